What follows belongs to an exercise in optimizing a design on an open flow for small area; a production flow would make more cautious choices.
Only simulation tests tie the RTL to the original design; equivalence was not proved.
Order is by start time. A run may have started before the one above it ended, and the first run may already hold edits.
Not every run is shown, and edits may drop behaviour that the tests do not exercise.
Power figures rest on the tool's default switching activity, not on a simulated workload.

### flow/design.v
module reg_file_32x32 #(
  parameter int                DATA_W   = 32,
  parameter int                SP_IDX   = 29,
  parameter logic [DATA_W-1:0] SP_RESET = 'h0000_0FFC
) (
  input  logic              clk,
  input  logic              rst_n,
  input  logic [4:0]        rd_addr_a,
  input  logic [4:0]        rd_addr_b,
  output logic [DATA_W-1:0] rd_data_a,
  output logic [DATA_W-1:0] rd_data_b,
  input  logic              wr_en,
  input  logic [4:0]        wr_addr,
  input  logic [DATA_W-1:0] wr_data,
  output logic [15:0]       wr_count
);
  logic [DATA_W-1:0] r_regs [1:31];
  logic [15:0]       r_wr_count;
  logic [DATA_W-1:0] w_regs [0:31];
  logic              w_wr_hit;
  logic              w_byp_a;
  logic              w_byp_b;
  assign w_wr_hit = wr_en && (wr_addr != 5'd0);
  always_ff @(posedge clk or negedge rst_n) begin
    if (!rst_n) begin
      for (int i = 1; i < 32; i++) begin
        r_regs[i] <= (i == SP_IDX) ? SP_RESET : '0;
      end
      r_wr_count <= '0;
    end else if (w_wr_hit) begin
      for (int i = 1; i < 32; i++) begin
        if (wr_addr == 5'(i)) begin
          r_regs[i] <= wr_data;
        end
      end
      r_wr_count <= r_wr_count + 16'd1;
    end
  end
  always_comb begin
    w_regs[0] = '0;
    for (int i = 1; i < 32; i++) begin
      w_regs[i] = r_regs[i];
    end
  end
  assign w_byp_a = rst_n && w_wr_hit && (wr_addr == rd_addr_a);
  assign w_byp_b = rst_n && w_wr_hit && (wr_addr == rd_addr_b);
  assign rd_data_a = w_byp_a ? wr_data : w_regs[rd_addr_a];
  assign rd_data_b = w_byp_b ? wr_data : w_regs[rd_addr_b];
  assign wr_count  = r_wr_count;
endmodule
### flow/run.sh
#!/bin/bash
# synth_recipe.tcl (not shown) runs the flow's synth.tcl, then flattens the netlist and writes it again
# the make line also repeats each setting of config.mk as NAME=value (left out here)
make -C /OpenROAD-flow-scripts/flow DESIGN_CONFIG=/design/flow/config.mk WORK_HOME=/design/flow/orfs CLKGATE_MAP_FILE= SYNTH_SCRIPT=/design/flow/synth_recipe.tcl finish
### flow/config.mk
export PLATFORM = sky130hd
export DESIGN_NAME = reg_file_32x32
export DESIGN_NICKNAME = reg_file_32x32
export VERILOG_FILES = /design/flow/design.v
export SDC_FILE = /design/flow/constraint.sdc
export NUM_CORES = 4
export LEC_CHECK = 0
export CAP_MARGIN = 20
export CORE_MARGIN = 2
export CORE_UTILIZATION = 35
export SETUP_SLACK_MARGIN = 0.3
export SLEW_MARGIN = 20
### flow/constraint.sdc
create_clock -name core_clock -period 7.0 [get_ports {clk}]
set_input_delay 1.4000 -clock core_clock [delete_from_list [all_inputs] [get_ports {clk}]]
set_output_delay 1.4000 -clock core_clock [all_outputs]
set_load 0.01 [all_outputs]
==> results of run 1 <==
==> cells in the mapped netlist (6+ instances only) <==
library cell	number
nor3b_1	9
dfrtp_1	998
and3_1	317
nand3_1	134
or3b_1	6
nor2_2	25
a2111oi_2	12
a2111oi_0	89
buf_1	37
a22o_1	11
and2_1	6
o21ai_1	60
and4_1	6
nand4_1	127
xor2_1	7
buf_6	14
o21ai_0	15
mux2_1	34
nor2_1	76
a32oi_1	17
nand3b_1	19
a21oi_1	24
a22oi_1	659
mux2_2	965
nand2_1	147
clkbuf_1	236
nand2b_1	14
a221oi_1	6
nor3_1	14
nor2b_1	13
xnor2_1	18
buf_2	145
dfstp_2	10
nor4_1	64
mux2i_1	30
buf_4	9
==> final timing paths <==
path                                                  from                         end  slack (ns)  cells past startpoint
worst max-delay path                          rd_addr_a[2]               rd_data_a[30]        0.18                      9
worst min-delay path            r_wr_count[15]$_DFFE_PN0P_  r_wr_count[15]$_DFFE_PN0P_        0.49                      1
worst max register to register   r_wr_count[2]$_DFFE_PN0P_  r_wr_count[11]$_DFFE_PN0P_        5.43                      5
worst min register to register  r_wr_count[15]$_DFFE_PN0P_  r_wr_count[15]$_DFFE_PN0P_        0.49                      1
max in group asynchronous                            rst_n    r_regs[6][1]$_DFFE_PN0P_        3.51                      4
min in group asynchronous                            rst_n  r_regs[29][15]$_DFFE_PN0P_        0.51                      1
==> power breakdown <==
group          switching, mW  internal [mW]
Combinational           1.32           1.34
Clock                   2.67           3.67
Sequential              1.16           6.98
==> metrics by stage <==
stage / std cells / util / cell area, µm²
floorplan: 4457 / - / 51800
global placement: 6375 / 0.386 / 56900
detailed placement: 6375 / 0.386 / 56900
CTS: 6583 / 0.412 / 60700
global route: 6591 / 0.413 / 60800
finish: 6609 / 0.413 / 60900
==> state kept, by name, indices dropped and copies added, names as in the netlist <==
name	count
r_regs	992
r_wr_count	16
==> cell usage in the layout, fill, tap and decap left out, types with 14 or more instances in the layout <==
cell / instances
buf_12: 35
and3_1: 314
clkbuf_8: 26
mux2i_1: 30
a22oi_1: 659
nor2_4: 78
buf_2: 21
o21ai_0: 15
nor2_1: 21
a32oi_1: 17
nor4_1: 62
nand3b_1: 19
nand2_1: 136
dfrtp_1: 998
o21ai_1: 60
diode_2: 19
nand4_1: 127
clkinv_2: 19
buf_4: 271
clkdlybuf4s50_1: 107
mux2_2: 965
a2111oi_0: 88
clkbuf_16: 112
clkbuf_1: 22
a21oi_1: 24
xnor2_1: 18
mux2_1: 34
nand3_1: 133
nand2b_1: 14
==> final cells by class <==
cell class	instances	share of cell area
multi-input cells	3001	0.415
flip-flops and latches	1008	0.415
repair buffers	438	0.0656
clock buffers	160	0.0533
well taps	1930	0.0397
clock inverters	48	0.0103
diodes	19	0.000781
inverters	5	0.000308
==> critical path, cell delays in order <==
cell             delay (ns)
clkdlybuf4s50_1        0.63
buf_6                  0.32
nand3b_2               0.38
nor2_4                 0.97
a22oi_1                0.19
nand4_1                0.18
nor4_1                 0.08
o21ai_1                0.56
clkdlybuf4s50_1        0.68
==> cell families after synthesis <==
| family | Yosys count |
|---|---|
| buf+inv | 448 |
| compound gates | 934 |
| simple gates | 1012 |
| mux | 1029 |
| flops | 1008 |
| fa+ha+maj | 1 |
| xor+xnor | 25 |
==> repair_timing <==
action / in CTS / in global routing
setup buffers: 0 / 4
pin swaps: 0 / 1
resized for setup: 2 / 1
endpoints found under the setup margin: 2 / 15
==> metal layers <==
| metal | vias to the layer above | part of all wire |
|---|---|---|
| li1 | 17400 | - |
| met1 | 24000 | 0.37 |
| met2 | 4781 | 0.39 |
| met3 | 1317 | 0.16 |
| met4 | 20 | 0.078 |
| met5 | - | 0.00062 |
==> impl_metrics.json, run 1 <==
{
  "relSlewSlack": 0.144,
  "fmax_mhz": 147,
  "syn_area_um2": 51800,
  "hold_viol": 0,
  "yosysTopAreaCell": "dfrtp_1",
  "period_needed_ns": 6.82,
  "drt_wl_total_mm": 276,
  "grt_usage": 0.355,
  "ys_types": 77,
  "hpwl_mm": 168,
  "root_buffer": "clkbuf_16",
  "post-place-ws_ns": 0.198,
  "grt_pass1_vias": 44700,
  "die_w_um": 389,
  "period_share": 0.974,
  "yosys_warnings": 3,
  "cts_tree": "built",
  "clk_latency_ns": 0.77,
  "fp.coreArea_um2": 147000,
  "rows": 141,
  "start_kind": "primary input",
  "synth.avg_cell_area_um2": 11.6,
  "fin_ws_ns": 0.180,
  "ctsHoldBuffers": 0,
  "use_met2": 0.479,
  "dieArea_um2": 151000,
  "grt_antenna_before_repair": 24,
  "synth-compound-area-share": 0.136,
  "area_growth_pct": 17.4,
  "crit_required_ns": 5.60,
  "path_class": "primary input to output pin",
  "fin_nets": 4616,
  "drt-initial-drc-count": 9248,
  "cts_inserted_buffers": 111,
  "hold_ws_ns": 0.487,
  "async_reset_ff_frac": 1.00,
  "rsz0062_at_grt": "false",
  "setup_violations": 0,
  "hold_class": "register to register",
  "start_util": 0.352,
  "multi_input_area_um2": 25300,
  "drv_slew": 0,
  "pin_count": 130,
  "synth_flop_cell": "dfrtp_1",
  "critPathMaxFanout": 35,
  "drc": 0,
  "synthCells": 4457,
  "synth-xor-area-share": 0.00422,
  "port_buffers": 129,
  "grt-ovfl-total": 0,
  "arrival_ns": 5.42,
  "drive_gt1_frac": 0.350,
  "synth_edf_count": 0,
  "gr-usage-met1": 0.462,
  "skew_ns": 0.0250,
  "h-tree-depth": 3,
  "gp_congestion": 0.999,
  "clkSinkCount": 1008,
  "p_per_area_nw_per_um2": 282,
  "synth.ff_latch_count": 1008,
  "muxShareOfSynthArea": 0.223,
  "fillCellCount": 13900,
  "synth.area.top_cells": "dfrtp_1 48%, mux2_2 21%, a22oi_1 9.5%, and3_1 3.8%, clkbuf_1 1.7%",
  "yosys.area_share.simple": 0.111,
  "grt_pass1_wl_mm": 374,
  "leakagePower_nw": 26.7,
  "p_total_mw": 17.1,
  "die_y_um": 389,
  "synth_comb_area_leader": "multiplexers",
  "drt_first_pass_iters": 13,
  "max_cap_viol_count": 0,
  "status": "no timing/DRC/antenna violations",
  "clkTransAtPathRegs_ns": 0.06,
  "tns_ns": 0,
  "worstSetupEndpointType": "output pin",
  "drt-wirelength-per-cell_um": 41.8,
  "via_per_inst": 7.19,
  "vias": 47500,
  "grt_use_met3": 0.149,
  "postRouteAntennaNets": 0,
  "grt_start_max_net_pins": 169,
  "cts_buffer_depth": 3,
  "worstMarginPinSlew_ns": 1.28,
  "syn-num-nets": 4508,
  "seq_area_um2": 25200,
  "grt.busiest_layer": "met2",
  "ir_drop_mv": 0.210,
  "ys_seq_area_frac": 0.487,
  "synth_top_area_share": 0.482,
  "synthAdderAreaFrac": 0.000241
}
==> inputs of run 2 (changes only) <==
==> flow/design.v (replaced) <==
module reg_file_32x32 #(
  parameter int                DATA_W   = 32,
  parameter int                SP_IDX   = 29,
  parameter logic [DATA_W-1:0] SP_RESET = 'h0000_0FFC
) (
  input  logic              clk,
  input  logic              rst_n,
  input  logic [4:0]        rd_addr_a,
  input  logic [4:0]        rd_addr_b,
  output logic [DATA_W-1:0] rd_data_a,
  output logic [DATA_W-1:0] rd_data_b,
  input  logic              wr_en,
  input  logic [4:0]        wr_addr,
  input  logic [DATA_W-1:0] wr_data,
  output logic [15:0]       wr_count
);
  logic [31:1]       r_vld;
  logic [15:0]       r_wr_count;
  logic [31:1]       w_we;
  logic [31:1]       w_keep;
  logic              w_wr_hit;
  assign w_wr_hit = wr_en && (wr_addr != 5'd0);
  logic [31:0]       w_sel_a, w_sel_b;
  logic              w_byp_a, w_byp_b;
  logic              w_sp_a,  w_sp_b;
  assign w_byp_a = rst_n && w_wr_hit && (wr_addr == rd_addr_a);
  assign w_byp_b = rst_n && w_wr_hit && (wr_addr == rd_addr_b);
  assign w_sel_a[0] = w_byp_a;
  assign w_sel_b[0] = w_byp_b;
  assign w_sp_a = !w_byp_a && (rd_addr_a == 5'(SP_IDX)) && !r_vld[SP_IDX];
  assign w_sp_b = !w_byp_b && (rd_addr_b == 5'(SP_IDX)) && !r_vld[SP_IDX];
  logic [31:0]       w_col [DATA_W];
  for (genvar i = 1; i < 32; i++) begin : g_row
    logic [DATA_W-1:0] r_q;
    logic [DATA_W-1:0] w_d;
    assign w_we[i]   = wr_en && (wr_addr == 5'(i));
    assign w_keep[i] = !w_we[i];
    rf_load_row #(.W(DATA_W)) u_load (
      .we(w_we[i]), .keep(w_keep[i]), .d(wr_data), .q(r_q), .o(w_d)
    );
    always_ff @(posedge clk) begin
      r_q <= w_d;
    end
    always_ff @(posedge clk or negedge rst_n) begin
      if (!rst_n)       r_vld[i] <= 1'b0;
      else if (w_we[i]) r_vld[i] <= 1'b1;
    end
    assign w_sel_a[i] = !w_byp_a && (rd_addr_a == 5'(i)) && r_vld[i];
    assign w_sel_b[i] = !w_byp_b && (rd_addr_b == 5'(i)) && r_vld[i];
    for (genvar b = 0; b < DATA_W; b++) begin : g_bit
      assign w_col[b][i] = r_q[b];
    end
  end
  for (genvar b = 0; b < DATA_W; b++) begin : g_out
    assign w_col[b][0] = wr_data[b];
    if (SP_RESET[b]) begin : g_sp
      rf_read_or_sp u_rd_a (.s(w_sel_a), .x(w_col[b]), .c(w_sp_a), .y(rd_data_a[b]));
      rf_read_or_sp u_rd_b (.s(w_sel_b), .x(w_col[b]), .c(w_sp_b), .y(rd_data_b[b]));
    end else begin : g_nsp
      rf_read_or    u_rd_a (.s(w_sel_a), .x(w_col[b]), .y(rd_data_a[b]));
      rf_read_or    u_rd_b (.s(w_sel_b), .x(w_col[b]), .y(rd_data_b[b]));
    end
  end
  always_ff @(posedge clk or negedge rst_n) begin
    if (!rst_n)        r_wr_count <= '0;
    else if (w_wr_hit) r_wr_count <= r_wr_count + 16'd1;
  end
  assign wr_count = r_wr_count;
endmodule
module rf_load_row #(
  parameter int W = 32
) (
  input  logic         we,
  input  logic         keep,
  input  logic [W-1:0] d,
  input  logic [W-1:0] q,
  output logic [W-1:0] o
);
  assign o = ({W{we}} & d) | ({W{keep}} & q);
endmodule
module rf_read_or (
  input  logic [31:0] s,
  input  logic [31:0] x,
  output logic        y
);
  logic [10:0] n;
  logic [2:0]  m;
  for (genvar j = 0; j < 10; j++) begin : g_aoi
    rf_aoi222 u (.a1(s[3*j]), .b1(x[3*j]), .a2(s[3*j+1]), .b2(x[3*j+1]),
                 .a3(s[3*j+2]), .b3(x[3*j+2]), .y(n[j]));
  end
  rf_aoi22 u_last (.a1(s[30]), .b1(x[30]), .a2(s[31]), .b2(x[31]), .y(n[10]));
  rf_nand4 u_m0 (.a(n[0]), .b(n[1]), .c(n[2]), .d(n[3]), .y(m[0]));
  rf_nand4 u_m1 (.a(n[4]), .b(n[5]), .c(n[6]), .d(n[7]), .y(m[1]));
  rf_nand3 u_m2 (.a(n[8]), .b(n[9]), .c(n[10]), .y(m[2]));
  rf_or3   u_y  (.a(m[0]), .b(m[1]), .c(m[2]), .y(y));
endmodule
module rf_read_or_sp (
  input  logic [31:0] s,
  input  logic [31:0] x,
  input  logic        c,
  output logic        y
);
  logic [10:0] n;
  logic [2:0]  m;
  for (genvar j = 0; j < 10; j++) begin : g_aoi
    rf_aoi222 u (.a1(s[3*j]), .b1(x[3*j]), .a2(s[3*j+1]), .b2(x[3*j+1]),
                 .a3(s[3*j+2]), .b3(x[3*j+2]), .y(n[j]));
  end
  rf_aoi221 u_last (.a1(s[30]), .b1(x[30]), .a2(s[31]), .b2(x[31]), .c(c), .y(n[10]));
  rf_nand4 u_m0 (.a(n[0]), .b(n[1]), .c(n[2]), .d(n[3]), .y(m[0]));
  rf_nand4 u_m1 (.a(n[4]), .b(n[5]), .c(n[6]), .d(n[7]), .y(m[1]));
  rf_nand3 u_m2 (.a(n[8]), .b(n[9]), .c(n[10]), .y(m[2]));
  rf_or3   u_y  (.a(m[0]), .b(m[1]), .c(m[2]), .y(y));
endmodule
module rf_aoi222 (
  input  logic a1, b1, a2, b2, a3, b3,
  output logic y
);
  assign y = !((a1 && b1) || (a2 && b2) || (a3 && b3));
endmodule
module rf_aoi221 (
  input  logic a1, b1, a2, b2, c,
  output logic y
);
  assign y = !((a1 && b1) || (a2 && b2) || c);
endmodule
module rf_aoi22 (
  input  logic a1, b1, a2, b2,
  output logic y
);
  assign y = !((a1 && b1) || (a2 && b2));
endmodule
module rf_nand4 (
  input  logic a, b, c, d,
  output logic y
);
  assign y = !(a && b && c && d);
endmodule
module rf_nand3 (
  input  logic a, b, c,
  output logic y
);
  assign y = !(a && b && c);
endmodule
module rf_or3 (
  input  logic a, b, c,
  output logic y
);
  assign y = a || b || c;
endmodule
--- a/flow/config.mk
+++ b/flow/config.mk
@@ -7,6 +7,8 @@
 export LEC_CHECK = 0
 export CAP_MARGIN = 20
 export CORE_MARGIN = 2
-export CORE_UTILIZATION = 35
+export CORE_UTILIZATION = 50
 export SETUP_SLACK_MARGIN = 0.3
 export SLEW_MARGIN = 20
+export SYNTH_HIERARCHICAL = 1
+export SYNTH_MINIMUM_KEEP_SIZE = 0
==> run 2 against run 1 <==
Compared with the run above:
- hold slack worse by 0.012 ns
- via count is 9.2% lower
- register-to-register slack hardly changed
- core utilization is 21 points higher
- still clean on timing, DRC and antenna
- count of clock-buffer cells in the layout is 3 lower
- largest power group unchanged
- worst setup slack better by 0.038 ns
- critical endpoint is now rd_data_a[0]
- sequential share of layout area is 1.4 points lower
==> impl_metrics.json, run 2 <==
{
  "die_w_um": 296,
  "synth.area.top_cells": "dfxtp_1 47%, a22o_1 19%, a222oi_1 15%, buf_6 5.1%, dfrtp_1 2.8%",
  "r2r_end": "r_wr_count[13]$_DFFE_PN0P_",
  "hold_class": "register to register",
  "rows": 107,
  "critPathMaxFanout": 14,
  "synth_top_area_share": 0.466,
  "gp_congestion": 0.956,
  "worstSetupEndpointType": "output pin",
  "cts_tree": "built",
  "grt-ovfl-total": 0,
  "period_share": 0.969,
  "hpwl_mm": 130,
  "dp_cells": 4977,
  "port_buffers": 129,
  "fin_nets": 4061,
  "synth.ff_latch_count": 1039,
  "yosys_warnings": 9,
  "cts_inserted_buffers": 108,
  "fin_util": 0.618,
  "rrSetupSlack_ns": 5.42,
  "fin_ws_ns": 0.218,
  "ctsHoldBuffers": 0,
  "dieArea_um2": 87700,
  "post-place-ws_ns": -0.127,
  "start_kind": "primary input",
  "path_class": "primary input to output pin",
  "drv_slew": 0,
  "h-tree-depth": 3,
  "synth_most_common_cell": "dfxtp_1",
  "start_util": 0.502,
  "fp.coreArea_um2": 84900,
  "placed_area_um2": 47800,
  "drc": 0,
  "hp-start": "r_wr_count[15]$_DFFE_PN0P_",
  "ys_types": 38,
  "synthCells": 3531,
  "synth_flop_cell": "dfxtp_1",
  "via_per_inst": 8.22,
  "synth_edf_count": 0,
  "holdPathStages": 1,
  "final_cell_mix": "992 x dfxtp_1, 930 x a22o_1, 640 x a222oi_1",
  "die_y_um": 296,
  "grt_start_max_net_pins": 35,
  "layout_commonest_cell": "dfxtp_1",
  "grt_pass1_vias": 41800,
  "postRouteAntennaNets": 0,
  "area_growth_pct": 23.0,
  "rsz0062_at_grt": "true",
  "skew_ns": 0.00209,
  "syn-num-nets": 3582,
  "status": "no timing/DRC/antenna violations",
  "synth_commonest_cells": "992 x dfxtp_1, 930 x a22o_1, 640 x a222oi_1",
  "clkTransAtPathRegs_ns": 0.06,
  "async_reset_ff_frac": 0.0452,
  "leakagePower_nw": 21.5,
  "drt-wirelength-per-cell_um": 39.6,
  "synth.avg_cell_area_um2": 12.1,
  "crit_required_ns": 5.60,
  "period_needed_ns": 6.78,
  "root_buffer": "clkbuf_16",
  "grt_antenna_before_repair": 10,
  "fmax_mhz": 147,
  "syn_area_um2": 42700,
  "reg.largest.list": "g_row.r_q (992), r_vld (31), r_wr_count (16)",
  "ir_drop_mv": 0.250,
  "grt_usage": 0.454,
  "setup_violations": 0,
  "drive_gt1_frac": 0.211,
  "p_per_area_nw_per_um2": 315,
  "ys_seq_area_frac": 0.493,
  "grt_pass1_wl_mm": 293,
  "worstMarginPinSlew_ns": 1.17,
  "cts_buffer_depth": 3,
  "p_total_mw": 16.5,
  "clk_latency_ns": 0.68,
  "relSlewSlack": 0.220,
  "whs_endpoint": "r_wr_count[15]$_DFFE_PN0P_",
  "postLayoutCellArea_um2": 52500,
  "arrival_ns": 5.38,
  "rr_startpoint": "r_wr_count[2]$_DFFE_PN0P_",
  "hold_viol": 0,
  "pin_count": 130,
  "drt-initial-drc-count": 9639,
  "max_cap_viol_count": 0,
  "drt_wl_total_mm": 208,
  "instances_no_fill": 5249,
  "regMostFlops": "g_row.r_q",
  "fillCellCount": 6816,
  "drt_first_pass_iters": 13,
  "worst-r2r-cell-count": 4,
  "clkSinkCount": 1039,
  "vias": 43100,
  "largest_reg_flops": 992,
  "yosysTopAreaCell": "dfxtp_1"
}
## run 2: cell types whose count changed after synthesis, sizes merged, moves of 217 or more
cell    change
dfrtp     -951
mux2      -998
and3      -317
dfxtp     +992
a22oi     -615
clkbuf    -217
a22o      +981
a222oi    +636
## run 2: report_power, final
| group | leakage [nW] | internal [mW] | switching (mW) |
|---|---|---|---|
| clock network | 1.89 | 3.68 | 2.54 |
| logic | 10.8 | 1.17 | 0.984 |
| registers | 8.80 | 7.12 | 1.01 |
## run 2: cells by family (layout without fill, tap and decap cells)
kind of cell	after synthesis	in the layout	share of synthesized area
flops	1039	1039	0.493
other cells	0	6	0
fa+ha+maj	1	1	0.000293
mux	1	1	0.000264
buf+inv	253	820	0.0563
xor+xnor	25	25	0.00513
simple gates	512	513	0.0682
compound gates	1700	1700	0.377
## run 2: how the worst max path moves through the flow
stage	start	end	cells past startpoint
2_1_floorplan	wr_addr[0]	rd_data_b[0]	9
3_3_place_gp	wr_addr[0]	rd_data_a[31]	13
3_5_place_dp	wr_addr[0]	rd_data_a[31]	13
4_1_cts	wr_addr[4]	rd_data_a[31]	14
5_1_grt	wr_addr[4]	rd_data_a[0]	15
6_report	wr_addr[4]	rd_data_a[0]	15
## run 2: cell type report
class	instances	area (µm²)	share of cell area
clock inverter	42	562	0.0107
timing repair buffer	585	5890	0.112
multi-input combinational	2240	20100	0.384
sequential	1039	21000	0.401
antenna	6	15.0	0.000286
tap	1144	1430	0.0273
inverter	36	135	0.00258
clock buffer	157	3270	0.0624
## run 2: through the flow
step | hold WS [ns] | setup TNS (ns)
2_1_floorplan | 0.440 | 0
3_3_place_gp | 0.460 | -1.01
3_5_place_dp | 0.464 | -0.635
4_1_cts | 0.477 | 0
5_1_grt | 0.483 | 0
6_report | 0.475 | 0
## run 2: routing by layer
layer / part of all wire / up-vias / GRT usage
met5: 0.00037 / - / 0.00443
met1: 0.36 / 21200 / 0.574
li1: - / 16800 / -
met4: 0.085 / 8 / 0.324
met2: 0.41 / 4255 / 0.651
met3: 0.15 / 943 / 0.147
## run 2: critical path, cell delays in order
cell	delay, ns
clkdlybuf4s50_1	0.46
buf_4	0.16
or4_4	0.16
o21ai_4	0.09
buf_4	0.17
nor3_4	0.36
buf_6	0.22
buf_6	0.17
nor4_4	0.06
buf_4	0.19
buf_6	0.18
a222oi_1	0.43
nand4_1	0.33
or3_4	0.48
clkdlybuf4s50_1	0.49
## run 2: modules after synthesis, one instance, submodules excluded, excerpt
module	cell area [µm²]	copies in the design	flip-flops and latches	cells
reg_file_32x32	23000	1	1039	1393
rf_aoi221	15.0	20	0	1
rf_aoi22	12.5	44	0	1
rf_aoi222	10.0	640	0	1
rf_nand4	6.26	128	0	1
rf_nand3	5.00	64	0	1
## run 2: timing repair
item                       in CTS  in global routing
setup buffers                  34                 30
setup endpoints to repair      64                 57
gates cloned                    2                  1
pin swaps                      48                 50
gates resized for setup        24                 19
==> inputs of run 3 (changes only) <==
--- a/flow/design.v
+++ b/flow/design.v
@@ -27,8 +27,8 @@
   assign w_byp_b = rst_n && w_wr_hit && (wr_addr == rd_addr_b);
   assign w_sel_a[0] = w_byp_a;
   assign w_sel_b[0] = w_byp_b;
-  assign w_sp_a = !w_byp_a && (rd_addr_a == 5'(SP_IDX)) && !r_vld[SP_IDX];
-  assign w_sp_b = !w_byp_b && (rd_addr_b == 5'(SP_IDX)) && !r_vld[SP_IDX];
+  assign w_sp_a = (rd_addr_a == 5'(SP_IDX)) && !r_vld[SP_IDX] && !(rst_n && w_we[SP_IDX]);
+  assign w_sp_b = (rd_addr_b == 5'(SP_IDX)) && !r_vld[SP_IDX] && !(rst_n && w_we[SP_IDX]);
   logic [31:0]       w_col [DATA_W];
   for (genvar i = 1; i < 32; i++) begin : g_row
     logic [DATA_W-1:0] r_q;
@@ -45,8 +45,8 @@
       if (!rst_n)       r_vld[i] <= 1'b0;
       else if (w_we[i]) r_vld[i] <= 1'b1;
     end
-    assign w_sel_a[i] = !w_byp_a && (rd_addr_a == 5'(i)) && r_vld[i];
-    assign w_sel_b[i] = !w_byp_b && (rd_addr_b == 5'(i)) && r_vld[i];
+    assign w_sel_a[i] = (rd_addr_a == 5'(i)) && r_vld[i] && w_keep[i];
+    assign w_sel_b[i] = (rd_addr_b == 5'(i)) && r_vld[i] && w_keep[i];
     for (genvar b = 0; b < DATA_W; b++) begin : g_bit
       assign w_col[b][i] = r_q[b];
     end
==> flow/config.mk (replaced) <==
export PLATFORM = sky130hd
export DESIGN_NAME = reg_file_32x32
export DESIGN_NICKNAME = reg_file_32x32
export VERILOG_FILES = /design/flow/design.v
export SDC_FILE = /design/flow/constraint.sdc
export NUM_CORES = 4
export LEC_CHECK = 0
export CAP_MARGIN = 10
export CORE_MARGIN = 2
export CORE_UTILIZATION = 50
export CTS_BUF_LIST = sky130_fd_sc_hd__clkbuf_16
export CTS_CLUSTER_DIAMETER = 100
export CTS_CLUSTER_SIZE = 25
export SETUP_SLACK_MARGIN = 0.1
export SLEW_MARGIN = 10
export SYNTH_HIERARCHICAL = 1
export SYNTH_MINIMUM_KEEP_SIZE = 0
==> run 3 against run 2 <==
Compared with the run above:
- the layout now fails its checks (setup timing)
- first-iteration DRC count shrank 6.4%
- cell count down 6.8%
- combinational power hardly changed
- critical path type unchanged
- largest cell class unchanged
- largest power group unchanged
==> impl_metrics.json, run 3 <==
{
  "yosys_warnings": 9,
  "regMostFlops": "g_row.r_q",
  "ys_seq_area_frac": 0.496,
  "grt_pass1_vias": 40200,
  "area_growth_pct": 11.4,
  "p_clk_frac": 0.248,
  "syn_area_um2": 42400,
  "h-tree-depth": 2,
  "holdPathStages": 1,
  "status": "failed layout checks",
  "synth_commonest_cells": "992 x dfxtp_1, 930 x a22o_1, 640 x a222oi_1",
  "fmax_mhz": 141,
  "setup_violations": 1,
  "max_cap_viol_count": 0,
  "so_faults": "setup timing",
  "grt-ovfl-total": 0,
  "worstMarginPinSlew_ns": 1.39,
  "die_y_um": 295,
  "cts_tree": "built",
  "grt_antenna_before_repair": 21,
  "root_buffer": "clkbuf_16",
  "start_kind": "primary input",
  "layout_commonest_cell": "dfxtp_1",
  "reg.largest.list": "g_row.r_q (992), r_vld (31), r_wr_count (16)",
  "comb_power_share": 0.158,
  "gp_congestion": 0.976,
  "fin_ws_ns": -0.109,
  "synth.ff_latch_count": 1039,
  "cts_buffer_depth": 3,
  "synth.area.top_cells": "dfxtp_1 47%, a22o_1 19%, a222oi_1 15%, buf_6 4.9%, dfrtp_1 2.8%",
  "p_per_area_nw_per_um2": 289,
  "post-place-ws_ns": 0.192,
  "vias": 41900,
  "fp.coreArea_um2": 83800,
  "rrSetupSlack_ns": 5.37,
  "p_sw_mw": 4.08,
  "path_class": "primary input to output pin",
  "rsz0062_at_grt": "true",
  "fin_util": 0.563,
  "drive_gt1_frac": 0.148,
  "via_per_inst": 8.56,
  "ir_drop_mv": 0.272,
  "p_int_mw": 9.56,
  "p_sw_frac": 0.299,
  "rows": 106,
  "hp-start": "r_vld[8]$_DFFE_PN0N_",
  "tns_ns": -0.109,
  "ys_types": 40,
  "period_needed_ns": 7.11,
  "pwr-share-seq": 0.594,
  "async_reset_ff_frac": 0.0452,
  "synth.avg_cell_area_um2": 12.1,
  "final_cell_mix": "992 x dfxtp_1, 930 x a22o_1, 640 x a222oi_1",
  "die_w_um": 295,
  "drt-initial-drc-count": 9021,
  "port_buffers": 129,
  "hpwl_mm": 129,
  "hold_viol": 0,
  "synth_most_common_cell": "dfxtp_1",
  "clk_latency_ns": 0.67,
  "critPathMaxFanout": 15,
  "drv_slew": 0,
  "rr_startpoint": "r_wr_count[5]$_DFFE_PN0P_",
  "largest_reg_flops": 992,
  "fillCellCount": 7001,
  "seq_area_um2": 21000,
  "whs_endpoint": "r_vld[8]$_DFFE_PN0N_",
  "dieArea_um2": 87100,
  "multi_input_area_um2": 19600,
  "synth_flop_cell": "dfxtp_1",
  "relSlewSlack": 0.0660,
  "period_share": 1.02,
  "syn-num-nets": 3546,
  "clkSinkCount": 1039,
  "synthCells": 3495,
  "crit_required_ns": 5.60,
  "synth_edf_count": 0,
  "drc": 0,
  "postRouteAntennaNets": 0,
  "dp_cells": 4821,
  "synth_top_area_share": 0.469,
  "clkTransAtPathRegs_ns": 0.12,
  "yosysTopAreaCell": "dfxtp_1",
  "instances_no_fill": 4892,
  "leakagePower_nw": 18.8,
  "grt_start_max_net_pins": 35,
  "drt_wl_total_mm": 213,
  "start_util": 0.506,
  "p_total_mw": 13.6,
  "pin_count": 130,
  "grt_pass1_wl_mm": 296,
  "fin_nets": 3789,
  "hold_class": "register to register",
  "skew_ns": 0.0148,
  "r2r_end": "r_wr_count[13]$_DFFE_PN0P_",
  "drt_first_pass_iters": 12,
  "cts_inserted_buffers": 48,
  "worstSetupEndpointType": "output pin",
  "grt_usage": 0.469,
  "arrival_ns": 5.71,
  "drt-wirelength-per-cell_um": 43.5,
  "worst-r2r-cell-count": 4
}
==> run 3: cell types whose count changed after synthesis, sizes merged, moves of 3 or more <==
| cell | change |
|---|---|
| nor4 | -38 |
| nor3 | +36 |
| nand2 | -24 |
| nand3 | -17 |
| clkbuf | -15 |
| nor2 | +14 |
| nand3b | +5 |
| xnor2 | -4 |
| xor2 | +4 |
| nor2b | -3 |
| or2 | -3 |
| or3 | +3 |
==> run 3: repair_timing <==
action / 4_1_cts / 5_1_grt
setup endpoints to repair: 0 / 9
gates resized for setup: 0 / 2
setup buffers: 0 / 1
endpoints found under the hold margin: 0 / 0
hold buffers: 0 / 0
==> run 3: cells by family (layout without fill, tap and decap cells) <==
| family | Yosys count | in the layout | share of synthesized area |
|---|---|---|---|
| AO/OA/AOI/OAI | 1701 | 1701 | 0.379 |
| XOR/XNOR | 25 | 25 | 0.00517 |
| adder cells (fa/ha/maj) | 1 | 1 | 0.000295 |
| buffers and inverters | 237 | 492 | 0.0542 |
| flip-flops | 1039 | 1039 | 0.496 |
| other | 0 | 8 | 0 |
| AND/OR/NAND/NOR | 492 | 492 | 0.0649 |
==> run 3: worst max-delay path by stage <==
stage / start / endpoint / slack [ns] / depth (start not counted)
detailed placement: wr_addr[0] / rd_data_a[23] / 0.19 / 12
floorplan: wr_addr[0] / rd_data_b[10] / 0.47 / 9
CTS: wr_addr[0] / rd_data_a[23] / 0.17 / 12
global route: wr_addr[4] / rd_data_a[11] / 0.04 / 12
finish: wr_addr[4] / rd_data_a[11] / -0.11 / 12
global placement: wr_addr[0] / rd_data_a[23] / 0.17 / 12
==> run 3: routing by layer <==
layer  routed length (µm)  track usage
met5                  267      0.00333
met4                15400        0.264
met3                37200        0.207
met2                86500        0.677
met1                73500        0.581
==> run 3: metrics by stage <==
stage          area (µm²)  hold slack [ns]
3_5_place_dp        45800            0.452
3_3_place_gp        45800            0.452
2_1_floorplan       42400            0.435
5_1_grt             47200            0.492
4_1_cts             47200            0.479
6_report            47200            0.480
==> run 3: modules after synthesis (local to each module, per instance), a selection <==
module,cells inside,area (µm²)
rf_nand4,1,6.26
rf_or3,1,6.26
rf_nand3,1,5.00
reg_file_32x32,1357,22700
rf_aoi222,1,10.0
rf_aoi221,1,15.0
rf_aoi22,1,12.5
==> run 3: final cells by class <==
type | instances | share of cell area
Clock buffer | 50 | 0.0265
Multi-Input combinational cell | 2219 | 0.416
Antenna cell | 8 | 0.000424
Inverter | 34 | 0.00270
Timing Repair Buffer | 396 | 0.0768
Tap cell | 1134 | 0.0301
Clock inverter | 12 | 0.00231
Sequential cell | 1039 | 0.446
==> run 3: power by group through the flow <==
| stage | Sequential [mW] | Clock [mW] | Combinational [mW] |
|---|---|---|---|
| finish | 8.10 | 3.38 | 2.16 |
| global route | 8.21 | 3.56 | 2.25 |
| detailed placement | 8.15 | 0 | 2.08 |
| global placement | 8.08 | 0 | 2.01 |
| CTS | 8.04 | 3.36 | 2.08 |
| floorplan | 7.90 | 0 | 1.25 |
==> run 3: critical path, cell delays in order <==
cell and delay (ns):
clkdlybuf4s50_1 0.65, buf_4 0.27, nor2_1 0.07, buf_4 0.18
nand2_1 0.08, nand2_1 0.16, nor3_2 1.12, buf_4 0.47
a222oi_1 0.19, nand4_1 0.12, or3_1 0.35, clkdlybuf4s50_1 0.62
==> inputs of run 4 (changes only) <==
--- a/flow/design.v
+++ b/flow/design.v
@@ -22,13 +22,15 @@
   assign w_wr_hit = wr_en && (wr_addr != 5'd0);
   logic [31:0]       w_sel_a, w_sel_b;
   logic              w_byp_a, w_byp_b;
-  logic              w_sp_a,  w_sp_b;
+  logic              w_sp_a,  w_sp_b;    
   assign w_byp_a = rst_n && w_wr_hit && (wr_addr == rd_addr_a);
   assign w_byp_b = rst_n && w_wr_hit && (wr_addr == rd_addr_b);
   assign w_sel_a[0] = w_byp_a;
   assign w_sel_b[0] = w_byp_b;
-  assign w_sp_a = (rd_addr_a == 5'(SP_IDX)) && !r_vld[SP_IDX] && !(rst_n && w_we[SP_IDX]);
-  assign w_sp_b = (rd_addr_b == 5'(SP_IDX)) && !r_vld[SP_IDX] && !(rst_n && w_we[SP_IDX]);
+  logic              w_sp_vld_n;
+  assign w_sp_vld_n = !r_vld[SP_IDX];
+  assign w_sp_a = (rd_addr_a == 5'(SP_IDX)) && !(rst_n && w_we[SP_IDX]);
+  assign w_sp_b = (rd_addr_b == 5'(SP_IDX)) && !(rst_n && w_we[SP_IDX]);
   logic [31:0]       w_col [DATA_W];
   for (genvar i = 1; i < 32; i++) begin : g_row
     logic [DATA_W-1:0] r_q;
@@ -54,8 +56,8 @@
   for (genvar b = 0; b < DATA_W; b++) begin : g_out
     assign w_col[b][0] = wr_data[b];
     if (SP_RESET[b]) begin : g_sp
-      rf_read_or_sp u_rd_a (.s(w_sel_a), .x(w_col[b]), .c(w_sp_a), .y(rd_data_a[b]));
-      rf_read_or_sp u_rd_b (.s(w_sel_b), .x(w_col[b]), .c(w_sp_b), .y(rd_data_b[b]));
+      rf_read_or_sp u_rd_a (.s(w_sel_a), .x(w_col[b]), .c1(w_sp_a), .c2(w_sp_vld_n), .y(rd_data_a[b]));
+      rf_read_or_sp u_rd_b (.s(w_sel_b), .x(w_col[b]), .c1(w_sp_b), .c2(w_sp_vld_n), .y(rd_data_b[b]));
     end else begin : g_nsp
       rf_read_or    u_rd_a (.s(w_sel_a), .x(w_col[b]), .y(rd_data_a[b]));
       rf_read_or    u_rd_b (.s(w_sel_b), .x(w_col[b]), .y(rd_data_b[b]));
@@ -83,22 +85,24 @@
   input  logic [31:0] x,
   output logic        y
 );
-  logic [10:0] n;
+  logic [11:0] n;
   logic [2:0]  m;
   for (genvar j = 0; j < 10; j++) begin : g_aoi
     rf_aoi222 u (.a1(s[3*j]), .b1(x[3*j]), .a2(s[3*j+1]), .b2(x[3*j+1]),
                  .a3(s[3*j+2]), .b3(x[3*j+2]), .y(n[j]));
   end
-  rf_aoi22 u_last (.a1(s[30]), .b1(x[30]), .a2(s[31]), .b2(x[31]), .y(n[10]));
-  rf_nand4 u_m0 (.a(n[0]), .b(n[1]), .c(n[2]), .d(n[3]), .y(m[0]));
-  rf_nand4 u_m1 (.a(n[4]), .b(n[5]), .c(n[6]), .d(n[7]), .y(m[1]));
-  rf_nand3 u_m2 (.a(n[8]), .b(n[9]), .c(n[10]), .y(m[2]));
+  rf_nand2 u_n30 (.a(s[30]), .b(x[30]), .y(n[10]));
+  rf_nand2 u_n31 (.a(s[31]), .b(x[31]), .y(n[11]));
+  rf_nand4 u_m0 (.a(n[0]), .b(n[1]), .c(n[2]),  .d(n[3]),  .y(m[0]));
+  rf_nand4 u_m1 (.a(n[4]), .b(n[5]), .c(n[6]),  .d(n[7]),  .y(m[1]));
+  rf_nand4 u_m2 (.a(n[8]), .b(n[9]), .c(n[10]), .d(n[11]), .y(m[2]));
   rf_or3   u_y  (.a(m[0]), .b(m[1]), .c(m[2]), .y(y));
 endmodule
 module rf_read_or_sp (
   input  logic [31:0] s,
   input  logic [31:0] x,
-  input  logic        c,
+  input  logic        c1,
+  input  logic        c2,
   output logic        y
 );
   logic [10:0] n;
@@ -107,7 +111,7 @@
     rf_aoi222 u (.a1(s[3*j]), .b1(x[3*j]), .a2(s[3*j+1]), .b2(x[3*j+1]),
                  .a3(s[3*j+2]), .b3(x[3*j+2]), .y(n[j]));
   end
-  rf_aoi221 u_last (.a1(s[30]), .b1(x[30]), .a2(s[31]), .b2(x[31]), .c(c), .y(n[10]));
+  rf_aoi222 u_last (.a1(s[30]), .b1(x[30]), .a2(s[31]), .b2(x[31]), .a3(c1), .b3(c2), .y(n[10]));
   rf_nand4 u_m0 (.a(n[0]), .b(n[1]), .c(n[2]), .d(n[3]), .y(m[0]));
   rf_nand4 u_m1 (.a(n[4]), .b(n[5]), .c(n[6]), .d(n[7]), .y(m[1]));
   rf_nand3 u_m2 (.a(n[8]), .b(n[9]), .c(n[10]), .y(m[2]));
@@ -119,17 +123,11 @@
 );
   assign y = !((a1 && b1) || (a2 && b2) || (a3 && b3));
 endmodule
-module rf_aoi221 (
-  input  logic a1, b1, a2, b2, c,
+module rf_nand2 (
+  input  logic a, b,
   output logic y
 );
-  assign y = !((a1 && b1) || (a2 && b2) || c);
-endmodule
-module rf_aoi22 (
-  input  logic a1, b1, a2, b2,
-  output logic y
-);
-  assign y = !((a1 && b1) || (a2 && b2));
+  assign y = !(a && b);
 endmodule
 module rf_nand4 (
   input  logic a, b, c, d,
==> flow/flow/run.sh (new file) <==
#!/bin/bash
set -euo pipefail
cd "$(dirname "$0")/.."
export BUFFER_PORTS_ARGS="-buffer_cell sky130_fd_sc_hd__buf_1"
export CTS_ARGS="-sink_clustering_enable -repair_clock_nets -dont_use_dummy_load -buf_list sky130_fd_sc_hd__clkbuf_16 -sink_clustering_size 25 -sink_clustering_max_diameter 100"
bash standard.sh > make.log 2>&1
==> flow/standard.sh (new file) <==
#!/bin/bash
# synth_recipe.tcl (not shown) runs the flow's synth.tcl, then flattens the netlist and writes it again
# the make line also repeats each setting of config.mk as NAME=value (left out here)
make -C /OpenROAD-flow-scripts/flow DESIGN_CONFIG=/design/flow/config.mk WORK_HOME=/design/flow/orfs CLKGATE_MAP_FILE= SYNTH_SCRIPT=/design/flow/synth_recipe.tcl "${@:-finish}"
removed: flow/run.sh
==> run 4 against run 3 <==
Compared with the run above:
- hold slack lost 0.0037 ns
- global-route usage grew 0.55 points
- clock skew shrank 0.013 ns
- core utilization shrank 2.5 points
- non-clock buffer count shrank 88
- synthesized area shrank 0.58%
- first-iteration DRC count grew 14%
- synthesized cell count grew 1.3%
- the run now finishes clean
- largest power group unchanged
- via count is essentially flat
- design area shrank 4.7%
==> impl_metrics.json, run 4 <==
{
  "regMostFlops": "g_row.r_q",
  "largest_reg_flops": 992,
  "synth.area.top_cells": "dfxtp_1 47%, a22o_1 19%, a222oi_1 16%, buf_6 5.0%, dfrtp_1 2.8%",
  "reg.largest.list": "g_row.r_q (992), r_vld (31), r_wr_count (16)",
  "path_buf_inv": 4,
  "hold_class": "register to register",
  "setup_violations": 0,
  "h-tree-depth": 2,
  "grt-ovfl-total": 0,
  "clkTransAtPathRegs_ns": 0.09,
  "fin_nets": 3744,
  "fmax_mhz": 151,
  "drt_first_pass_iters": 15,
  "relSlewSlack": 0.102,
  "path_class": "primary input to output pin",
  "postLayoutCellArea_um2": 45000,
  "path_cells": "buf_1 -> nand4b_1 -> nor2_4 -> inv_1 -> nand2_1 -> nor3_4 -> buf_4 -> a222oi_1 -> nand4_1 -> or3_1 -> buf_1",
  "grt_usage": 0.474,
  "grt_pass1_wl_mm": 297,
  "crit_required_ns": 5.60,
  "ys_seq_area_frac": 0.499,
  "worst-r2r-cell-count": 4,
  "layout_commonest_cell": "dfxtp_1",
  "vias": 41900,
  "synth.ff_latch_count": 1039,
  "arrival_ns": 5.24,
  "start_util": 0.504,
  "status": "no timing/DRC/antenna violations",
  "synth_top_area_share": 0.471,
  "cp_slowest_cell": "nand4b_1",
  "area_growth_pct": 6.76,
  "worstSetupEndpointType": "output pin",
  "drt-initial-drc-count": 10300,
  "cts_inserted_buffers": 47,
  "hpwl_mm": 125,
  "drt-wirelength-per-cell_um": 44.9,
  "synth_most_common_cell": "dfxtp_1",
  "tns_ns": 0,
  "cts_tree": "built",
  "grt_start_max_net_pins": 50,
  "ys_types": 41,
  "rsz0062_at_grt": "false",
  "p_total_mw": 13.2,
  "holdPathStages": 1,
  "placed_area_um2": 43800,
  "leakagePower_nw": 17.9,
  "critPathMaxFanout": 32,
  "synth_flop_cell": "dfxtp_1",
  "synth_edf_count": 0,
  "cp.depth": 11,
  "grt_antenna_before_repair": 14,
  "root_buffer": "clkbuf_16",
  "cp_common_cell": "buf_1",
  "async_reset_ff_frac": 0.0452,
  "dieArea_um2": 86600,
  "cts_setup_buffers": 0,
  "syn_area_um2": 42100,
  "skew_ns": 0.00206,
  "drive_gt1_frac": 0.116,
  "cts_buffer_depth": 3,
  "grt_pass1_vias": 40000,
  "ctsHoldBuffers": 0,
  "syn-num-nets": 3590,
  "synth.avg_cell_area_um2": 11.9,
  "start_kind": "primary input",
  "hold_viol": 0,
  "pin_count": 130,
  "port_buffers": 129,
  "drt_wl_total_mm": 215,
  "synthCells": 3539,
  "postRouteAntennaNets": 0,
  "rrSetupSlack_ns": 5.48,
  "fp.coreArea_um2": 83600,
  "drc": 0,
  "die_y_um": 294,
  "clkSinkCount": 1039,
  "rows": 106,
  "yosys_warnings": 9,
  "cp_top_family": "simple AND/OR/NAND/NOR gates",
  "period_share": 0.948,
  "die_w_um": 294,
  "synth_commonest_cells": "992 x dfxtp_1, 930 x a22o_1, 660 x a222oi_1",
  "clk_latency_ns": 0.62,
  "via_per_inst": 8.77,
  "period_needed_ns": 6.64,
  "slowest_delay_ns": 0.72,
  "max_cap_viol_count": 0,
  "yosysTopAreaCell": "dfxtp_1",
  "p_per_area_nw_per_um2": 294,
  "worstMarginPinSlew_ns": 1.34,
  "drv_slew": 0,
  "gp_congestion": 1.04,
  "cts_resized": 0,
  "ir_drop_mv": 0.174,
  "final_cell_mix": "992 x dfxtp_1, 930 x a22o_1, 660 x a222oi_1"
}
==> run 4: layer usage <==
layer	GRT usage	up-vias	wire length [µm]
li1	-	16000	-
met1	0.592	20400	75000
met2	0.655	4437	84400
met3	0.191	1142	35900
met4	0.350	10	19200
met5	0	-	69
==> run 4: area by class of cell <==
type | count | area [µm²]
timing repair buffer | 308 | 1910
multi-input combinational | 2263 | 19400
inverter | 34 | 128
antenna | 7 | 17.5
clock buffer | 47 | 1180
fill | 7280 | 38600
sequential | 1039 | 21000
tap | 1080 | 1350
==> run 4: where the power goes <==
part           internal (mW)  total (mW)  leakage (nW)  switching [mW]
Combinational          0.962        1.95          8.55           0.983
Sequential              7.10        8.11          8.81            1.00
Clock                   1.21        3.16         0.579            1.95
Total                   9.27        13.2          17.9            3.94
==> run 4: worst reg2reg max path, cell delays in order, from the launching register on <==
cell and delay (ns):
dfrtp_1 0.42, ha_1 0.23, nand4_1 0.24, nor4_1 0.38, xor2_1 0.18
==> run 4: worst paths after layout <==
kind / start / end
worst max register to register: r_wr_count[0]$_DFFE_PN0P_ / r_wr_count[14]$_DFFE_PN0P_
worst max-delay path: wr_en / rd_data_a[30]
max in group asynchronous: rst_n / r_vld[4]$_DFFE_PN0N_
worst min register to register: r_wr_count[15]$_DFFE_PN0P_ / r_wr_count[15]$_DFFE_PN0P_
worst min-delay path: r_wr_count[15]$_DFFE_PN0P_ / r_wr_count[15]$_DFFE_PN0P_
min in group asynchronous: rst_n / r_wr_count[1]$_DFFE_PN0P_
==> run 4: cells by family (layout without fill, tap and decap cells) <==
family	Yosys count	after routing	synth area share
AO/OA/AOI/OAI	1658	1658	0.367
buffers and inverters	237	389	0.0545
AND/OR/NAND/NOR	579	579	0.0741
XOR/XNOR	25	25	0.00520
flip-flops	1039	1039	0.499
other	0	7	0
adder cells (fa/ha/maj)	1	1	0.000297
==> run 4: modules after synthesis (local to each module, per instance), a selection <==
module,flops+latches,cells inside,cell area (µm²),copies in the design
rf_or3,0,1,6.26,64
rf_nand3,0,1,5.00,20
rf_nand2,0,1,3.75,88
rf_nand4,0,1,6.26,172
rf_aoi222,0,1,10.0,660
reg_file_32x32,1039,1357,22800,1
==> run 4: metrics by stage <==
stage,util,worst slack (ns),hold WS (ns),std cells
4_1_cts,0.538,0.639,0.480,4771
5_1_grt,0.538,0.319,0.485,4772
3_3_place_gp,0.524,0.631,0.449,4724
6_report,0.538,0.364,0.476,4778
3_5_place_dp,0.524,0.643,0.452,4724
2_1_floorplan,-,0.465,0.435,3539
==> inputs of run 5 (changes only) <==
==> flow/design.v (replaced) <==
module reg_file_32x32 #(
  parameter int                DATA_W   = 32,
  parameter int                SP_IDX   = 29,
  parameter logic [DATA_W-1:0] SP_RESET = 'h0000_0FFC
) (
  input  logic              clk,
  input  logic              rst_n,
  input  logic [4:0]        rd_addr_a,
  input  logic [4:0]        rd_addr_b,
  output logic [DATA_W-1:0] rd_data_a,
  output logic [DATA_W-1:0] rd_data_b,
  input  logic              wr_en,
  input  logic [4:0]        wr_addr,
  input  logic [DATA_W-1:0] wr_data,
  output logic [15:0]       wr_count
);
  logic [31:1]       r_vld;
  logic [15:0]       r_wr_count;
  logic [31:1]       w_we;
  logic [31:1]       w_keep;
  logic [31:1]       w_rdy;
  logic              w_wr_hit;
  assign w_wr_hit = wr_en && (wr_addr != 5'd0);
  logic [31:1]       w_sel_a, w_sel_b;
  logic              w_sp_n_a, w_sp_n_b;
  assign w_sp_n_a = !((rd_addr_a == 5'(SP_IDX)) && !w_rdy[SP_IDX]);
  assign w_sp_n_b = !((rd_addr_b == 5'(SP_IDX)) && !w_rdy[SP_IDX]);
  logic [31:1]       w_col [DATA_W];
  logic [3:0]        w_wlo, w_alo, w_blo;
  logic [7:0]        w_whi, w_ahi, w_bhi;
  for (genvar k = 0; k < 4; k++) begin : g_lo
    assign w_wlo[k] = wr_en && (wr_addr[1:0] == 2'(k));
    assign w_alo[k] = (rd_addr_a[1:0] == 2'(k));
    assign w_blo[k] = (rd_addr_b[1:0] == 2'(k));
  end
  for (genvar k = 0; k < 8; k++) begin : g_hi
    assign w_whi[k] = (wr_addr[4:2] == 3'(k));
    assign w_ahi[k] = (rd_addr_a[4:2] == 3'(k));
    assign w_bhi[k] = (rd_addr_b[4:2] == 3'(k));
  end
  for (genvar i = 1; i < 32; i++) begin : g_row
    logic [DATA_W-1:0] r_q;
    logic [DATA_W-1:0] w_d;
    rf_and2  u_we   (.a(w_wlo[i % 4]), .b(w_whi[i / 4]), .y(w_we[i]));
    rf_nand2 u_keep (.a(w_wlo[i % 4]), .b(w_whi[i / 4]), .y(w_keep[i]));
    assign w_rdy[i]  = r_vld[i] || (rst_n && w_we[i]);
    rf_load_row #(.W(DATA_W)) u_load (
      .we(w_we[i]), .keep(w_keep[i]), .d(wr_data), .q(r_q), .o(w_d)
    );
    always_ff @(posedge clk) begin
      r_q <= w_d;
    end
    always_ff @(posedge clk or negedge rst_n) begin
      if (!rst_n) r_vld[i] <= 1'b0;
      else        r_vld[i] <= w_rdy[i];
    end
    rf_and3 u_sel_a (.a(w_alo[i % 4]), .b(w_ahi[i / 4]), .c(w_rdy[i]), .y(w_sel_a[i]));
    rf_and3 u_sel_b (.a(w_blo[i % 4]), .b(w_bhi[i / 4]), .c(w_rdy[i]), .y(w_sel_b[i]));
    for (genvar b = 0; b < DATA_W; b++) begin : g_bit
      assign w_col[b][i] = w_d[b];
    end
  end
  for (genvar b = 0; b < DATA_W; b++) begin : g_out
    if (SP_RESET[b]) begin : g_sp
      rf_read_or_sp u_rd_a (.s(w_sel_a), .x(w_col[b]), .c_n(w_sp_n_a), .y(rd_data_a[b]));
      rf_read_or_sp u_rd_b (.s(w_sel_b), .x(w_col[b]), .c_n(w_sp_n_b), .y(rd_data_b[b]));
    end else begin : g_nsp
      rf_read_or    u_rd_a (.s(w_sel_a), .x(w_col[b]), .y(rd_data_a[b]));
      rf_read_or    u_rd_b (.s(w_sel_b), .x(w_col[b]), .y(rd_data_b[b]));
    end
  end
  always_ff @(posedge clk or negedge rst_n) begin
    if (!rst_n)        r_wr_count <= '0;
    else if (w_wr_hit) r_wr_count <= r_wr_count + 16'd1;
  end
  assign wr_count = r_wr_count;
endmodule
module rf_load_row #(
  parameter int W = 32
) (
  input  logic         we,
  input  logic         keep,
  input  logic [W-1:0] d,
  input  logic [W-1:0] q,
  output logic [W-1:0] o
);
  for (genvar b = 0; b < W; b++) begin : g_bit
    rf_ao22 u (.a1(we), .b1(d[b]), .a2(keep), .b2(q[b]), .y(o[b]));
  end
endmodule
module rf_read_or (
  input  logic [31:1] s,
  input  logic [31:1] x,
  output logic        y
);
  logic [10:0] n;
  logic [2:0]  m;
  for (genvar j = 0; j < 10; j++) begin : g_aoi
    rf_aoi222 u (.a1(s[3*j+1]), .b1(x[3*j+1]), .a2(s[3*j+2]), .b2(x[3*j+2]),
                 .a3(s[3*j+3]), .b3(x[3*j+3]), .y(n[j]));
  end
  rf_nand2 u_n31 (.a(s[31]), .b(x[31]), .y(n[10]));
  rf_nand4 u_m0 (.a(n[0]), .b(n[1]), .c(n[2]), .d(n[3]), .y(m[0]));
  rf_nand4 u_m1 (.a(n[4]), .b(n[5]), .c(n[6]), .d(n[7]), .y(m[1]));
  rf_nand3 u_m2 (.a(n[8]), .b(n[9]), .c(n[10]), .y(m[2]));
  rf_or3   u_y  (.a(m[0]), .b(m[1]), .c(m[2]), .y(y));
endmodule
module rf_read_or_sp (
  input  logic [31:1] s,
  input  logic [31:1] x,
  input  logic        c_n,
  output logic        y
);
  logic [11:0] n;
  logic [2:0]  m;
  for (genvar j = 0; j < 10; j++) begin : g_aoi
    rf_aoi222 u (.a1(s[3*j+1]), .b1(x[3*j+1]), .a2(s[3*j+2]), .b2(x[3*j+2]),
                 .a3(s[3*j+3]), .b3(x[3*j+3]), .y(n[j]));
  end
  rf_nand2 u_n31 (.a(s[31]), .b(x[31]), .y(n[10]));
  assign n[11] = c_n;
  rf_nand4 u_m0 (.a(n[0]), .b(n[1]), .c(n[2]),  .d(n[3]),  .y(m[0]));
  rf_nand4 u_m1 (.a(n[4]), .b(n[5]), .c(n[6]),  .d(n[7]),  .y(m[1]));
  rf_nand4 u_m2 (.a(n[8]), .b(n[9]), .c(n[10]), .d(n[11]), .y(m[2]));
  rf_or3   u_y  (.a(m[0]), .b(m[1]), .c(m[2]), .y(y));
endmodule
module rf_ao22 (
  input  logic a1, b1, a2, b2,
  output logic y
);
  assign y = (a1 && b1) || (a2 && b2);
endmodule
module rf_aoi222 (
  input  logic a1, b1, a2, b2, a3, b3,
  output logic y
);
  assign y = !((a1 && b1) || (a2 && b2) || (a3 && b3));
endmodule
module rf_and2 (
  input  logic a, b,
  output logic y
);
  assign y = a && b;
endmodule
module rf_and3 (
  input  logic a, b, c,
  output logic y
);
  assign y = a && b && c;
endmodule
module rf_nand2 (
  input  logic a, b,
  output logic y
);
  assign y = !(a && b);
endmodule
module rf_nand4 (
  input  logic a, b, c, d,
  output logic y
);
  assign y = !(a && b && c && d);
endmodule
module rf_nand3 (
  input  logic a, b, c,
  output logic y
);
  assign y = !(a && b && c);
endmodule
module rf_or3 (
  input  logic a, b, c,
  output logic y
);
  assign y = a || b || c;
endmodule
==> flow/flow/run.sh (replaced) <==
#!/bin/bash
set -euo pipefail
cd "$(dirname "$0")/.."
export BUFFER_PORTS_ARGS="-buffer_cell sky130_fd_sc_hd__buf_1"
export CTS_ARGS="-sink_clustering_enable -repair_clock_nets -dont_use_dummy_load -buf_list sky130_fd_sc_hd__clkbuf_16 -sink_clustering_size 22 -sink_clustering_max_diameter 100"
bash standard.sh > make.log 2>&1
--- a/flow/config.mk
+++ b/flow/config.mk
@@ -10,7 +10,7 @@
 export CORE_UTILIZATION = 50
 export CTS_BUF_LIST = sky130_fd_sc_hd__clkbuf_16
 export CTS_CLUSTER_DIAMETER = 100
-export CTS_CLUSTER_SIZE = 25
+export CTS_CLUSTER_SIZE = 22
 export SETUP_SLACK_MARGIN = 0.1
 export SLEW_MARGIN = 10
 export SYNTH_HIERARCHICAL = 1
==> run 5 against run 4 <==
Compared with the run above:
- still clean
- non-clock buffer count decreased by 28
- worst setup slack improved by 0.25 ns
- count of clock-buffer cells in the layout increased by 6
- core utilization increased by 2.0 points
- clock skew increased by 0.014 ns
- clock power increased by 5%
- first-iteration DRC count decreased by 13%
- sequential cell count unchanged
- maximum frequency increased by 4.0%
- design area decreased by 2.5%
- hold slack got worse by 0.0042 ns
- largest cell class unchanged
==> impl_metrics.json, run 5 <==
{
  "p_sw_frac": 0.283,
  "comb_power_share": 0.179,
  "max_cap_viol_count": 0,
  "yosysTopAreaCell": "dfxtp_1",
  "die_w_um": 285,
  "synth_top_area_share": 0.503,
  "syn-num-nets": 3287,
  "ctsHoldBuffers": 0,
  "p_clk_frac": 0.255,
  "critPathMaxFanout": 33,
  "clk_latency_ns": 0.66,
  "period_share": 0.912,
  "synth_commonest_cells": "992 x a22o_1, 992 x dfxtp_1, 640 x a222oi_1",
  "synthCells": 3236,
  "async_reset_ff_frac": 0.0452,
  "cts_inserted_buffers": 53,
  "p_sw_mw": 3.70,
  "multi_input_area_um2": 18500,
  "ir_drop_mv": 0.193,
  "cts_resized": 0,
  "worstMarginPinSlew_ns": 1.32,
  "drt-wirelength-per-cell_um": 41.7,
  "rows": 103,
  "reg.largest.list": "g_row.r_q (992), r_vld (31), r_wr_count (16)",
  "via_per_inst": 8.62,
  "crit_required_ns": 5.60,
  "hold_viol": 0,
  "placed_area_um2": 42500,
  "skew_ns": 0.0161,
  "status": "no timing/DRC/antenna violations",
  "setup_violations": 0,
  "period_needed_ns": 6.38,
  "relSlewSlack": 0.122,
  "area_growth_pct": 11.1,
  "p_int_mw": 9.37,
  "fin_nets": 3619,
  "drt_first_pass_iters": 13,
  "fmax_mhz": 157,
  "drt_wl_total_mm": 193,
  "clkTransAtPathRegs_ns": 0.10,
  "grt_start_max_net_pins": 41,
  "cts_buffer_depth": 3,
  "synth.area.top_cells": "dfxtp_1 50%, a22o_1 22%, a222oi_1 16%, dfrtp_1 3.0%, nand4_1 2.4%",
  "p_total_mw": 13.1,
  "cts_setup_buffers": 0,
  "h-tree-depth": 2,
  "regMostFlops": "g_row.r_q",
  "hpwl_mm": 103,
  "yosys_warnings": 9,
  "syn_area_um2": 39500,
  "fillCellCount": 6696,
  "tns_ns": 0,
  "hold_ws_ns": 0.472,
  "grt-ovfl-total": 0,
  "postLayoutCellArea_um2": 43900,
  "grt_pass1_vias": 38800,
  "grt_usage": 0.448,
  "vias": 39800,
  "cts_tree": "built",
  "ys_seq_area_frac": 0.532,
  "path_class": "primary input to output pin",
  "clkSinkCount": 1039,
  "worstSetupEndpointType": "output pin",
  "synth_edf_count": 0,
  "gp_congestion": 0.899,
  "arrival_ns": 4.98,
  "leakagePower_nw": 18.0,
  "drt-initial-drc-count": 8974,
  "hold_class": "register to register",
  "synth_flop_cell": "dfxtp_1",
  "rsz0062_at_grt": "false",
  "grt_antenna_before_repair": 7,
  "seq_area_um2": 21000,
  "drc": 0,
  "postRouteAntennaNets": 0,
  "synth.ff_latch_count": 1039,
  "die_y_um": 285,
  "fp.coreArea_um2": 78600,
  "ys_types": 32,
  "final_cell_mix": "992 x a22o_1, 992 x dfxtp_1, 640 x a222oi_1",
  "largest_reg_flops": 992,
  "drive_gt1_frac": 0.0740,
  "synth.avg_cell_area_um2": 12.2,
  "port_buffers": 129,
  "grt_pass1_wl_mm": 270,
  "root_buffer": "clkbuf_16",
  "p_per_area_nw_per_um2": 298,
  "pin_count": 130,
  "pwr-share-seq": 0.567,
  "dieArea_um2": 81300,
  "start_util": 0.503,
  "start_kind": "primary input",
  "drv_slew": 0
}
run 5: cells by family after synthesis:
| logic type | share of synthesized area |
|---|---|
| buffers and inverters | 0.000380 |
| AND/OR/NAND/NOR | 0.0732 |
| AO/OA/AOI/OAI | 0.390 |
| multiplexers | 0.000285 |
| adder cells (fa/ha/maj) | 0.000317 |
| flip-flops | 0.532 |
| XOR/XNOR | 0.00333 |
run 5: routing by layer:
| metal | vias up | routed length [µm] | track usage |
|---|---|---|---|
| li1 | 15600 | - | - |
| met1 | 19400 | 68000 | 0.561 |
| met2 | 3894 | 78500 | 0.629 |
| met3 | 895 | 30900 | 0.177 |
| met4 | 8 | 15200 | 0.311 |
| met5 | - | 61 | 0.00988 |
run 5: power groups by stage:
| stage | registers, mW | clock network, mW | logic, mW |
|---|---|---|---|
| global route | 7.50 | 3.52 | 2.45 |
| detailed placement | 7.53 | 0 | 2.22 |
| finish | 7.41 | 3.33 | 2.33 |
| CTS | 7.40 | 3.31 | 2.24 |
| floorplan | 7.45 | 0 | 1.56 |
| global placement | 7.50 | 0 | 2.09 |
run 5: path summary, 6_finish.rpt:
check,startpoint,end,slack (ns),depth (start not counted)
min in group asynchronous,rst_n,r_wr_count[0]$_DFFE_PN0P_,0.84,1
setup reg to reg,r_wr_count[0]$_DFFE_PN0P_,r_wr_count[14]$_DFFE_PN0P_,5.44,5
hold reg to reg,r_vld[24]$_DFF_PN0_,r_vld[24]$_DFF_PN0_,0.47,1
hold / removal,r_vld[24]$_DFF_PN0_,r_vld[24]$_DFF_PN0_,0.47,1
setup / recovery,wr_en,rd_data_a[29],0.62,12
max in group asynchronous,rst_n,r_vld[22]$_DFF_PN0_,5.36,2
run 5: modules after synthesis, one instance, submodules excluded, a selection:
| module | cells | cell area, µm² |
|---|---|---|
| reg_file_32x32 | 1160 | 21900 |
| rf_aoi222 | 1 | 10.0 |
| rf_ao22 | 1 | 8.76 |
| rf_and2 | 1 | 6.26 |
| rf_and3 | 1 | 6.26 |
| rf_nand4 | 1 | 6.26 |
| rf_or3 | 1 | 6.26 |
| rf_nand3 | 1 | 5.00 |
| rf_nand2 | 1 | 3.75 |
run 5: worst max-delay path, stage by stage:
cell and delay [ns]:
buf_1 0.23, and3b_1 0.64, and2_1 0.21, buf_4 0.57
a21oi_1 0.21, inv_1 0.13, and3_1 0.16, buf_4 0.57
a222oi_1 0.19, nand3_1 0.21, or3_1 0.20, buf_1 0.18
run 5: per-stage QoR:
stage	std cells	setup WS, ns	utilization
after floorplan	3236	1.40	-
after global placement	4563	0.839	0.541
after detailed placement	4563	0.765	0.541
after CTS	4616	0.751	0.558
after global routing	4616	0.548	0.558
final	4621	0.619	0.558
run 5: cell type report:
class | count | area share
Multi-Input combinational cell | 2193 | 0.422
Sequential cell | 1039 | 0.479
Timing Repair Buffer | 280 | 0.0380
Tap cell | 1050 | 0.0299
Antenna cell | 5 | 0.000285
Inverter | 1 | 0.0000855
Clock buffer | 53 | 0.0302
==> inputs of run 6 (changes only) <==
==> flow/flow/run.sh (replaced) <==
#!/bin/bash
set -euo pipefail
cd "$(dirname "$0")/.."
export BUFFER_PORTS_ARGS="-buffer_cell sky130_fd_sc_hd__buf_1"
export CTS_ARGS="-sink_clustering_enable -repair_clock_nets -dont_use_dummy_load -buf_list sky130_fd_sc_hd__clkbuf_16 -sink_clustering_size 27 -sink_clustering_max_diameter 110"
bash standard.sh > make.log 2>&1
--- a/flow/config.mk
+++ b/flow/config.mk
@@ -9,8 +9,8 @@
 export CORE_MARGIN = 2
 export CORE_UTILIZATION = 50
 export CTS_BUF_LIST = sky130_fd_sc_hd__clkbuf_16
-export CTS_CLUSTER_DIAMETER = 100
-export CTS_CLUSTER_SIZE = 22
+export CTS_CLUSTER_DIAMETER = 110
+export CTS_CLUSTER_SIZE = 27
 export SETUP_SLACK_MARGIN = 0.1
 export SLEW_MARGIN = 10
 export SYNTH_HIERARCHICAL = 1
==> run 6 against run 5 <==
Compared with the run above:
- sequential power barely moved
- maximum frequency fell by 1.4%
- cell count fell by 0.13%
- worst setup slack got worse by 0.091 ns
- non-clock buffer count did not move
- sequential cell count did not move
- count of clock-buffer cells in the layout fell by 9
- synthesized area did not move
- routed wire length barely moved
- register-to-register slack improved by 0.02 ns
- critical path depth fell by 3
- highest routed layer unchanged
==> impl_metrics.json, run 6 <==
{
  "rsz0062_at_grt": "false",
  "clkSinkCount": 1039,
  "cp_slowest_cell": "nand2_1",
  "relSlewSlack": 0.0285,
  "synth.ff_latch_count": 1039,
  "leakagePower_nw": 17.9,
  "fillCellCount": 6720,
  "p_sw_mw": 3.63,
  "yosys_warnings": 9,
  "cts_inserted_buffers": 44,
  "path_class": "primary input to output pin",
  "reg.largest.list": "g_row.r_q (992), r_vld (31), r_wr_count (16)",
  "drt-initial-drc-count": 8830,
  "synth_top_area_share": 0.503,
  "p_per_area_nw_per_um2": 293,
  "clk_latency_ns": 0.62,
  "dieArea_um2": 81300,
  "critPathMaxFanout": 16,
  "start_util": 0.503,
  "synth_commonest_cells": "992 x a22o_1, 992 x dfxtp_1, 640 x a222oi_1",
  "synth_flop_cell": "dfxtp_1",
  "largest_reg_flops": 992,
  "final_cell_mix": "992 x a22o_1, 992 x dfxtp_1, 640 x a222oi_1",
  "dp_cells": 4563,
  "pwr-share-seq": 0.579,
  "status": "no timing/DRC/antenna violations",
  "arrival_ns": 5.07,
  "period_share": 0.925,
  "ys_seq_area_frac": 0.532,
  "tns_ns": 0,
  "critPathLaunch": "wr_addr[2]",
  "cp_common_cell": "buf_1",
  "drt-wirelength-per-cell_um": 41.7,
  "drv_slew": 0,
  "postRouteAntennaNets": 0,
  "grt-ovfl-total": 0,
  "port_buffers": 129,
  "cts_setup_buffers": 0,
  "p_clk_frac": 0.238,
  "fp.coreArea_um2": 78600,
  "cts_resized": 0,
  "hpwl_mm": 103,
  "cts_buffer_depth": 3,
  "crit_required_ns": 5.60,
  "syn_area_um2": 39500,
  "root_buffer": "clkbuf_16",
  "fmax_mhz": 155,
  "max_cap_viol_count": 0,
  "hold_class": "register to register",
  "worstSetupEndpointType": "output pin",
  "area_growth_pct": 10.5,
  "p_sw_frac": 0.284,
  "synth.avg_cell_area_um2": 12.2,
  "p_int_mw": 9.16,
  "die_w_um": 285,
  "fin_nets": 3610,
  "drt_first_pass_iters": 13,
  "syn-num-nets": 3287,
  "setup_violations": 0,
  "pin_count": 130,
  "period_needed_ns": 6.47,
  "grt_antenna_before_repair": 13,
  "hp-start": "r_vld[24]$_DFF_PN0_",
  "drt_wl_total_mm": 193,
  "grt_pass1_wl_mm": 270,
  "async_reset_ff_frac": 0.0452,
  "cts_tree": "built",
  "via_per_inst": 8.60,
  "instances_no_fill": 4615,
  "regMostFlops": "g_row.r_q",
  "post-place-ws_ns": 0.765,
  "rows": 103,
  "rr_startpoint": "r_wr_count[2]$_DFFE_PN0P_",
  "clkTransAtPathRegs_ns": 0.09,
  "grt_usage": 0.448,
  "hold_viol": 0,
  "synth.area.top_cells": "dfxtp_1 50%, a22o_1 22%, a222oi_1 16%, dfrtp_1 3.0%, nand4_1 2.4%",
  "grt_pass1_vias": 38800,
  "die_y_um": 285,
  "synthCells": 3236,
  "path_cells": "buf_1 -> and3_1 -> nand2_1 -> buf_4 -> a22o_1 -> a222oi_1 -> nand3_1 -> or3_1 -> buf_1",
  "start_kind": "primary input",
  "yosysTopAreaCell": "dfxtp_1",
  "gp_congestion": 0.899,
  "worstMarginPinSlew_ns": 1.45,
  "ir_drop_mv": 0.216,
  "grt_start_max_net_pins": 41,
  "ys_types": 32,
  "comb_power_share": 0.183,
  "drive_gt1_frac": 0.0714,
  "ctsHoldBuffers": 0,
  "vias": 39700,
  "drc": 0,
  "skew_ns": 0.00900,
  "synth_edf_count": 0,
  "fin_ws_ns": 0.528,
  "h-tree-depth": 2,
  "slowest_delay_ns": 0.91
}
## run 6: power by group through the flow
stage	clock (mW)	combinational, mW	sequential [mW]
after CTS	3.05	2.24	7.40
after global placement	0	2.09	7.50
after detailed placement	0	2.22	7.53
final	3.04	2.33	7.41
after floorplan	0	1.56	7.45
after global routing	3.23	2.46	7.50
## run 6: cell type report
class | count | area (µm²) | share of cell area
diodes | 8 | 20.0 | 0.000459
clock buffers | 44 | 1100 | 0.0252
well taps | 1050 | 1310 | 0.0301
inverters | 1 | 3.75 | 0.0000860
repair buffers | 280 | 1670 | 0.0382
multi-input cells | 2193 | 18500 | 0.424
flip-flops and latches | 1039 | 21000 | 0.482
## run 6: final timing paths
check | to | slack (ns) | depth (start not counted)
max in group asynchronous | r_vld[24]$_DFF_PN0_ | 5.30 | 2
min reg2reg | r_vld[24]$_DFF_PN0_ | 0.47 | 1
max | rd_data_a[29] | 0.53 | 9
min | r_vld[24]$_DFF_PN0_ | 0.47 | 1
min in group asynchronous | r_wr_count[8]$_DFFE_PN0P_ | 0.88 | 1
max reg2reg | r_wr_count[15]$_DFFE_PN0P_ | 5.46 | 4
## run 6: kinds of logic (layout without fill, tap and decap cells)
kind of cell,Yosys count,count (layout),synth area share
XOR/XNOR,15,15,0.00333
other,0,8,0
buffers and inverters,4,325,0.000380
AND/OR/NAND/NOR,509,509,0.0732
flip-flops,1039,1039,0.532
multiplexers,1,1,0.000285
adder cells (fa/ha/maj),1,1,0.000317
AO/OA/AOI/OAI,1667,1667,0.390
## run 6: layer usage
layer	GRT usage	wire [µm]
met4	0.314	14700
met2	0.630	79100
met1	0.557	68600
met3	0.178	30300
met5	0.00930	57
## run 6: per-stage QoR
stage                     area, µm²  hold slack, ns  total power [mW]  utilization
after global placement        42500           0.438              9.59        0.541
final                         43700           0.469              12.8        0.555
after detailed placement      42500           0.445              9.75        0.541
after floorplan               39500           0.430              9.00            -
after global routing          43600           0.484              13.2        0.555
after CTS                     43600           0.470              12.7        0.555
## run 6: modules after synthesis, one instance, submodules excluded, a selection
| module | cell area (µm²) | flip-flops and latches | cells |
|---|---|---|---|
| rf_nand3 | 5.00 | 0 | 1 |
| rf_or3 | 6.26 | 0 | 1 |
| rf_ao22 | 8.76 | 0 | 1 |
| reg_file_32x32 | 21900 | 1039 | 1160 |
| rf_nand2 | 3.75 | 0 | 1 |
| rf_nand4 | 6.26 | 0 | 1 |
| rf_aoi222 | 10.0 | 0 | 1 |
| rf_and3 | 6.26 | 0 | 1 |
| rf_and2 | 6.26 | 0 | 1 |
## run 6: critical path, delay by kind of cell
family          cells  cell delay, ns
simple gates        4            1.95
buf+inv             3            1.04
compound gates      2            0.66

[what the ideal ports hide]
In the flow no input, the clock included, has a driving cell. The finished layouts below were timed again as built, in two steps.
Step 1 (the two cells are an assumption about what drives the block):
set clk [get_ports {clk}]
set_driving_cell -lib_cell sky130_fd_sc_hd__clkbuf_16 $clk
set_driving_cell -lib_cell sky130_fd_sc_hd__buf_2 [delete_from_list [all_inputs] $clk]
Step 2 adds t to the input delays and takes it off the output delays; t is the mean of the earliest and latest rising clock arrival at the registers after step 1. Input paths then give back, and output paths get back, about the clock's delay inside the block.
a / b / c = ideal / step 1 / step 2; a / b = the first two.
| run | shift t [ns] | setup WS [ns] | worst hold slack (ns) | worst slew at a driven data input, ns | cell pins on the clock port's net |
|---|---|---|---|---|---|
| run 1 | 0.845 | 0.180 / 0.143 / 0.143 | 0.487 / 0.483 / 0.487 | 0.27 | 1 |
| run 2 | 0.761 | 0.218 / 0.155 / 0.155 | 0.475 / 0.475 / 0.475 | 0.13 | 1 |
| run 3 | 0.742 | -0.109 / -0.169 / -0.169 | 0.480 / 0.480 / 0.480 | 0.10 | 1 |
| run 4 | 0.712 | 0.364 / 0.322 / 0.322 | 0.476 / 0.476 / 0.476 | 0.15 | 1 |
| run 5 | 0.736 | 0.619 / 0.597 / 0.597 | 0.472 / 0.472 / 0.472 | 0.05 | 1 |
| run 6 | 0.702 | 0.528 / 0.503 / 0.503 | 0.469 / 0.469 / 0.469 | 0.05 | 1 |
The setup slack of run 2, which loses most, moves by -0.063 ns with the drivers and by -0.063 ns with both steps.
